From an optimization exercise on the open Yosys and OpenROAD flow, aimed at small area; shortcuts taken in it are not production practice.
Where RTL was checked, it was by simulation tests only, not by an equivalence proof against the original.
Order is by start time. A run may have started before the one above it ended, and the first run may already hold edits.
Not every run is shown, and edits may drop behaviour that the tests do not exercise.
For runs 2 and 7, only the layout was checked, not whether the RTL still works.
Power and IR drop assume default switching activity.

<file path="run.sh">
#!/bin/bash
# synth_recipe.tcl (not shown) runs the flow's synth.tcl, then flattens the netlist and writes it again
# the make line also repeats each setting of config.mk as NAME=value (left out here)
make -C /OpenROAD-flow-scripts/flow DESIGN_CONFIG=/design/flow/config.mk WORK_HOME=/design/flow/orfs CLKGATE_MAP_FILE= SYNTH_SCRIPT=/design/flow/synth_recipe.tcl finish
</file>
<file path="config.mk">
export PLATFORM = sky130hd
export DESIGN_NAME = rv32_register_file
export DESIGN_NICKNAME = rv32_register_file
export VERILOG_FILES = /design/flow/design.v
export SDC_FILE = /design/flow/constraint.sdc
export NUM_CORES = 4
export LEC_CHECK = 0
export CAP_MARGIN = 20
export CORE_MARGIN = 2
export CORE_UTILIZATION = 40
export SLEW_MARGIN = 20
</file>
<file path="constraint.sdc">
create_clock -name core_clock -period 6.0 [get_ports {clk}]
set_input_delay 1.2000 -clock core_clock [delete_from_list [all_inputs] [get_ports {clk}]]
set_output_delay 1.2000 -clock core_clock [all_outputs]
set_load 0.01 [all_outputs]
</file>
<file path="design.v">
package rv32_regfile_pkg;
    localparam int unsigned DATA_WIDTH = 32;
    localparam int unsigned ADDR_WIDTH = 5;
    localparam int unsigned NUM_REGS   = 2 ** ADDR_WIDTH;
    localparam int unsigned ZERO_REG   = 0;
    typedef logic [ADDR_WIDTH-1:0] reg_addr_t;
    typedef logic [DATA_WIDTH-1:0] reg_data_t;
endpackage
module rv32_regfile_read_port #(
    parameter int unsigned DATA_WIDTH = rv32_regfile_pkg::DATA_WIDTH,
    parameter int unsigned ADDR_WIDTH = rv32_regfile_pkg::ADDR_WIDTH
) (
    input  logic [ADDR_WIDTH-1:0]                            addr,
    input  logic [(1 << ADDR_WIDTH)-1:0][DATA_WIDTH-1:0]     regs,
    output logic [DATA_WIDTH-1:0]                            data
);
    always_comb begin
        data = regs[addr];
        if (addr == ADDR_WIDTH'(rv32_regfile_pkg::ZERO_REG)) begin
            data = '0;
        end
    end
endmodule
module rv32_register_file #(
    parameter int unsigned DATA_WIDTH = rv32_regfile_pkg::DATA_WIDTH,
    parameter int unsigned ADDR_WIDTH = rv32_regfile_pkg::ADDR_WIDTH
) (
    input  logic                  clk,
    input  logic                  reset,
    input  logic [ADDR_WIDTH-1:0] r1Address,
    input  logic [ADDR_WIDTH-1:0] r2Address,
    output logic [DATA_WIDTH-1:0] r1Data,
    output logic [DATA_WIDTH-1:0] r2Data,
    input  logic                  writeRegister,
    input  logic [ADDR_WIDTH-1:0] writeAddress,
    input  logic [DATA_WIDTH-1:0] writeData
);
    localparam int unsigned NumRegs = 1 << ADDR_WIDTH;
    logic [NumRegs-1:0][DATA_WIDTH-1:0] regs;
    assign regs[rv32_regfile_pkg::ZERO_REG] = '0;
    for (genvar i = 1; i < NumRegs; i++) begin : g_regs
        logic [DATA_WIDTH-1:0] data_q;
        always_ff @(posedge clk or posedge reset) begin
            if (reset) begin
                data_q <= '0;
            end else if (writeRegister && (writeAddress == ADDR_WIDTH'(i))) begin
                data_q <= writeData;
            end
        end
        assign regs[i] = data_q;
    end
    rv32_regfile_read_port #(
        .DATA_WIDTH (DATA_WIDTH),
        .ADDR_WIDTH (ADDR_WIDTH)
    ) u_read_port1 (
        .addr       (r1Address),
        .regs       (regs),
        .data       (r1Data)
    );
    rv32_regfile_read_port #(
        .DATA_WIDTH (DATA_WIDTH),
        .ADDR_WIDTH (ADDR_WIDTH)
    ) u_read_port2 (
        .addr       (r2Address),
        .regs       (regs),
        .data       (r2Data)
    );
endmodule
</file>
==> results of run 1 <==
[power by group]
part           switching (mW)  internal, mW  leakage [nW]
sequential              0.948          8.01          12.7
clock                    2.89          4.00          1.85
combinational            1.78          2.26          12.3
total                    5.62          14.3          26.8
[cells by family after synthesis]
group           Yosys count  share of synthesized area, %
flops                   992                         46.53
compound gates          512                         6.745
simple gates            296                         3.009
mux                    1823                         39.71
buf+inv                 432                         4.004
[path summary, 6_finish.rpt]
check / startpoint / end / depth (start not counted)
hold reg to reg: g_regs[12].data_q[11] / g_regs[12].data_q[11] / 1
min in group asynchronous: reset / g_regs[7].data_q[26] / 2
hold / removal: g_regs[12].data_q[11] / g_regs[12].data_q[11] / 1
setup reg to reg: g_regs[11].data_q[23] / g_regs[11].data_q[23] / 1
max in group asynchronous: reset / g_regs[27].data_q[14] / 3
setup / recovery: r1Address[4] / r1Data[5] / 8
[layout make-up]
class / instances / area [um2]
Clock buffer: 180 / 3482
Clock inverter: 30 / 216.5
Fill cell: 11840 / 71800
Inverter: 1 / 7.507
Multi-Input combinational cell: 2631 / 26680
Sequential cell: 992 / 24820
Tap cell: 1755 / 2196
Timing Repair Buffer: 264 / 2763
[per-layer routing]
metal	global-route usage [%]	wire [um]	vias up
met2	38.10	76980	1324
met1	36.73	78920	19410
met3	5.468	13150	345
met5	0	37	-
li1	-	-	15380
met4	8.736	6293	6
[critical path, cell delays in order]
cell	delay [ps]
sky130_fd_sc_hd__clkdlybuf4s50_1	690
sky130_fd_sc_hd__and3b_2	520
sky130_fd_sc_hd__buf_4	340
sky130_fd_sc_hd__a22oi_1	170
sky130_fd_sc_hd__a31oi_1	170
sky130_fd_sc_hd__nor3_1	480
sky130_fd_sc_hd__buf_4	190
sky130_fd_sc_hd__clkdlybuf4s50_1	530
[cells in the final DEF (no fill, tap or decap), drive strengths merged, types with 25 or more instances in the layout]
cell and count:
a211oi 34, a21oi 32, a221o 63, a22o 31, a22oi 64, a31oi 31, buf 173, clkbuf 180
clkdlybuf4s50 91, clkinv 25, dfrtp 992, mux2 1056, mux2i 638, mux4 129, nor2b 39, nor3 162
nor4 32, o22ai 256
[stage by stage]
step	setup slack (ps)	std cells	TNS, ps	hold slack (ps)
after floorplan	-8866	4055	-8795410	475.8
after global placement	543.5	5642	0	488.2
after detailed placement	536.2	5642	0	500.1
after CTS	518.3	5852	0	513.4
after global routing	421.0	5853	0	527.1
final	503.9	5853	0	512.6
==> PnR_summary.wiki, run 1 <==
{| class="wikitable"
! Metric !! Value
|-
| Most used standard cells in the synthesized netlist || sky130_fd_sc_hd__mux2_2 (1044), sky130_fd_sc_hd__dfrtp_1 (992), sky130_fd_sc_hd__mux2i_1 (638)
|-
| Synth Net Count || 4105
|-
| Seq/Total Area, Yosys || 46.53%
|-
| Most numerous cell in the Yosys netlist || sky130_fd_sc_hd__mux2_2
|-
| Total leakage power || 26.81 nW
|-
| Number of input and output port buffers inserted || 113
|-
| Max transition margin || a little over a fifth
|-
| Number of vias in the routed layout || 36470
|-
| Tmin final || 5496 ps
|-
| Clock tree root driver cell || sky130_fd_sc_hd__clkbuf_16
|-
| Initial DRC count || 2974
|-
| Total power || 19.88 mW
|-
| Height of the die || 369.2 um
|-
| Min-Delay Path Class || flip-flop to flip-flop
|-
| Global-route wire length before repair || between 200000 and 300000 um
|-
| Per-instance average area after synthesis || 13.16 um2
|-
| Post-CTS sizing || 0
|-
| Total non-filler cell area in the finished layout || 0.06017 mm2
|-
| Async set-or-reset flop fraction in the synthesized netlist || between 90% and 100%
|-
| Cell area after placement || ~0.057 mm2
|-
| Worst Path Arrival || ~4300 ps
|-
| Post-synthesis cell type count || 37
|-
| Top fanout value on the critical path || 22
|-
| Post-Route Skew || 0 ps
|-
| Number of nets at the end of the flow || 4054
|-
| Clock latency reported for the late side of the worst-skew pair || 710 ps
|-
| Routed wire per std cell || roughly 30 um
|-
| Total number of clock tree sinks || 992
|-
| Max-cap check violation count || 0
|-
| Endpoint required time on the critical path || 4800 ps
|-
| Maximum VDD drop || 245.2 uV
|-
| Number of storage elements in the synthesis netlist || 992
|-
| Critical path type || primary input to output port
|-
| Area of the die || 0.1363 mm2
|-
| Drt pass-1 iters || 6
|-
| Cts hold-fix bufs || 0
|-
| Startpoint types || primary input
|-
| Count of antenna diodes in the layout || 0
|-
| Number of flip-flops in the largest register || 992
|-
| Max clock buf depth || 3
|-
| # rows || roughly 130
|-
| Top flip-flop cell by instance count after synthesis || sky130_fd_sc_hd__dfrtp_1
|-
| Area leader, netlist || sky130_fd_sc_hd__dfrtp_1
|-
| Critical Path End Type || output port
|-
| Core Util, Final || between 40 and 50%
|-
| Highest Clock Rate || 0.1819 GHz
|-
| Remaining design rule violation count || 0
|-
| Number of buffers created by CTS || around 110
|-
| Initial antenna violation count || 5
|-
| Clock tree from TritonCTS || done
|-
| DR vias/cell || ~6.2
|-
| Flop2flop setup slack || around 5200 ps
|-
| Final period utilization || about nine tenths
|-
| DRT Wirelength || 175400 um
|-
| Power per cell area || 330.5 mW/mm2
|-
| Area of the core || 0.1320 mm2
|-
| Number of enable-type register cells in the synthesized netlist || 0
|-
| Biggest regs || g_regs.data_q x992
|-
| Ratio of cells with drive above 1 in the final layout || 38.68%
|-
| Area delta synth->final || 12.78%
|-
| Vias in the first global route || 36920
|-
| Maximum level of the CTS H-tree || 3
|-
| Die Wd || 369.2 um
|-
| Dpl hpwl || 101900 um
|-
| Synth top area cells || sky130_fd_sc_hd__dfrtp_1 (47%), sky130_fd_sc_hd__mux2_2 (22%), sky130_fd_sc_hd__mux2i_1 (12%)
|-
| Weighted congestion reported at the end of routability-driven placement || 0.8200
|-
| Fraction of post-synthesis cell area in the top cell type by area || 46.53%
|-
| Post-CTS repair timing setup buffer count || 0
|-
| Maximum number of pins on one net before global-route repair || 138
|-
| Run status || complete, no violations
|-
| Register with the most flip-flops || g_regs.data_q
|-
| GRT Residual Overflow || 0
|-
| Slew at the pin closest to its max-slew limit || 1173 ps
|-
| Overall track demand over capacity in global routing || 25.56%
|-
| Setup repair after global routing missed its margin || false
|-
| Starting utilization of the core area || 40.43%
|-
| Number of top-level design ports || approximately 110
|-
| Post-DRT Antenna Nets || 0
|-
| Final setup violation count || 0
|-
| Count of pins over their slew limit || 0
|-
| Post-Syn Instances || 4055
|-
| Hold Violations, Final || 0
|-
| Clock transition at path regs || about 60 ps
|-
| Cell area after technology mapping || roughly 0.053 mm2
|-
| YS warnings || 2
|}
==> run 2, diff against run 1 <==
==> design.v (replaced) <==
package rv32_regfile_pkg;
    localparam int unsigned DATA_WIDTH = 32;
    localparam int unsigned ADDR_WIDTH = 5;
    localparam int unsigned NUM_REGS   = 2 ** ADDR_WIDTH;
    localparam int unsigned ZERO_REG   = 0;
    typedef logic [ADDR_WIDTH-1:0] reg_addr_t;
    typedef logic [DATA_WIDTH-1:0] reg_data_t;
endpackage
module rv32_regfile_read_port (
    input  logic [31:1] sel_n,
    input  logic [31:1] bits,
    output logic        data_n
);
    logic [15:0] pair_n;   
    logic [3:0]  group;    
    for (genvar k = 0; k < 15; k++) begin : g_pairs
        rv32_regfile_oai22 u_pair (
            .a1 (sel_n[2*k+1]), .a2 (bits[2*k+1]),
            .b1 (sel_n[2*k+2]), .b2 (bits[2*k+2]),
            .y  (pair_n[k])
        );
    end
    rv32_regfile_nor2 u_last (.a (sel_n[31]), .b (bits[31]), .y (pair_n[15]));
    for (genvar g = 0; g < 4; g++) begin : g_groups
        rv32_regfile_nor4 u_group (
            .a (pair_n[4*g]), .b (pair_n[4*g+1]), .c (pair_n[4*g+2]), .d (pair_n[4*g+3]),
            .y (group[g])
        );
    end
    rv32_regfile_nand4 u_out (.a (group[0]), .b (group[1]), .c (group[2]), .d (group[3]), .y (data_n));
endmodule
module rv32_regfile_oai22 (
    input  logic a1, a2, b1, b2,
    output logic y
);
    assign y = !((a1 | a2) & (b1 | b2));
endmodule
module rv32_regfile_nor2 (
    input  logic a, b,
    output logic y
);
    assign y = !(a | b);
endmodule
module rv32_regfile_nor4 (
    input  logic a, b, c, d,
    output logic y
);
    assign y = !(a | b | c | d);
endmodule
module rv32_regfile_nand4 (
    input  logic a, b, c, d,
    output logic y
);
    assign y = !(a & b & c & d);
endmodule
module rv32_register_file #(
    parameter int unsigned DATA_WIDTH = rv32_regfile_pkg::DATA_WIDTH,
    parameter int unsigned ADDR_WIDTH = rv32_regfile_pkg::ADDR_WIDTH
) (
    input  logic                  clk,
    input  logic                  reset,
    input  logic [ADDR_WIDTH-1:0] r1Address,
    input  logic [ADDR_WIDTH-1:0] r2Address,
    output logic [DATA_WIDTH-1:0] r1Data,
    output logic [DATA_WIDTH-1:0] r2Data,
    input  logic                  writeRegister,
    input  logic [ADDR_WIDTH-1:0] writeAddress,
    input  logic [DATA_WIDTH-1:0] writeData
);
    localparam int unsigned NumRegs = 1 << ADDR_WIDTH;
    logic [DATA_WIDTH-1:0][NumRegs-1:1] regs_t;
    logic [NumRegs-1:1]                 sel1_n, sel2_n;
    for (genvar i = 1; i < NumRegs; i++) begin : g_regs
        logic                  we;
        logic                  valid_q;
        logic [DATA_WIDTH-1:0] data_q;
        assign we = writeRegister && (writeAddress == ADDR_WIDTH'(i));
        always_ff @(posedge clk or posedge reset) begin
            if (reset) begin
                valid_q <= 1'b0;
            end else if (we) begin
                valid_q <= 1'b1;
            end
        end
        always_ff @(posedge clk) begin
            if (we) begin
                data_q <= ~writeData;
            end
        end
        for (genvar j = 0; j < DATA_WIDTH; j++) begin : g_bits
            assign regs_t[j][i] = data_q[j];
        end
        assign sel1_n[i] = !(valid_q && (r1Address == ADDR_WIDTH'(i)));
        assign sel2_n[i] = !(valid_q && (r2Address == ADDR_WIDTH'(i)));
    end
    for (genvar j = 0; j < DATA_WIDTH; j++) begin : g_cols
        rv32_regfile_read_port u_r1 (
            .sel_n (sel1_n),
            .bits  (regs_t[j]),
            .data_n (r1Data[j])
        );
        rv32_regfile_read_port u_r2 (
            .sel_n (sel2_n),
            .bits  (regs_t[j]),
            .data_n (r2Data[j])
        );
    end
endmodule
--- a/config.mk
+++ b/config.mk
@@ -11 +11,3 @@
 export SLEW_MARGIN = 20
+export SYNTH_HIERARCHICAL = 1
+export SYNTH_MINIMUM_KEEP_SIZE = 0
==> run 2 against run 1 <==
Power shrank 22%. Non-clock buffer count grew 27. Design area shrank 17%. Sequential share of layout area grew 20 points. Worst hold slack gained 26 ps. Maximum frequency shrank 7.2%. Clock power shrank 6.0%. Critical endpoint is now r1Data[9].
==> PnR_summary.wiki, run 2 <==
{| class="wikitable"
! Metric !! Value
|-
| Clock transition at path regs || 60 ps
|-
| Worst Path Arrival || 4730 ps
|-
| Top flip-flop cell by instance count after synthesis || sky130_fd_sc_hd__edfxtp_1
|-
| CP max stage delay || 760 ps
|-
| Weighted congestion reported at the end of routability-driven placement || 0.9104
|-
| Critical path type || primary input to output port
|-
| Number of vias in the routed layout || 31690
|-
| Hold Violations, Final || 0
|-
| Startpoint types || primary input
|-
| Most common cell on crit path || sky130_fd_sc_hd__clkdlybuf4s50_1
|-
| Share of total power in combinational logic || 6.5%
|-
| Top fanout value on the critical path || 20
|-
| Routed wire per std cell || about 37 um
|-
| Height of the die || 326.7 um
|-
| Parity-gate share of the synthesized area counting xor and xnor cells || 0%
|-
| Post-CTS repair timing setup buffer count || 0
|-
| Cell area after placement || approximately 0.047 mm2
|-
| GRT Residual Overflow || 0
|-
| Post-synthesis share of cell area spent on full adders, half adders and majority gates || 0%
|-
| Sw frac || 22.38%
|-
| Dpl hpwl || 99260 um
|-
| Synth Net Count || 2639
|-
| Number of storage elements in the synthesis netlist || 1023
|-
| YS warnings || 7
|-
| Area taken by flip-flops and latches || 0.03056 mm2
|-
| Cell class contributing the biggest share of worst-path delay || buffers and inverters
|-
| Filler cell count || between 8000 and 9000
|-
| Number of input and output port buffers inserted || 113
|-
| Register with the most flip-flops || g_regs.data_q
|-
| Total number of clock tree sinks || 1023
|-
| Total Negative Setup Slacks || 0 ps
|-
| Final setup violation count || 0
|-
| Vias in the first global route || 31080
|-
| Power per cell area || slightly above 300 mW/mm2
|-
| Min-Delay Path Class || flip-flop to flip-flop
|-
| Startpoint of the worst register-to-register path || g_regs[2].valid_q
|-
| Post-Route Skew || 0 ps
|-
| Area leader, netlist || sky130_fd_sc_hd__edfxtp_1
|-
| Cell internal pwr || 12.09 mW
|-
| Seq/Total Area, Yosys || 73.40%
|-
| Synth top area cells || sky130_fd_sc_hd__edfxtp_1 (72%), sky130_fd_sc_hd__o22ai_1 (14%), sky130_fd_sc_hd__nor4_2 (7.7%)
|-
| DR vias/cell || 7.154
|-
| Number of top-level design ports || 114
|-
| Max transition margin || 18.35%
|-
| Tmin final || 5926 ps
|-
| Clock tree from TritonCTS || done
|-
| Number of nets at the end of the flow || 3013
|-
| Most used standard cells in the synthesized netlist || sky130_fd_sc_hd__edfxtp_1 (992), sky130_fd_sc_hd__o22ai_1 (960), sky130_fd_sc_hd__nor4_2 (256)
|-
| Final period utilization || 98.76%
|-
| Maximum VDD drop || 220.3 uV
|-
| Sequential share of power || 51.8%
|-
| Die Wd || 326.7 um
|-
| # rows || between 100 and 150
|-
| Biggest regs || g_regs.data_q x992, g_regs.valid_q x31
|-
| Area of the core || 0.1033 mm2
|-
| Setup repair after global routing missed its margin || false
|-
| Total non-filler cell area in the finished layout || ~0.050 mm2
|-
| Number of buffers created by CTS || 104
|-
| Share of the synthesized area in compound gates (AO/OA/AOI/OAI) || 15.04%
|-
| Clock tree root driver cell || sky130_fd_sc_hd__clkbuf_16
|-
| Share of synthesized cell area in and, or, nand and nor gates || 11.01%
|-
| Per-instance average area after synthesis || 16.08 um2
|-
| Count of pins over their slew limit || 0
|-
| Maximum level of the CTS H-tree || 3
|-
| Clock latency reported for the late side of the worst-skew pair || 680 ps
|-
| DRT Wirelength || between 150000 and 200000 um
|-
| Main combinational cell family by area after synthesis || compound AO/OA/AOI/OAI gates
|-
| Area of the die || 0.1067 mm2
|-
| Number of enable-type register cells in the synthesized netlist || 992
|-
| Async set-or-reset flop fraction in the synthesized netlist || 3.030%
|-
| Fraction of synthesized area in multiplexers || 0%
|-
| Number of flip-flops in the largest register || 992
|-
| Total power || between 15 and 20 mW
|-
| Startpoint of the tightest hold check path || g_regs[18].valid_q
|-
| Max clock buf depth || 3
|-
| Most common cell after layout, fill and taps aside || sky130_fd_sc_hd__edfxtp_1
|-
| Commonest cells after routing, fill and taps aside || sky130_fd_sc_hd__edfxtp_1 (992), sky130_fd_sc_hd__o22ai_1 (960), sky130_fd_sc_hd__nor4_2 (256), sky130_fd_sc_hd__buf_4 (131), sky130_fd_sc_hd__clkdlybuf4s50_1 (113)
|-
| Max-cap check violation count || 0
|-
| Post-synthesis cell type count || 26
|-
| Cell area after technology mapping || 0.04164 mm2
|-
| Endpoint required time on the critical path || between 4000 and 5000 ps
|-
| Slew at the pin closest to its max-slew limit || about 1200 ps
|-
| Hold Worst Slack || 538.9 ps
|-
| Run status || complete, no violations
|-
| Global-route wire length before repair || 228400 um
|-
| Area taken by multi-input logic gates || 0.01135 mm2
|-
| Highest Clock Rate || about 0.17 GHz
|-
| Starting utilization of the core area || 40.29%
|-
| Maximum number of pins on one net before global-route repair || 33
|-
| Critical path buffers and inverters || 4
|-
| Total leakage power || 15.34 nW
|-
| Ratio of cells with drive above 1 in the final layout || 22.05%
|-
| Post-Syn Instances || 2589
|-
| Most numerous cell in the Yosys netlist || sky130_fd_sc_hd__edfxtp_1
|-
| Initial DRC count || 4642
|-
| Clock share of power || 41.6%
|-
| Cell with the biggest individual delay on the critical path || sky130_fd_sc_hd__nor4_2
|-
| Start point of the critical path || r1Address[1]
|-
| Remaining design rule violation count || 0
|-
| Critical Path End Type || output port
|-
| Initial antenna violation count || 1
|-
| Fraction of post-synthesis cell area in the top cell type by area || between 70 and 80%
|-
| Area delta synth->final || 20.47%
|-
| Drt pass-1 iters || 6
|-
| Net switching component of the power || 3.484 mW
|-
| Cells after DPL || 4237
|-
| Post-DRT Antenna Nets || 0
|-
| Final non-filler cell total || 4429
|-
| Cells traversed along the worst timing path || clkdlybuf4s50_1 -> nor3b_1 -> buf_4 -> nand3_2 -> buf_12 -> o22ai_1 -> nor4_2 -> nand4_1 -> clkdlybuf4s50_1
|-
| Overall track demand over capacity in global routing || 30.13%
|}
-- run 2: per-module statistics from Yosys (local to each module, per instance), excerpt --
| module | times used | cells inside |
|---|---|---|
| rv32_register_file | 1 | 1245 |
| rv32_regfile_nor4 | 256 | 1 |
| rv32_regfile_nand4 | 64 | 1 |
| rv32_regfile_oai22 | 960 | 1 |
| rv32_regfile_nor2 | 64 | 1 |
-- run 2: layout make-up --
type,count,share of cell area (%)
Antenna cell,1,0.004988
Clock buffer,133,5.532
Clock inverter,58,1.120
Inverter,33,0.2469
Multi-Input combinational cell,1510,22.63
Sequential cell,1023,60.92
Tap cell,1380,3.442
Timing Repair Buffer,291,6.105
-- run 2: per-stage QoR --
| stage | worst slack, ps | utilization [%] |
|---|---|---|
| global placement | -140.3 | 45.28 |
| floorplan | 1646 | - |
| global route | 116.8 | 48.54 |
| detailed placement | -186.8 | 45.31 |
| finish | 74.33 | 48.54 |
| CTS | 276.3 | 48.54 |
-- run 2: repair_timing --
item,in CTS,in global routing
setup endpoints to repair,22,0
hold buffers,0,0
resized for setup,1,0
endpoints found under the hold margin,0,0
-- run 2: metal layers --
metal	vias to the layer above	global-route usage [%]	share of wire [%]	wire length, um
li1	12360	-	-	-
met1	15900	37.74	35	57290
met2	2763	47.08	46	75410
met3	667	8.629	13	21740
met4	2	16.87	6.3	10420
met5	-	0	0.0079	13
-- run 2: path summary, 6_finish.rpt --
path | endpoint | slack, ps | cells past startpoint
hold reg to reg | g_regs[18].valid_q | 540 | 1
setup / recovery | r1Data[9] | 70 | 9
min in group asynchronous | g_regs[30].valid_q | 970 | 3
hold / removal | g_regs[18].valid_q | 540 | 1
max in group asynchronous | g_regs[16].valid_q | 4690 | 3
setup reg to reg | g_regs[2].valid_q | 5240 | 1
-- run 2: logic make-up (layout without fill, tap and decap cells) --
logic type,after synthesis,after routing
buffers and inverters,56,515
and+or+nand+nor,519,519
other,0,1
AOI/OAI and AO/OA,991,991
DFF,1023,1023
-- run 2: power groups by stage --
stage	combinational [mW]	sequential, mW	clock (mW)
after floorplan	0.450	8.17	0
after global placement	0.989	8.21	0
after detailed placement	1.00	8.21	0
after CTS	1.01	8.06	6.51
after global routing	1.06	8.08	6.78
final	1.02	8.07	6.48
==> run 3, diff against run 2 <==
--- a/design.v
+++ b/design.v
@@ -14,3 +14,2 @@
     logic [15:0] pair_n;   
-    logic [3:0]  group;    
     for (genvar k = 0; k < 15; k++) begin : g_pairs
@@ -23,9 +22,3 @@
     rv32_regfile_nor2 u_last (.a (sel_n[31]), .b (bits[31]), .y (pair_n[15]));
-    for (genvar g = 0; g < 4; g++) begin : g_groups
-        rv32_regfile_nor4 u_group (
-            .a (pair_n[4*g]), .b (pair_n[4*g+1]), .c (pair_n[4*g+2]), .d (pair_n[4*g+3]),
-            .y (group[g])
-        );
-    end
-    rv32_regfile_nand4 u_out (.a (group[0]), .b (group[1]), .c (group[2]), .d (group[3]), .y (data_n));
+    rv32_regfile_nand16n u_out (.a_n (pair_n), .y (data_n));
 endmodule
@@ -43,13 +36,11 @@
 endmodule
-module rv32_regfile_nor4 (
-    input  logic a, b, c, d,
-    output logic y
+module rv32_regfile_nand16n (
+    input  logic [15:0] a_n,
+    output logic        y
 );
-    assign y = !(a | b | c | d);
-endmodule
-module rv32_regfile_nand4 (
-    input  logic a, b, c, d,
-    output logic y
-);
-    assign y = !(a & b & c & d);
+    logic [3:0] group;
+    for (genvar g = 0; g < 4; g++) begin : g_groups
+        assign group[g] = !(|a_n[4*g +: 4]);
+    end
+    assign y = !(&group);
 endmodule
==> flow/run.sh (new file) <==
#!/bin/bash
set -euo pipefail
export BUFFER_PORTS_ARGS="-buffer_cell sky130_fd_sc_hd__buf_1"
export CTS_ARGS="-sink_clustering_enable -repair_clock_nets -dont_use_dummy_load -buf_list {sky130_fd_sc_hd__clkbuf_8 sky130_fd_sc_hd__clkbuf_16} -sink_clustering_size 16 -sink_clustering_max_diameter 50"
bash standard.sh finish > standard.log 2>&1
==> standard.sh (new file) <==
#!/bin/bash
# synth_recipe.tcl (not shown) runs the flow's synth.tcl, then flattens the netlist and writes it again
# the make line also repeats each setting of config.mk as NAME=value (left out here)
make -C /OpenROAD-flow-scripts/flow DESIGN_CONFIG=/design/flow/config.mk WORK_HOME=/design/flow/orfs CLKGATE_MAP_FILE= SYNTH_SCRIPT=/design/flow/synth_recipe.tcl "${@:-finish}"
--- a/config.mk
+++ b/config.mk
@@ -9,3 +9,3 @@
 export CORE_MARGIN = 2
-export CORE_UTILIZATION = 40
+export CORE_UTILIZATION = 50
 export SLEW_MARGIN = 20
removed: run.sh
==> run 3 against run 2 <==
Clock-buffer cell count decreased by 26. Via count increased by 0.72%. Design area decreased by 7.7%. Non-clock buffer count decreased by 13. Global-route usage increased by 8.6 points. Clock power decreased by 14%. Sequential power about the same. Routed wire length decreased by 1.8%. Synthesized cell count unchanged. Worst hold slack improved by 4.9 ps. Largest cell class unchanged. Largest power group unchanged.
==> PnR_summary.wiki, run 3 <==
{| class="wikitable"
! Metric !! Value
|-
| Clock tree root driver cell || sky130_fd_sc_hd__clkbuf_16
|-
| Clock latency reported for the late side of the worst-skew pair || between 600 and 700 ps
|-
| Flop2flop setup slack || about 5200 ps
|-
| Total leakage power || 14.06 nW
|-
| DR vias/cell || 7.970
|-
| # rows || 103
|-
| Seq/Total Area, Yosys || 76.33%
|-
| Total power || 14.51 mW
|-
| Final period utilization || 92.30%
|-
| Synth top area cells || sky130_fd_sc_hd__edfxtp_1 (74%), sky130_fd_sc_hd__o22ai_1 (15%), sky130_fd_sc_hd__nor4_1 (4.0%)
|-
| Async set-or-reset flop fraction in the synthesized netlist || under 10%
|-
| Global-route wire length before repair || 222800 um
|-
| Max transition margin || between 20% and 30%
|-
| Total non-filler cell area in the finished layout || between 0.04 and 0.05 mm2
|-
| Area leader, netlist || sky130_fd_sc_hd__edfxtp_1
|-
| Hold Worst Slack || 543.8 ps
|-
| Post-synthesis cell type count || 26
|-
| Per-instance average area after synthesis || 15.47 um2
|-
| Final setup violation count || 0
|-
| Max clock buf depth || 3
|-
| Endpoint required time on the critical path || 4800 ps
|-
| Highest Clock Rate || 0.1806 GHz
|-
| Maximum VDD drop || 242.1 uV
|-
| GRT Residual Overflow || 0
|-
| Ratio of cells with drive above 1 in the final layout || 12.27%
|-
| Total Negative Setup Slacks || 0 ps
|-
| Weighted congestion reported at the end of routability-driven placement || 0.9311
|-
| Fraction of post-synthesis cell area in the top cell type by area || 74.40%
|-
| Top fanout value on the critical path || 15
|-
| Area of the core || 0.07913 mm2
|-
| Starting utilization of the core area || between 50% and 60%
|-
| Number of enable-type register cells in the synthesized netlist || between 900 and 1000
|-
| CP max stage delay || 850 ps
|-
| Cts hold-fix bufs || 0
|-
| Post-CTS repair timing setup buffer count || 0
|-
| Cells traversed along the worst timing path || buf_1 -> nor3b_1 -> nand3_2 -> buf_4 -> o22ai_1 -> nor4_1 -> buf_4 -> nand4_1 -> buf_1
|-
| Most numerous cell in the Yosys netlist || sky130_fd_sc_hd__edfxtp_1
|-
| Synth Net Count || 2639
|-
| Vias in the first global route || 30430
|-
| Cell area after technology mapping || 0.04004 mm2
|-
| Cell with the biggest individual delay on the critical path || sky130_fd_sc_hd__nor3b_1
|-
| Initial DRC count || 5668
|-
| Post-Syn Instances || ~2600
|-
| Post-Route Skew || 0 ps
|-
| Top flip-flop cell by instance count after synthesis || sky130_fd_sc_hd__edfxtp_1
|-
| Max-cap check violation count || 0
|-
| Number of vias in the routed layout || 31910
|-
| Count of pins over their slew limit || 0
|-
| Height of the die || 287.0 um
|-
| Post-CTS sizing || 0
|-
| Biggest regs || g_regs.data_q x992, g_regs.valid_q x31
|-
| Die Wd || 287.0 um
|-
| Dpl hpwl || 93720 um
|-
| Maximum number of pins on one net before global-route repair || 33
|-
| Remaining design rule violation count || 0
|-
| Critical Path End Type || output port
|-
| Run status || complete, no violations
|-
| Startpoint of the worst register-to-register path || g_regs[22].valid_q
|-
| Most used standard cells in the synthesized netlist || sky130_fd_sc_hd__edfxtp_1 (992), sky130_fd_sc_hd__o22ai_1 (960), sky130_fd_sc_hd__nor4_1 (256)
|-
| Overall track demand over capacity in global routing || 38.73%
|-
| Setup repair after global routing missed its margin || false
|-
| Worst Path Arrival || 4340 ps
|-
| Critical path type || primary input to output port
|-
| Number of buffers created by CTS || approximately 110
|-
| Clock tree from TritonCTS || done
|-
| Number of flip-flops in the largest register || 992
|-
| YS warnings || 7
|-
| Clock transition at path regs || 50 ps
|-
| Register with the most flip-flops || g_regs.data_q
|-
| Post-DRT Antenna Nets || 0
|-
| Commonest cells after routing, fill and taps aside || sky130_fd_sc_hd__edfxtp_1 (992), sky130_fd_sc_hd__o22ai_1 (960), sky130_fd_sc_hd__nor4_1 (255), sky130_fd_sc_hd__buf_4 (150), sky130_fd_sc_hd__buf_1 (113)
|-
| Initial antenna violation count || 5
|-
| Area delta synth->final || 15.63%
|-
| Startpoint types || primary input
|-
| Area of the die || 0.08236 mm2
|-
| Power per cell area || 313.5 mW/mm2
|-
| Number of nets at the end of the flow || 3003
|-
| Routed wire per std cell || about 40 um
|-
| Cell class contributing the biggest share of worst-path delay || simple AND/OR/NAND/NOR gates
|-
| Total number of clock tree sinks || approximately 1000
|-
| Maximum level of the CTS H-tree || 3
|-
| Hold Violations, Final || 0
|-
| Start point of the critical path || r1Address[1]
|-
| Core Util, Final || 58.51%
|-
| Startpoint of the tightest hold check path || g_regs[15].valid_q
|-
| Number of top-level design ports || between 100 and 150
|-
| Cell area after placement || 0.04355 mm2
|-
| Min-Delay Path Class || flip-flop to flip-flop
|-
| Slew at the pin closest to its max-slew limit || 1109 ps
|-
| Tmin final || between 5000 and 6000 ps
|-
| Drt pass-1 iters || 6
|-
| Critical path buffers and inverters || 4
|-
| Most common cell after layout, fill and taps aside || sky130_fd_sc_hd__edfxtp_1
|-
| DRT Wirelength || ~160000 um
|-
| Number of storage elements in the synthesis netlist || 1023
|-
| Number of input and output port buffers inserted || roughly 110
|}
## run 3: worst paths after layout
kind / end / depth (start not counted)
max in group asynchronous: g_regs[27].valid_q / 3
worst min-delay path: g_regs[15].valid_q / 1
worst max register to register: g_regs[22].valid_q / 1
worst max-delay path: r1Data[5] / 9
min in group asynchronous: g_regs[15].valid_q / 3
worst min register to register: g_regs[15].valid_q / 1
## run 3: power by group
part           internal, mW  switching (mW)
combinational         0.226           0.612
clock                  3.10            2.50
sequential             7.98           0.105
total                  11.3            3.22
## run 3: Yosys stat by module, one instance, submodules excluded, a selection
module,flip-flops and latches,times used,cell area [um2]
rv32_register_file,1023,1,31790
rv32_regfile_nor2,0,64,3.754
rv32_regfile_oai22,0,960,6.256
rv32_regfile_nand16n,0,64,31.28
## run 3: kinds of logic after synthesis
logic type,synth area share [%]
flops,76.33
simple gates,7.446
buf+inv,0.5750
compound gates,15.65
## run 3: area by class of cell
class / count / area [um2]
well taps: 1050 / 1314
repair buffers: 278 / 1848
multi-input cells: 1510 / 9766
clock buffers: 107 / 2678
fillers: 6106 / 32830
flip-flops and latches: 1023 / 30560
diodes: 3 / 7.507
inverters: 33 / 123.9
## run 3: metal layers
layer  vias up  share of wire [%]  global-route usage (%)
li1      12240                  -                       -
met1     15690                 34                   50.14
met2      3192                 42                   55.39
met3       777                 17                   15.33
met4        12                7.0                   22.58
met5         -              0.092                  0.6977
## run 3: through the flow
step                worst slack, ps  std cells
global placement              633.8       3891
global route                  450.3       4002
CTS                           629.5       3998
floorplan                      1666       2589
finish                        462.1       4004
detailed placement            626.4       3891
==> run 4, diff against run 3 <==
==> flow/run.sh (replaced) <==
#!/bin/bash
set -euo pipefail
export BUFFER_PORTS_ARGS="-buffer_cell sky130_fd_sc_hd__buf_2"
export CTS_ARGS="-sink_clustering_enable -repair_clock_nets -dont_use_dummy_load -buf_list {sky130_fd_sc_hd__clkbuf_8 sky130_fd_sc_hd__clkbuf_16} -sink_clustering_size 16 -sink_clustering_max_diameter 50"
bash standard.sh finish > standard.log 2>&1
==> run 4 against run 3 <==
Worst hold slack worse by 6.3 ps. Design area decreased by 0.15%. Critical path depth decreased by 1. Sequential cell count is the same. Synthesized area unchanged. Routed wire length decreased by 1.1%. Clock-buffer cell count fell by 4. Synthesized cell count did not move. Critical path type unchanged. Global-route usage is 0.51 points lower. Power fell by 0.92%. Clock skew unchanged. Maximum frequency grew 1.9%.
==> PnR_summary.wiki, run 4 <==
{| class="wikitable"
! Metric !! Value
|-
| Most common cell on crit path || sky130_fd_sc_hd__buf_2
|-
| Setup repair after global routing missed its margin || false
|-
| Synth top area cells || sky130_fd_sc_hd__edfxtp_1 (74%), sky130_fd_sc_hd__o22ai_1 (15%), sky130_fd_sc_hd__nor4_1 (4.0%)
|-
| Area taken by multi-input logic gates || 0.009767 mm2
|-
| Register with the most flip-flops || g_regs.data_q
|-
| Most used standard cells in the synthesized netlist || sky130_fd_sc_hd__edfxtp_1 (992), sky130_fd_sc_hd__o22ai_1 (960), sky130_fd_sc_hd__nor4_1 (256)
|-
| Fraction of post-synthesis cell area in the top cell type by area || 74.40%
|-
| Global-route wire length before repair || 220000 um
|-
| Total non-filler cell area in the finished layout || 0.04623 mm2
|-
| DRT Wirelength || 160200 um
|-
| Die Wd || approximately 290 um
|-
| Final setup violation count || 0
|-
| Top fanout value on the critical path || 19
|-
| Run status || complete, no violations
|-
| Post-Route Skew || 0 ps
|-
| Critical path type || primary input to output port
|-
| Height of the die || approximately 290 um
|-
| # rows || 103
|-
| Vias in the first global route || between 30000 and 40000
|-
| Cells traversed along the worst timing path || buf_2 -> nor2_1 -> nand3_2 -> buf_4 -> o22ai_1 -> nor4_1 -> nand4_1 -> buf_2
|-
| Power per cell area || 311.0 mW/mm2
|-
| Number of flip-flops in the largest register || 992
|-
| DR vias/cell || ~8.0
|-
| Drt pass-1 iters || 8
|-
| Initial antenna violation count || 5
|-
| Final non-filler cell total || 3973
|-
| Post-CTS repair timing setup buffer count || 0
|-
| Tmin final || 5436 ps
|-
| YS warnings || 7
|-
| Highest Clock Rate || 0.1840 GHz
|-
| Area leader, netlist || sky130_fd_sc_hd__edfxtp_1
|-
| Number of storage elements in the synthesis netlist || 1023
|-
| Ratio of cells with drive above 1 in the final layout || 15.17%
|-
| Dpl hpwl || approximately 94000 um
|-
| Clock latency reported for the late side of the worst-skew pair || 640 ps
|-
| Total Negative Setup Slacks || 0 ps
|-
| Most common cell after layout, fill and taps aside || sky130_fd_sc_hd__edfxtp_1
|-
| Worst Path Arrival || 4240 ps
|-
| Seq/Total Area, Yosys || between 70% and 80%
|-
| Critical Path End Type || output port
|-
| Top flip-flop cell by instance count after synthesis || sky130_fd_sc_hd__edfxtp_1
|-
| Biggest regs || g_regs.data_q x992, g_regs.valid_q x31
|-
| Clock tree from TritonCTS || done
|-
| Number of input and output port buffers inserted || 113
|-
| Clock transition at path regs || 50 ps
|-
| Routed wire per std cell || roughly 40 um
|-
| Per-instance average area after synthesis || 15.47 um2
|-
| CP max stage delay || between 1000 and 1500 ps
|-
| Max clock buf depth || 3
|-
| Remaining design rule violation count || 0
|-
| Maximum number of pins on one net before global-route repair || 33
|-
| Post-DRT Antenna Nets || 0
|-
| Area of the core || between 0.07 and 0.08 mm2
|-
| Slew at the pin closest to its max-slew limit || ~1300 ps
|-
| Number of buffers created by CTS || 103
|-
| GRT Residual Overflow || 0
|-
| Area of the die || 0.08236 mm2
|-
| Cell with the biggest individual delay on the critical path || sky130_fd_sc_hd__nand3_2
|-
| Starting utilization of the core area || 50.60%
|-
| Filler cell count || 6048
|-
| Post-synthesis cell type count || 26
|-
| Max-cap check violation count || 0
|-
| Maximum VDD drop || 217.4 uV
|-
| Most numerous cell in the Yosys netlist || sky130_fd_sc_hd__edfxtp_1
|-
| Number of top-level design ports || 114
|-
| Core Util, Final || between 50% and 60%
|-
| Initial DRC count || 5775
|-
| Startpoint types || primary input
|-
| Post-CTS sizing || 0
|-
| Number of enable-type register cells in the synthesized netlist || 992
|-
| Area taken by flip-flops and latches || 0.03056 mm2
|-
| Post-Syn Instances || 2589
|-
| Clock tree root driver cell || sky130_fd_sc_hd__clkbuf_16
|-
| Number of nets at the end of the flow || 2972
|-
| Maximum level of the CTS H-tree || 3
|-
| Async set-or-reset flop fraction in the synthesized netlist || 3.030%
|-
| Weighted congestion reported at the end of routability-driven placement || approximately 0.96
|-
| Hold Violations, Final || 0
|-
| Number of vias in the routed layout || 31740
|-
| Cts hold-fix bufs || 0
|-
| Final period utilization || 90.59%
|-
| Min-Delay Path Class || flip-flop to flip-flop
|-
| Cell area after technology mapping || ~0.040 mm2
|-
| Max transition margin || 15.19%
|-
| Endpoint required time on the critical path || 4800 ps
|-
| Cell area after placement || 0.04365 mm2
|-
| Overall track demand over capacity in global routing || 38.22%
|-
| Count of pins over their slew limit || 0
|-
| Total leakage power || 14.30 nW
|-
| Synth Net Count || ~2600
|-
| Cells after DPL || 3867
|-
| Commonest cells after routing, fill and taps aside || sky130_fd_sc_hd__edfxtp_1 (992), sky130_fd_sc_hd__o22ai_1 (960), sky130_fd_sc_hd__nor4_1 (256), sky130_fd_sc_hd__buf_4 (117), sky130_fd_sc_hd__buf_2 (113)
|-
| Total number of clock tree sinks || 1023
|-
| Area delta synth->final || 15.46%
|}
-- run 4: cell counts after synthesis --
Identical to the previous run, type by type.
-- run 4: layout make-up --
| type | count | area share, % |
|---|---|---|
| timing repair buffer | 251 | 4.065 |
| antenna | 3 | 0.01624 |
| clock buffer | 103 | 5.575 |
| tap | 1050 | 2.842 |
| multi-input combinational | 1510 | 21.13 |
| sequential | 1023 | 66.11 |
| inverter | 33 | 0.2679 |
-- run 4: logic make-up after synthesis --
logic type / share of synthesized area (%)
DFF: 76.33
buffers and inverters: 0.5750
and+or+nand+nor: 7.446
AOI/OAI and AO/OA: 15.65
-- run 4: power breakdown --
group / switching [mW] / total [mW] / internal, mW
Clock: 2.47 / 5.45 / 2.99
Sequential: 0.0979 / 8.07 / 7.98
Combinational: 0.609 / 0.855 / 0.246
-- run 4: final timing paths --
kind | depth (start not counted) | to | slack [ps] | startpoint
worst max-delay path | 8 | r2Data[24] | 560 | r2Address[0]
worst min-delay path | 1 | g_regs[14].valid_q | 540 | g_regs[14].valid_q
worst max register to register | 1 | g_regs[29].valid_q | 5230 | g_regs[29].valid_q
worst min register to register | 1 | g_regs[14].valid_q | 540 | g_regs[14].valid_q
max in group asynchronous | 3 | g_regs[4].valid_q | 5060 | reset
min in group asynchronous | 3 | g_regs[16].valid_q | 620 | reset
-- run 4: critical path: cells and delay by family --
family | cells | cell delay [ps]
buffers and inverters | 3 | 830
and+or+nand+nor | 4 | 1980
AOI/OAI and AO/OA | 1 | 190
-- run 4: Yosys stat by module (local to each module, per instance), excerpt --
module,cell area [um2],copies in the design,flops+latches,cells inside
rv32_register_file,31790,1,1023,1245
rv32_regfile_nor2,3.754,64,0,1
rv32_regfile_oai22,6.256,960,0,1
rv32_regfile_nand16n,31.28,64,0,5
-- run 4: routing by layer --
metal / global-route usage, % / routed length (um) / part of all wire, %
met1: 49.62 / 53390 / 33
met2: 54.59 / 67580 / 42
met3: 14.61 / 27860 / 17
met4: 23.13 / 11320 / 7.1
met5: 0 / 40 / 0.025
-- run 4: through the flow --
step | power, mW | worst slack (ps) | hold WS, ps
global route | 14.68 | 654.1 | 553.7
floorplan | 8.568 | 1666 | 458.1
CTS | 14.36 | 805.4 | 535.2
finish | 14.38 | 564.4 | 537.5
global placement | 9.018 | 898.8 | 523.1
detailed placement | 9.037 | 816.6 | 517.8
==> run 5, diff against run 4 <==
==> flow/run.sh (replaced) <==
#!/bin/bash
set -euo pipefail
export BUFFER_PORTS_ARGS="-buffer_cell sky130_fd_sc_hd__buf_2"
export CTS_ARGS="-sink_clustering_enable -repair_clock_nets -dont_use_dummy_load -buf_list sky130_fd_sc_hd__clkbuf_16 -sink_clustering_size 28 -sink_clustering_max_diameter 100"
bash standard.sh finish > standard.log 2>&1
--- a/config.mk
+++ b/config.mk
@@ -7,6 +7,7 @@
 export LEC_CHECK = 0
-export CAP_MARGIN = 20
+export CAP_MARGIN = 10
 export CORE_MARGIN = 2
 export CORE_UTILIZATION = 50
-export SLEW_MARGIN = 20
+export GPL_TIMING_DRIVEN = 0
+export SLEW_MARGIN = 10
 export SYNTH_HIERARCHICAL = 1
==> run 5 against run 4 <==
Final cell count shrank 2.1%. Critical endpoint is now r1Data[1]. Still clean on timing, DRC and antenna. Worst hold slack gained 16 ps. Critical path depth shrank 1. Highest routed layer unchanged. Global-route usage shrank 0.36 points. Synthesized cell count is the same.
==> PnR_summary.wiki, run 5 <==
{| class="wikitable"
! Metric !! Value
|-
| DRT Wirelength || 158600 um
|-
| Critical path type || primary input to output port
|-
| Commonest cells after routing, fill and taps aside || sky130_fd_sc_hd__edfxtp_1 (992), sky130_fd_sc_hd__o22ai_1 (960), sky130_fd_sc_hd__nor4_1 (256), sky130_fd_sc_hd__buf_2 (110), sky130_fd_sc_hd__nand4_1 (73)
|-
| Most numerous cell in the Yosys netlist || sky130_fd_sc_hd__edfxtp_1
|-
| Maximum level of the CTS H-tree || 2
|-
| Total leakage power || 13.77 nW
|-
| Parity-gate share of the synthesized area counting xor and xnor cells || 0%
|-
| Number of top-level design ports || approximately 110
|-
| Post-Syn Instances || around 2600
|-
| Fraction of synthesized area in multiplexers || 0%
|-
| Met1 GRT Util || just over 50%
|-
| Number of enable-type register cells in the synthesized netlist || 992
|-
| Async set-or-reset flop fraction in the synthesized netlist || 3.030%
|-
| Tmin final || 5686 ps
|-
| Share of synthesized cell area in and, or, nand and nor gates || 7.446%
|-
| Filler cell count || a little over 6000
|-
| Worst Path Arrival || around 4500 ps
|-
| Endpoint required time on the critical path || 4800 ps
|-
| Weighted congestion reported at the end of routability-driven placement || slightly below 0.9
|-
| Cts hold-fix bufs || 0
|-
| Maximum number of pins on one net before global-route repair || 33
|-
| Top fanout value on the critical path || 32
|-
| Post-DRT Antenna Nets || 0
|-
| Area leader, netlist || sky130_fd_sc_hd__edfxtp_1
|-
| Post-CTS repair timing setup buffer count || 0
|-
| Number of storage elements in the synthesis netlist || 1023
|-
| Starting utilization of the core area || between 50% and 60%
|-
| Post-synthesis share of cell area spent on full adders, half adders and majority gates || 0%
|-
| Power per cell area || 269.1 mW/mm2
|-
| Area of the die || between 0.08 and 0.09 mm2
|-
| Global-route wire length before repair || 217400 um
|-
| Dpl hpwl || 97810 um
|-
| Height of the die || 287.0 um
|-
| Overall track demand over capacity in global routing || 37.86%
|-
| Max transition margin || 19.53%
|-
| Highest Clock Rate || 0.1759 GHz
|-
| Total power || 12.30 mW
|-
| GRT Residual Overflow || 0
|-
| Final setup violation count || 0
|-
| Number of nets at the end of the flow || 2890
|-
| Layer with the highest usage || met2
|-
| Min-Delay Path Class || flip-flop to flip-flop
|-
| Area delta synth->final || 14.11%
|-
| Count of pins over their slew limit || 0
|-
| Number of flip-flops in the largest register || 992
|-
| Top flip-flop cell by instance count after synthesis || sky130_fd_sc_hd__edfxtp_1
|-
| Clock latency reported for the late side of the worst-skew pair || approximately 630 ps
|-
| Setup slack after layout || 313.6 ps
|-
| Biggest regs || g_regs.data_q x992, g_regs.valid_q x31
|-
| Area taken by flip-flops and latches || roughly 0.031 mm2
|-
| Run status || complete, no violations
|-
| Clock tree from TritonCTS || done
|-
| Hold Violations, Final || 0
|-
| Area of the core || 0.07913 mm2
|-
| Synth top area cells || sky130_fd_sc_hd__edfxtp_1 (74%), sky130_fd_sc_hd__o22ai_1 (15%), sky130_fd_sc_hd__nor4_1 (4.0%)
|-
| Number of buffers created by CTS || 42
|-
| Maximum VDD drop || approximately 230 uV
|-
| Remaining design rule violation count || 0
|-
| Most used standard cells in the synthesized netlist || sky130_fd_sc_hd__edfxtp_1 (992), sky130_fd_sc_hd__o22ai_1 (960), sky130_fd_sc_hd__nor4_1 (256)
|-
| Per-instance average area after synthesis || 15.47 um2
|-
| Ratio of cells with drive above 1 in the final layout || 12.16%
|-
| Number of vias in the routed layout || 31430
|-
| Clock transition at path regs || approximately 110 ps
|-
| YS warnings || 7
|-
| Vias in the first global route || 29820
|-
| Synth Net Count || 2639
|-
| # rows || 103
|-
| Seq/Total Area, Yosys || between 70% and 80%
|-
| Initial DRC count || 6141
|-
| Initial antenna violation count || 6
|-
| DR vias/cell || 8.078
|-
| Post-CTS sizing || 0
|-
| Met3 demand-to-capacity share in global routing || 15.52%
|-
| Number of input and output port buffers inserted || 106
|-
| Post-Route Skew || 0 ps
|-
| Area taken by multi-input logic gates || 0.009947 mm2
|-
| Final period utilization || 94.77%
|-
| Max-cap check violation count || 0
|-
| Clock tree root driver cell || sky130_fd_sc_hd__clkbuf_16
|-
| Most common cell after layout, fill and taps aside || sky130_fd_sc_hd__edfxtp_1
|-
| Total number of clock tree sinks || 1023
|-
| Setup repair after global routing missed its margin || false
|-
| Cell area after technology mapping || 0.04004 mm2
|-
| Slew at the pin closest to its max-slew limit || 1204 ps
|-
| Routed wire per std cell || 40.77 um
|-
| Main combinational cell family by area after synthesis || compound AO/OA/AOI/OAI gates
|-
| Grt met2 use || 53.20%
|-
| Pre-CTS WS || 604.1 ps
|-
| Fraction of post-synthesis cell area in the top cell type by area || 74.40%
|-
| Critical Path End Type || output port
|-
| Post-synthesis cell type count || 26
|-
| Max clock buf depth || 3
|-
| Register with the most flip-flops || g_regs.data_q
|-
| Startpoint types || primary input
|-
| Die Wd || 287.0 um
|-
| Drt pass-1 iters || 7
|-
| Share of the synthesized area in compound gates (AO/OA/AOI/OAI) || 15.65%
|}
-- run 5: cell counts after synthesis --
No cell type changed its count.
-- run 5: Yosys stat by module (local to each module, per instance), excerpt --
module	cells inside	copies in the design
rv32_regfile_nand16n	5	64
rv32_regfile_nor2	1	64
rv32_register_file	1245	1
rv32_regfile_oai22	1	960
-- run 5: layer usage --
metal / share of wire (%) / up-vias / wire, um
met2: 41 / 3205 / 65260
li1: - / 11990 / -
met3: 18 / 711 / 27820
met5: 0.073 / - / 116
met1: 35 / 15500 / 55310
met4: 6.4 / 18 / 10080
-- run 5: power breakdown --
| part | switching [mW] | leakage [nW] | total (mW) | internal (mW) |
|---|---|---|---|---|
| registers | 0.115 | 9.29 | 8.07 | 7.96 |
| clock network | 2.08 | 0.518 | 3.35 | 1.27 |
| logic | 0.616 | 3.96 | 0.875 | 0.259 |
| total | 2.81 | 13.8 | 12.3 | 9.48 |
-- run 5: area by class of cell --
| cell class | count | share of cell area [%] |
|---|---|---|
| inverter | 33 | 0.2711 |
| buffer | 23 | 0.2328 |
| clock buffer | 42 | 2.300 |
| multi-input combinational | 1510 | 21.77 |
| antenna | 2 | 0.01095 |
| tap | 1050 | 2.875 |
| sequential | 1023 | 66.89 |
| timing repair buffer | 207 | 5.649 |
-- run 5: final timing paths --
kind / from / depth (start not counted) / slack [ps] / to
worst max-delay path: r1Address[3] / 7 / 310 / r1Data[1]
worst min-delay path: g_regs[15].valid_q / 1 / 550 / g_regs[15].valid_q
worst max register to register: g_regs[1].valid_q / 1 / 5110 / g_regs[1].valid_q
worst min register to register: g_regs[15].valid_q / 1 / 550 / g_regs[15].valid_q
max in group asynchronous: reset / 2 / 4900 / g_regs[8].valid_q
min in group asynchronous: reset / 2 / 650 / g_regs[6].valid_q
-- run 5: critical path: stages --
cell and delay, ps:
sky130_fd_sc_hd__clkbuf_1 240, sky130_fd_sc_hd__nor3b_1 930, sky130_fd_sc_hd__nand3_4 950, sky130_fd_sc_hd__o22ai_1 520, sky130_fd_sc_hd__nor4_1 110, sky130_fd_sc_hd__nand4_1 300, sky130_fd_sc_hd__buf_2 210
-- run 5: kinds of logic (layout without fill, tap and decap cells) --
family                 Yosys count  after routing
DFF                           1023           1023
buffers and inverters           56            305
and+or+nand+nor                519            519
AOI/OAI and AO/OA              991            991
other                            0              2
-- run 5: per-stage QoR --
step	hold slack (ps)	instances	TNS [ps]	instance area, um2	util, %
after CTS	541.9	3888	0	45690	57.74
after global routing	577.8	3888	0	45690	57.74
after floorplan	458.1	2589	0	40040	-
after global placement	482.0	3745	-76630	41890	52.93
after detailed placement	512.5	3846	0	44640	56.41
final	553.7	3890	0	45690	57.74
==> run 6, diff against run 5 <==
--- a/config.mk
+++ b/config.mk
@@ -7,7 +7,6 @@
 export LEC_CHECK = 0
-export CAP_MARGIN = 10
+export CAP_MARGIN = 20
 export CORE_MARGIN = 2
 export CORE_UTILIZATION = 50
-export GPL_TIMING_DRIVEN = 0
-export SLEW_MARGIN = 10
+export SLEW_MARGIN = 20
 export SYNTH_HIERARCHICAL = 1
==> run 6 against run 5 <==
Maximum frequency grew 5.6%. Core utilization fell by 1.2 points. Final cell count rose by 0.64%. Global-route usage down 0.095 points. Design area is 2.0% lower. Sequential power barely moved. Power rose by 0.13%. Die area unchanged. Non-clock buffer count up 22. Sequential cell count unchanged. First-iteration DRC count shrank 13%. Clock power up 1%. Largest power group unchanged. Highest routed layer unchanged.
==> PnR_summary.wiki, run 6 <==
{| class="wikitable"
! Metric !! Value
|-
| Routed wire per std cell || 40.52 um
|-
| Ratio of cells with drive above 1 in the final layout || 13.42%
|-
| Total non-filler cell area in the finished layout || 0.04476 mm2
|-
| Area leader, netlist || sky130_fd_sc_hd__edfxtp_1
|-
| Cts hold-fix bufs || 0
|-
| Initial antenna violation count || 3
|-
| Area taken by multi-input logic gates || 0.009767 mm2
|-
| Biggest regs || g_regs.data_q x992, g_regs.valid_q x31
|-
| DR vias/cell || 7.991
|-
| Fraction of post-synthesis cell area in the top cell type by area || 74.40%
|-
| Cell area after placement || 0.04365 mm2
|-
| Number of nets at the end of the flow || a little under 3000
|-
| Final setup violation count || 0
|-
| Area of the die || 0.08236 mm2
|-
| GRT Residual Overflow || 0
|-
| Number of storage elements in the synthesis netlist || 1023
|-
| Post-synthesis cell type count || 26
|-
| Seq/Total Area, Yosys || roughly three quarters
|-
| Worst Path Arrival || 4190 ps
|-
| Critical path type || primary input to output port
|-
| Clock tree from TritonCTS || done
|-
| Tmin final || between 5000 and 6000 ps
|-
| Number of enable-type register cells in the synthesized netlist || 992
|-
| Hold Violations, Final || 0
|-
| Post-Syn Instances || around 2600
|-
| Min-Delay Path Class || flip-flop to flip-flop
|-
| Number of input and output port buffers inserted || 113
|-
| Grt met2 use || between 50% and 60%
|-
| Weighted congestion reported at the end of routability-driven placement || 0.9619
|-
| Top fanout value on the critical path || 19
|-
| Commonest cells after routing, fill and taps aside || sky130_fd_sc_hd__edfxtp_1 (992), sky130_fd_sc_hd__o22ai_1 (960), sky130_fd_sc_hd__nor4_1 (256), sky130_fd_sc_hd__buf_4 (117), sky130_fd_sc_hd__buf_2 (113)
|-
| Post-DRT Antenna Nets || 0
|-
| DRT Wirelength || approximately 160000 um
|-
| Clock tree root driver cell || sky130_fd_sc_hd__clkbuf_16
|-
| Most numerous cell in the Yosys netlist || sky130_fd_sc_hd__edfxtp_1
|-
| Max clock buf depth || 3
|-
| Clock latency reported for the late side of the worst-skew pair || approximately 600 ps
|-
| Drt pass-1 iters || 6
|-
| Maximum VDD drop || 203.5 uV
|-
| Dpl hpwl || 94140 um
|-
| Global-route wire length before repair || 217600 um
|-
| Cell area after technology mapping || around 0.040 mm2
|-
| Starting utilization of the core area || 50.60%
|-
| Clock transition at path regs || 80 ps
|-
| Most common cell after layout, fill and taps aside || sky130_fd_sc_hd__edfxtp_1
|-
| Max transition margin || 13.36%
|-
| # rows || ~100
|-
| Post-CTS repair timing setup buffer count || 0
|-
| Post-CTS sizing || 0
|-
| Remaining design rule violation count || 0
|-
| Met3 demand-to-capacity share in global routing || ~14%
|-
| Synth top area cells || sky130_fd_sc_hd__edfxtp_1 (74%), sky130_fd_sc_hd__o22ai_1 (15%), sky130_fd_sc_hd__nor4_1 (4.0%)
|-
| Final period utilization || 89.78%
|-
| Highest Clock Rate || 0.1856 GHz
|-
| Total number of clock tree sinks || between 1000 and 1500
|-
| Max-cap check violation count || 0
|-
| Total leakage power || 13.57 nW
|-
| Most used standard cells in the synthesized netlist || sky130_fd_sc_hd__edfxtp_1 (992), sky130_fd_sc_hd__o22ai_1 (960), sky130_fd_sc_hd__nor4_1 (256)
|-
| Endpoint required time on the critical path || between 4000 and 5000 ps
|-
| Startpoint types || primary input
|-
| Run status || complete, no violations
|-
| Number of vias in the routed layout || 31280
|-
| Critical Path End Type || output port
|-
| Power per cell area || 275.1 mW/mm2
|-
| Area delta synth->final || 11.79%
|-
| Vias in the first global route || a little under 30000
|-
| Layer with the highest usage || met2
|-
| Overall track demand over capacity in global routing || 37.76%
|-
| Register with the most flip-flops || g_regs.data_q
|-
| Number of top-level design ports || 114
|-
| Area of the core || 0.07913 mm2
|-
| Total Negative Setup Slacks || 0 ps
|-
| Post-Route Skew || 0 ps
|-
| Async set-or-reset flop fraction in the synthesized netlist || under 10%
|-
| Setup repair after global routing missed its margin || false
|-
| Flop2flop setup slack || 5230 ps
|-
| Maximum level of the CTS H-tree || 2
|-
| Synth Net Count || 2639
|-
| Die Wd || 287.0 um
|-
| Count of pins over their slew limit || 0
|-
| Maximum number of pins on one net before global-route repair || 33
|-
| Core Util, Final || approximately 57%
|-
| Number of buffers created by CTS || 43
|-
| YS warnings || 7
|-
| Filler cell count || 6206
|-
| Initial DRC count || 5365
|-
| Slew at the pin closest to its max-slew limit || 1296 ps
|-
| Per-instance average area after synthesis || 15.47 um2
|-
| Top flip-flop cell by instance count after synthesis || sky130_fd_sc_hd__edfxtp_1
|-
| Height of the die || between 200 and 300 um
|-
| Area taken by flip-flops and latches || 0.03056 mm2
|-
| Number of flip-flops in the largest register || 992
|-
| Met1 GRT Util || 49.71%
|}
==> run 6: final timing paths <==
kind	start	endpoint	cells past startpoint
max	r2Address[0]	r2Data[24]	8
min	g_regs[23].valid_q	g_regs[23].valid_q	1
max reg2reg	g_regs[29].valid_q	g_regs[29].valid_q	1
min reg2reg	g_regs[23].valid_q	g_regs[23].valid_q	1
max in group asynchronous	reset	g_regs[11].valid_q	3
min in group asynchronous	reset	g_regs[16].valid_q	3
==> run 6: per-module statistics from Yosys, one instance, submodules excluded, excerpt <==
| module | copies in the design | cells | area [um2] |
|---|---|---|---|
| rv32_register_file | 1 | 1245 | 31790 |
| rv32_regfile_nand16n | 64 | 5 | 31.28 |
| rv32_regfile_oai22 | 960 | 1 | 6.256 |
| rv32_regfile_nor2 | 64 | 1 | 3.754 |
==> run 6: logic make-up (layout without fill, tap and decap cells) <==
logic type | after synthesis | in the layout | synth area share (%)
AND/OR/NAND/NOR | 519 | 519 | 7.446
buffers and inverters | 56 | 328 | 0.5750
other | 0 | 4 | 0
flip-flops | 1023 | 1023 | 76.33
AO/OA/AOI/OAI | 991 | 991 | 15.65
==> run 6: layout make-up <==
type                    count  share of cell area, %
flip-flops and latches   1023                  68.28
multi-input cells        1510                  21.82
repair buffers            252                  4.260
well taps                1050                  2.935
clock buffers              43                  2.404
inverters                  33                 0.2767
diodes                      4                0.02236
==> run 6: power breakdown <==
group          total, mW  internal [mW]  switching, mW  leakage, nW
sequential          8.06           7.96         0.0980         9.29
clock               3.40           1.29           2.11        0.530
combinational      0.852          0.246          0.606         3.75
==> run 6: layer usage <==
metal  vias to the layer above  routed length [um]
li1                      12050                   -
met1                     15340               53880
met2                      3136               66820
met3                       757               26410
met4                         4               11450
met5                         -                  76
==> run 6: critical path: stages <==
cell                      delay [ps]
sky130_fd_sc_hd__buf_2           120
sky130_fd_sc_hd__nor2_1          660
sky130_fd_sc_hd__nand3_2        1030
sky130_fd_sc_hd__buf_4           540
sky130_fd_sc_hd__o22ai_1         180
sky130_fd_sc_hd__nor4_1           80
sky130_fd_sc_hd__nand4_1         170
sky130_fd_sc_hd__buf_2           180
==> run 6: stage by stage <==
stage          power [mW]  hold WS [ps]  cells  setup slack, ps
2_1_floorplan       8.568         458.1   2589             1666
3_3_place_gp        9.018         523.1   3865            898.8
3_5_place_dp        9.037         517.8   3867            816.6
4_1_cts             12.27         549.2   3910            809.2
5_1_grt             12.56         560.9   3912            624.7
6_report            12.31         549.9   3915            613.4
==> run 7, diff against run 6 <==
--- a/design.v
+++ b/design.v
@@ -46,2 +46,11 @@
 endmodule
+module rv32_regfile_read_decode (
+    input  logic [4:0]  addr,
+    input  logic [31:1] valid,
+    output logic [31:1] sel_n
+);
+    for (genvar i = 1; i < 32; i++) begin : g_rows
+        assign sel_n[i] = !(valid[i] && (addr == 5'(i)));
+    end
+endmodule
 module rv32_register_file #(
@@ -61,9 +70,26 @@
     localparam int unsigned NumRegs = 1 << ADDR_WIDTH;
+    localparam int unsigned Half    = DATA_WIDTH / 2;
     logic [DATA_WIDTH-1:0][NumRegs-1:1] regs_t;
-    logic [NumRegs-1:1]                 sel1_n, sel2_n;
+    logic [NumRegs-1:1]                 valid;
+    logic [1:0][NumRegs-1:1]            we, sel1_n, sel2_n;
+    for (genvar h = 0; h < 2; h++) begin : g_half
+        rv32_regfile_write_decode u_wdec (
+            .en   (writeRegister),
+            .addr (writeAddress),
+            .we   (we[h])
+        );
+        rv32_regfile_read_decode u_r1dec (
+            .addr  (r1Address),
+            .valid (valid),
+            .sel_n (sel1_n[h])
+        );
+        rv32_regfile_read_decode u_r2dec (
+            .addr  (r2Address),
+            .valid (valid),
+            .sel_n (sel2_n[h])
+        );
+    end
     for (genvar i = 1; i < NumRegs; i++) begin : g_regs
-        logic                  we;
         logic                  valid_q;
         logic [DATA_WIDTH-1:0] data_q;
-        assign we = writeRegister && (writeAddress == ADDR_WIDTH'(i));
         always_ff @(posedge clk or posedge reset) begin
@@ -71,3 +97,3 @@
                 valid_q <= 1'b0;
-            end else if (we) begin
+            end else if (we[0][i]) begin
                 valid_q <= 1'b1;
@@ -76,4 +102,6 @@
         always_ff @(posedge clk) begin
-            if (we) begin
-                data_q <= ~writeData;
+            for (int j = 0; j < DATA_WIDTH; j++) begin
+                if (we[j / Half][i]) begin
+                    data_q[j] <= ~writeData[j];
+                end
             end
@@ -83,4 +111,3 @@
         end
-        assign sel1_n[i] = !(valid_q && (r1Address == ADDR_WIDTH'(i)));
-        assign sel2_n[i] = !(valid_q && (r2Address == ADDR_WIDTH'(i)));
+        assign valid[i] = valid_q;
     end
@@ -88,4 +115,4 @@
         rv32_regfile_read_port u_r1 (
-            .sel_n (sel1_n),
-            .bits  (regs_t[j]),
+            .sel_n  (sel1_n[j / Half]),
+            .bits   (regs_t[j]),
             .data_n (r1Data[j])
@@ -93,4 +120,4 @@
         rv32_regfile_read_port u_r2 (
-            .sel_n (sel2_n),
-            .bits  (regs_t[j]),
+            .sel_n  (sel2_n[j / Half]),
+            .bits   (regs_t[j]),
             .data_n (r2Data[j])
@@ -99 +126,10 @@
 endmodule
+module rv32_regfile_write_decode (
+    input  logic        en,
+    input  logic [4:0]  addr,
+    output logic [31:1] we
+);
+    for (genvar i = 1; i < 32; i++) begin : g_rows
+        assign we[i] = en && (addr == 5'(i));
+    end
+endmodule
==> run 7 against run 6 <==
Still clean. Die area grew 1.8%. Sequential share of layout area down 1.7 points. Maximum frequency is 3.8% lower. Clock skew did not move. Sequential power up 0.7%. Non-clock buffer count grew 147. Worst hold slack better by 57 ps. Final cell count is 7.6% higher. Synthesized area is 1.8% higher. Critical path type unchanged.
==> PnR_summary.wiki, run 7 <==
{| class="wikitable"
! Metric !! Value
|-
| Run status || complete, no violations
|-
| Register with the most flip-flops || g_regs.data_q
|-
| Initial DRC count || ~4300
|-
| Cells after DPL || slightly above 4000
|-
| Global-route wire length before repair || 217100 um
|-
| Most used standard cells in the synthesized netlist || sky130_fd_sc_hd__edfxtp_1 (992), sky130_fd_sc_hd__o22ai_1 (960), sky130_fd_sc_hd__nor4_1 (256)
|-
| Most common cell after layout, fill and taps aside || sky130_fd_sc_hd__edfxtp_1
|-
| Critical path type || primary input to output port
|-
| Number of enable-type register cells in the synthesized netlist || 992
|-
| Clock share of power || 27.1%
|-
| Synth top area cells || sky130_fd_sc_hd__edfxtp_1 (73%), sky130_fd_sc_hd__o22ai_1 (15%), sky130_fd_sc_hd__nor4_1 (3.9%)
|-
| Maximum VDD drop || 243.4 uV
|-
| Commonest cells after routing, fill and taps aside || sky130_fd_sc_hd__edfxtp_1 (992), sky130_fd_sc_hd__o22ai_1 (960), sky130_fd_sc_hd__buf_4 (284), sky130_fd_sc_hd__nor4_1 (255), sky130_fd_sc_hd__buf_2 (113)
|-
| YS warnings || 7
|-
| Filler cell count || 6430
|-
| Pre-CTS WS || roughly 600 ps
|-
| Sw frac || 23.43%
|-
| Post-CTS repair timing setup buffer count || 0
|-
| Final period utilization || between 90 and 100%
|-
| Cell internal pwr || 9.545 mW
|-
| Remaining design rule violation count || 0
|-
| Share of total power in combinational logic || 7.8%
|-
| Final non-filler cell total || ~4200
|-
| Cell area after technology mapping || 0.04078 mm2
|-
| Slew at the pin closest to its max-slew limit || about 1300 ps
|-
| Per-instance average area after synthesis || between 10 and 15 um2
|-
| Weighted congestion reported at the end of routability-driven placement || around 1.1
|-
| Top fanout value on the critical path || 22
|-
| Post-DRT Antenna Nets || 0
|-
| Async set-or-reset flop fraction in the synthesized netlist || ~3%
|-
| Clock tree from TritonCTS || done
|-
| DRT Wirelength || 155300 um
|-
| Number of storage elements in the synthesis netlist || 1023
|-
| Tmin final || 5600 ps
|-
| Ratio of cells with drive above 1 in the final layout || between 10% and 20%
|-
| Number of input and output port buffers inserted || 113
|-
| Startpoint types || primary input
|-
| Post-Syn Instances || roughly 2700
|-
| Synth Net Count || roughly 2800
|-
| Power per cell area || roughly 270 mW/mm2
|-
| Most numerous cell in the Yosys netlist || sky130_fd_sc_hd__edfxtp_1
|-
| Initial antenna violation count || 15
|-
| Fraction of post-synthesis cell area in the top cell type by area || 73.04%
|-
| Number of vias in the routed layout || 31520
|-
| Routed wire per std cell || between 30 and 40 um
|-
| Core Util, Final || 56.91%
|-
| Dpl hpwl || 100800 um
|-
| Count of pins over their slew limit || 0
|-
| Highest Clock Rate || 0.1786 GHz
|-
| Area of the die || 0.08386 mm2
|-
| Clock transition at path regs || roughly 80 ps
|-
| Sequential share of power || 65.1%
|-
| Area leader, netlist || sky130_fd_sc_hd__edfxtp_1
|-
| Max-cap check violation count || 0
|-
| Drt pass-1 iters || 8
|-
| Post-CTS sizing || 0
|-
| Die Wd || 289.6 um
|-
| Clock tree root driver cell || sky130_fd_sc_hd__clkbuf_16
|-
| Total Negative Setup Slacks || 0 ps
|-
| GRT Residual Overflow || 0
|-
| Number of nets at the end of the flow || around 3200
|-
| Min-Delay Path Class || flip-flop to flip-flop
|-
| Biggest regs || g_regs.data_q x992, g_regs.valid_q x31
|-
| Number of top-level design ports || 114
|-
| Post-Route Skew || 0 ps
|-
| Area delta synth->final || 12.59%
|-
| Hold Violations, Final || 0
|-
| Post-synthesis cell type count || 23
|-
| Worst Path Arrival || ~4400 ps
|-
| Net switching component of the power || 2.920 mW
|-
| Final setup violation count || 0
|-
| Max clock buf depth || 3
|-
| Total leakage power || 14.30 nW
|-
| Number of flip-flops in the largest register || slightly below 1000
|-
| Starting utilization of the core area || between 50% and 60%
|-
| Clock latency reported for the late side of the worst-skew pair || 640 ps
|-
| Height of the die || roughly 290 um
|-
| Endpoint required time on the critical path || roughly 4800 ps
|-
| Number of buffers created by CTS || 43
|-
| Top flip-flop cell by instance count after synthesis || sky130_fd_sc_hd__edfxtp_1
|-
| # rows || roughly 100
|-
| Setup slack after layout || 400.4 ps
|-
| Maximum number of pins on one net before global-route repair || 32
|-
| Critical Path End Type || output port
|-
| Setup repair after global routing missed its margin || false
|-
| Area of the core || 0.08068 mm2
|-
| Cts hold-fix bufs || 0
|-
| DR vias/cell || 7.485
|-
| Overall track demand over capacity in global routing || between 30% and 40%
|-
| Maximum level of the CTS H-tree || 2
|-
| Total number of clock tree sinks || 1023
|-
| Seq/Total Area, Yosys || 74.95%
|-
| Hold Worst Slack || 606.8 ps
|-
| Vias in the first global route || 29970
|-
| Max transition margin || 15.83%
|}
[run 7: changes by cell type in the layout (fill, tap and decap cells not counted), sizes merged, moves of 4 or more]
cell    previous run  this run
buf              252       399
nor2              98       134
nand3             53        88
or2                1        33
o21bai            31         0
nand4             73        98
and3b              4        12
diode              4        12
nand4b             4        10
nor3b              7        12
and2b              0         4
[run 7: power groups by stage]
| stage | Combinational, mW | Sequential, mW | Clock (mW) |
|---|---|---|---|
| after CTS | 0.937 | 8.10 | 3.39 |
| final | 0.973 | 8.12 | 3.37 |
| after global routing | 1.00 | 8.13 | 3.61 |
| after floorplan | 0.410 | 8.19 | 0 |
| after global placement | 0.923 | 8.27 | 0 |
| after detailed placement | 0.936 | 8.27 | 0 |
[run 7: per-stage QoR]
stage | cell area [um2] | power [mW]
final | 45910 | 12.46
after global routing | 45890 | 12.74
after detailed placement | 44770 | 9.203
after global placement | 44760 | 9.189
after floorplan | 40780 | 8.596
after CTS | 45840 | 12.43
[run 7: worst paths after layout]
| check | from | to | slack [ps] | cells after the start |
|---|---|---|---|---|
| max in group asynchronous | reset | g_regs[7].valid_q | 4980 | 3 |
| worst max register to register | g_regs[18].valid_q | g_regs[18].valid_q | 5070 | 1 |
| worst min register to register | g_regs[8].valid_q | g_regs[8].valid_q | 610 | 1 |
| worst max-delay path | r1Address[2] | r1Data[31] | 400 | 9 |
| min in group asynchronous | reset | g_regs[14].valid_q | 660 | 3 |
| worst min-delay path | g_regs[8].valid_q | g_regs[8].valid_q | 610 | 1 |
[run 7: area by class of cell]
type	instances	area, um2	share of cell area (%)
Clock buffer	43	1076	2.344
Inverter	33	123.9	0.2698
Antenna cell	12	30.03	0.06540
Sequential cell	1023	30560	66.57
Tap cell	1060	1326	2.889
Timing Repair Buffer	399	2724	5.933
Multi-Input combinational cell	1641	10070	21.93
[run 7: kinds of logic after synthesis]
kind of cell,Yosys count,share of synthesized area (%)
buffers and inverters,55,0.5553
AO/OA/AOI/OAI,960,14.73
flip-flops,1023,74.95
AND/OR/NAND/NOR,681,9.772
[run 7: Yosys stat by module (local to each module, per instance), a selection]
module	flops+latches	cells	area, um2	copies in the design
rv32_regfile_nand16n	0	5	31.28	64
rv32_regfile_nor2	0	1	3.754	64
rv32_regfile_oai22	0	1	6.256	960
rv32_regfile_read_decode	0	49	297.8	4
rv32_regfile_write_decode	0	46	230.2	2
rv32_register_file	1023	1087	30880	1
[run 7: metal layers]
layer  global-route usage [%]  wire length (um)  vias up
met4                    28.69             15030       10
met3                    7.143             17810      570
met5                        0                65        -
li1                         -                 -    12820
met1                    45.43             52070    15540
met2                    57.29             70360     2581
[run 7: critical path, stage by stage]
cell                      delay (ps)
sky130_fd_sc_hd__buf_2           380
sky130_fd_sc_hd__and2b_1         320
sky130_fd_sc_hd__nand3_1         520
sky130_fd_sc_hd__buf_4           300
sky130_fd_sc_hd__o22ai_1         100
sky130_fd_sc_hd__nor4_1          870
sky130_fd_sc_hd__buf_4           250
sky130_fd_sc_hd__nand4_1         180
sky130_fd_sc_hd__buf_2           260
==> run 8, diff against run 7 <==
==> design.v: back to that of run 3 <==
--- a/config.mk
+++ b/config.mk
@@ -7,6 +7,6 @@
 export LEC_CHECK = 0
-export CAP_MARGIN = 20
+export CAP_MARGIN = 0
 export CORE_MARGIN = 2
 export CORE_UTILIZATION = 50
-export SLEW_MARGIN = 20
+export SLEW_MARGIN = 0
 export SYNTH_HIERARCHICAL = 1
==> run 8 against run 7 <==
Still clean. First-iteration DRC count is 34% higher. Sequential share of layout area is 1.9 points higher. Clock-buffer cell count is 1 lower. Combinational power is 13% lower. Critical path type unchanged. Largest cell class unchanged.
==> PnR_summary.wiki, run 8 <==
{| class="wikitable"
! Metric !! Value
|-
| Sw frac || 22.83%
|-
| Register with the most flip-flops || g_regs.data_q
|-
| Filler cell count || 6218
|-
| Power per cell area || about 270 mW/mm2
|-
| Critical path type || primary input to output port
|-
| Ratio of cells with drive above 1 in the final layout || 13.30%
|-
| # rows || ~100
|-
| Share of total power in combinational logic || under 10%
|-
| Share of the synthesized area in compound gates (AO/OA/AOI/OAI) || between 10% and 20%
|-
| Post-DRT Antenna Nets || 0
|-
| Clock tree root driver cell || sky130_fd_sc_hd__clkbuf_16
|-
| Number of input and output port buffers inserted || 113
|-
| Cells traversed along the worst timing path || buf_2 -> nor2b_1 -> nand4_1 -> buf_4 -> o22ai_1 -> nor4_1 -> nand4_1 -> buf_2
|-
| Net switching component of the power || 2.802 mW
|-
| Cts hold-fix bufs || 0
|-
| Area leader, netlist || sky130_fd_sc_hd__edfxtp_1
|-
| GRT Residual Overflow || 0
|-
| Dpl hpwl || 93830 um
|-
| Most common cell after layout, fill and taps aside || sky130_fd_sc_hd__edfxtp_1
|-
| Parity-gate share of the synthesized area counting xor and xnor cells || 0%
|-
| Clock share of power || 27.4%
|-
| Initial DRC count || 5747
|-
| Commonest cells after routing, fill and taps aside || sky130_fd_sc_hd__edfxtp_1 (992), sky130_fd_sc_hd__o22ai_1 (960), sky130_fd_sc_hd__nor4_1 (256), sky130_fd_sc_hd__buf_4 (117), sky130_fd_sc_hd__buf_2 (113)
|-
| Post-Syn Instances || 2589
|-
| Post-synthesis cell type count || 26
|-
| Clock tree from TritonCTS || done
|-
| Post-synthesis share of cell area spent on full adders, half adders and majority gates || 0%
|-
| Async set-or-reset flop fraction in the synthesized netlist || 3.030%
|-
| Endpoint required time on the critical path || 4800 ps
|-
| Most numerous cell in the Yosys netlist || sky130_fd_sc_hd__edfxtp_1
|-
| Share of synthesized cell area in and, or, nand and nor gates || 7.446%
|-
| DRT Wirelength || 158400 um
|-
| Cell with the biggest individual delay on the critical path || sky130_fd_sc_hd__nand4_1
|-
| Number of flip-flops in the largest register || roughly 1000
|-
| DR vias/cell || between 7 and 8
|-
| Top fanout value on the critical path || 10
|-
| Fraction of synthesized area in multiplexers || 0%
|-
| Post-Route Skew || 0 ps
|-
| Cell class contributing the biggest share of worst-path delay || simple AND/OR/NAND/NOR gates
|-
| Most used standard cells in the synthesized netlist || sky130_fd_sc_hd__edfxtp_1 (992), sky130_fd_sc_hd__o22ai_1 (960), sky130_fd_sc_hd__nor4_1 (256)
|-
| Maximum number of pins on one net before global-route repair || 33
|-
| Number of enable-type register cells in the synthesized netlist || 992
|-
| Maximum level of the CTS H-tree || 2
|-
| Initial antenna violation count || 7
|-
| Number of storage elements in the synthesis netlist || between 1000 and 1500
|-
| Final period utilization || 89.95%
|-
| Clock transition at path regs || 90 ps
|-
| Number of vias in the routed layout || 31120
|-
| Cell area after technology mapping || about 0.04 mm2
|-
| Final setup violation count || 0
|-
| CP max stage delay || about 1100 ps
|-
| Hold Violations, Final || 0
|-
| Post-CTS sizing || 0
|-
| Drt pass-1 iters || 6
|-
| Global-route wire length before repair || 218000 um
|-
| Tmin final || 5397 ps
|-
| Overall track demand over capacity in global routing || 37.72%
|-
| Total number of clock tree sinks || between 1000 and 1500
|-
| Min-Delay Path Class || flip-flop to flip-flop
|-
| Seq/Total Area, Yosys || 76.33%
|-
| Run status || complete, no violations
|-
| Total non-filler cell area in the finished layout || about 0.045 mm2
|-
| Area of the die || 0.08236 mm2
|-
| YS warnings || 7
|-
| Critical path buffers and inverters || 3
|-
| Total Negative Setup Slacks || 0 ps
|-
| Weighted congestion reported at the end of routability-driven placement || around 0.96
|-
| Slew at the pin closest to its max-slew limit || 1413 ps
|-
| Post-CTS repair timing setup buffer count || 0
|-
| Per-instance average area after synthesis || 15.47 um2
|-
| Synth top area cells || sky130_fd_sc_hd__edfxtp_1 (74%), sky130_fd_sc_hd__o22ai_1 (15%), sky130_fd_sc_hd__nor4_1 (4.0%)
|-
| Worst Path Arrival || 4200 ps
|-
| Area of the core || 0.07913 mm2
|-
| Area delta synth->final || 11.53%
|-
| Max transition margin || 5.559%
|-
| Max-cap check violation count || 0
|-
| Total leakage power || 13.53 nW
|-
| Cell internal pwr || 9.472 mW
|-
| Highest Clock Rate || 0.1853 GHz
|-
| Count of pins over their slew limit || 0
|-
| Routed wire per std cell || 40.48 um
|-
| Biggest regs || g_regs.data_q x992, g_regs.valid_q x31
|-
| Setup repair after global routing missed its margin || false
|-
| Remaining design rule violation count || 0
|-
| Critical Path End Type || output port
|-
| Clock latency reported for the late side of the worst-skew pair || ~600 ps
|-
| Cell area after placement || 0.04359 mm2
|-
| Vias in the first global route || 29730
|-
| Maximum VDD drop || around 200 uV
|-
| Startpoint types || primary input
|-
| Height of the die || 287.0 um
|-
| Top flip-flop cell by instance count after synthesis || sky130_fd_sc_hd__edfxtp_1
|-
| Synth Net Count || 2639
|-
| Number of nets at the end of the flow || 2909
|-
| Starting utilization of the core area || 50.60%
|-
| Sequential share of power || 65.6%
|-
| Max clock buf depth || 3
|-
| Die Wd || roughly 290 um
|-
| Fraction of post-synthesis cell area in the top cell type by area || about three quarters
|-
| Number of top-level design ports || 114
|-
| Main combinational cell family by area after synthesis || compound AO/OA/AOI/OAI gates
|-
| Number of buffers created by CTS || 42
|}
[run 8: changes by cell type in the layout (fill, tap and decap cells not counted), moves of 7 or more]
cell and delta:
sky130_fd_sc_hd__nor2_1 -44, sky130_fd_sc_hd__nor3b_1 +7, sky130_fd_sc_hd__nor3b_2 -12, sky130_fd_sc_hd__diode_2 -7, sky130_fd_sc_hd__buf_12 +19, sky130_fd_sc_hd__nor2_2 -20, sky130_fd_sc_hd__or2_1 -31, sky130_fd_sc_hd__nand3_1 -88
sky130_fd_sc_hd__nand3_2 +50, sky130_fd_sc_hd__nand4_1 -25, sky130_fd_sc_hd__and3b_1 -8, sky130_fd_sc_hd__buf_4 -167, sky130_fd_sc_hd__o21bai_1 +28, sky130_fd_sc_hd__nor2_4 +28
[run 8: per-stage QoR]
stage | power [mW] | cells | setup WS, ps | utilization [%] | hold WS [ps]
finish | 12.27 | 3912 | 603.0 | 56.44 | 550.9
global route | 12.54 | 3910 | 694.1 | 56.43 | 562.5
CTS | 12.23 | 3907 | 853.7 | 56.42 | 548.1
detailed placement | 9.037 | 3865 | 856.1 | 55.09 | 515.8
global placement | 9.018 | 3865 | 898.8 | 55.09 | 523.1
floorplan | 8.568 | 2589 | 1666 | - | 458.1
[run 8: path summary, 6_finish.rpt]
| path | end | slack [ps] | cells after the start | start |
|---|---|---|---|---|
| min reg2reg | g_regs[14].valid_q | 550 | 1 | g_regs[14].valid_q |
| max | r1Data[4] | 600 | 8 | r1Address[4] |
| min | g_regs[14].valid_q | 550 | 1 | g_regs[14].valid_q |
| max in group asynchronous | g_regs[11].valid_q | 5030 | 3 | reset |
| min in group asynchronous | g_regs[5].valid_q | 650 | 3 | reset |
| max reg2reg | g_regs[29].valid_q | 5220 | 1 | g_regs[29].valid_q |
[run 8: cells by family after synthesis]
logic type             count (synthesis)
DFF                                 1023
AOI/OAI and AO/OA                    991
and+or+nand+nor                      519
buffers and inverters                 56
[run 8: per-module statistics from Yosys (local to each module, per instance), excerpt]
| module | times used | cells inside | flip-flops and latches | area [um2] |
|---|---|---|---|---|
| rv32_regfile_nand16n | 64 | 5 | 0 | 31.28 |
| rv32_register_file | 1 | 1245 | 1023 | 31790 |
| rv32_regfile_oai22 | 960 | 1 | 0 | 6.256 |
| rv32_regfile_nor2 | 64 | 1 | 0 | 3.754 |
[run 8: routing by layer]
layer | global-route usage, % | wire length (um) | vias to the layer above
li1 | - | - | 12030
met1 | 49.76 | 54590 | 15360
met2 | 54.78 | 67560 | 3059
met3 | 13.37 | 25640 | 665
met4 | 20.55 | 10490 | 4
met5 | 0.6977 | 83 | -
[run 8: area by class of cell]
class,count,area (um2),share of cell area (%)
multi-input cells,1510,9767,21.87
flip-flops and latches,1023,30560,68.44
diodes,5,12.51,0.02802
clock buffers,42,1051,2.354
inverters,33,123.9,0.2774
repair buffers,249,1824,4.085
well taps,1050,1314,2.942
[run 8: power by group through the flow]
stage	clock, mW	combinational, mW	sequential [mW]
3_3_place_gp	0	0.808	8.21
4_1_cts	3.35	0.823	8.05
6_report	3.37	0.849	8.06
2_1_floorplan	0	0.398	8.17
5_1_grt	3.59	0.874	8.07
3_5_place_dp	0	0.822	8.21
==> run 9, diff against run 8 <==
--- a/config.mk
+++ b/config.mk
@@ -7,6 +7,6 @@
 export LEC_CHECK = 0
-export CAP_MARGIN = 0
+export CAP_MARGIN = 20
 export CORE_MARGIN = 2
-export CORE_UTILIZATION = 50
-export SLEW_MARGIN = 0
+export CORE_UTILIZATION = 72
+export SLEW_MARGIN = 20
 export SYNTH_HIERARCHICAL = 1
==> run 9 against run 8 <==
Still clean on timing, DRC and antenna. Clock skew did not move. Final cell count decreased by 7.7%. Setup slack got worse by 100 ps. Maximum frequency is 1.9% lower. Die area is 30% lower. Routed wire length is 6.2% lower. Via count up 3.2%. Design area decreased by 1.1%. Synthesized area is the same. Sequential power is essentially flat. Largest power group unchanged.
==> PnR_summary.wiki, run 9 <==
{| class="wikitable"
! Metric !! Value
|-
| Number of enable-type register cells in the synthesized netlist || between 900 and 1000
|-
| Number of buffers created by CTS || 42
|-
| Most common cell on crit path || sky130_fd_sc_hd__buf_2
|-
| Maximum level of the CTS H-tree || 2
|-
| Min-Delay Path Class || flip-flop to flip-flop
|-
| Weighted congestion reported at the end of routability-driven placement || 0.9883
|-
| Power per cell area || about 280 mW/mm2
|-
| Max-cap check violation count || 0
|-
| Cell with the biggest individual delay on the critical path || sky130_fd_sc_hd__nand3_2
|-
| Number of input and output port buffers inserted || 113
|-
| Fraction of post-synthesis cell area in the top cell type by area || 74.40%
|-
| Area leader, netlist || sky130_fd_sc_hd__edfxtp_1
|-
| Max transition margin || 12.33%
|-
| Number of flip-flops in the largest register || 992
|-
| Final setup violation count || 0
|-
| Top fanout value on the critical path || 15
|-
| Top flip-flop cell by instance count after synthesis || sky130_fd_sc_hd__edfxtp_1
|-
| GRT Residual Overflow || 0
|-
| Post-CTS repair timing setup buffer count || 0
|-
| Cell count of the worst hold path || 1
|-
| Routed wire per std cell || 41.14 um
|-
| Overall track demand over capacity in global routing || 52.21%
|-
| Initial DRC count || about 6600
|-
| Hold Worst Slack || 547.6 ps
|-
| Area taken by multi-input logic gates || around 0.0097 mm2
|-
| Drt pass-1 iters || 6
|-
| Vias in the first global route || between 30000 and 40000
|-
| Most used standard cells in the synthesized netlist || sky130_fd_sc_hd__edfxtp_1 (992), sky130_fd_sc_hd__o22ai_1 (960), sky130_fd_sc_hd__nor4_1 (256)
|-
| Number of vias in the routed layout || approximately 32000
|-
| Cells traversed along the worst timing path || buf_2 -> nor3b_1 -> nand3_2 -> buf_4 -> o22ai_1 -> nor4_1 -> nand4_1 -> buf_2
|-
| Area of the die || 0.05751 mm2
|-
| Maximum VDD drop || 294.2 uV
|-
| Post-synthesis cell type count || 26
|-
| Biggest regs || g_regs.data_q x992, g_regs.valid_q x31
|-
| Per-instance average area after synthesis || 15.47 um2
|-
| Ratio of cells with drive above 1 in the final layout || 13.46%
|-
| Cell area after technology mapping || 0.04004 mm2
|-
| Setup repair after global routing missed its margin || false
|-
| Slew at the pin closest to its max-slew limit || 1312 ps
|-
| Clock latency reported for the late side of the worst-skew pair || 640 ps
|-
| Most common cell after layout, fill and taps aside || sky130_fd_sc_hd__edfxtp_1
|-
| DRT Wirelength || 148500 um
|-
| Post-DRT Antenna Nets || 0
|-
| DR vias/cell || 8.894
|-
| Post-Syn Instances || 2589
|-
| Maximum number of pins on one net before global-route repair || 33
|-
| Hold Violations, Final || 0
|-
| Tmin final || 5501 ps
|-
| Area delta synth->final || 10.30%
|-
| Clock tree root driver cell || sky130_fd_sc_hd__clkbuf_16
|-
| Dpl hpwl || ~89000 um
|-
| Post-CTS sizing || 0
|-
| Total leakage power || roughly 13 nW
|-
| Highest Clock Rate || roughly 0.18 GHz
|-
| Post-Route Skew || 0 ps
|-
| Height of the die || 239.8 um
|-
| Cell class contributing the biggest share of worst-path delay || simple AND/OR/NAND/NOR gates
|-
| Startpoint types || primary input
|-
| Number of storage elements in the synthesis netlist || 1023
|-
| Critical Path End Type || output port
|-
| WP depth || 8
|-
| Die Wd || 239.8 um
|-
| Count of pins over their slew limit || 0
|-
| Cts hold-fix bufs || 0
|-
| Number of nets at the end of the flow || 2913
|-
| Async set-or-reset flop fraction in the synthesized netlist || 3.030%
|-
| Register with the most flip-flops || g_regs.data_q
|-
| Path depth of the worst reg2reg path || 1
|-
| Max clock buf depth || 3
|-
| CP max stage delay || 920 ps
|-
| Critical path type || primary input to output port
|-
| Global-route wire length before repair || approximately 210000 um
|-
| Endpoint required time on the critical path || ~4800 ps
|-
| Seq/Total Area, Yosys || 76.33%
|-
| # rows || 86
|-
| Synth Net Count || 2639
|-
| Run status || complete, no violations
|-
| Filler cell count || 2983
|-
| Area taken by flip-flops and latches || 0.03056 mm2
|-
| Total Negative Setup Slacks || 0 ps
|-
| Total number of clock tree sinks || 1023
|-
| Total power || approximately 12 mW
|-
| Commonest cells after routing, fill and taps aside || sky130_fd_sc_hd__edfxtp_1 (992), sky130_fd_sc_hd__o22ai_1 (960), sky130_fd_sc_hd__nor4_1 (256), sky130_fd_sc_hd__buf_4 (130), sky130_fd_sc_hd__buf_2 (113)
|-
| Synth top area cells || sky130_fd_sc_hd__edfxtp_1 (74%), sky130_fd_sc_hd__o22ai_1 (15%), sky130_fd_sc_hd__nor4_1 (4.0%)
|-
| Starting utilization of the core area || 72.68%
|-
| Area of the core || ~0.055 mm2
|-
| Final period utilization || around 92%
|-
| Initial antenna violation count || 8
|-
| YS warnings || 7
|-
| Critical path buffers and inverters || 3
|-
| Worst Path Arrival || roughly 4300 ps
|-
| Most numerous cell in the Yosys netlist || sky130_fd_sc_hd__edfxtp_1
|-
| Remaining design rule violation count || 0
|-
| Clock tree from TritonCTS || done
|-
| Clock transition at path regs || between 100 and 150 ps
|-
| Number of top-level design ports || 114
|}
## run 9: cell counts after synthesis
No cell type changed its count.
## run 9: layout make-up
type | instances | area share (%)
antenna | 1 | 0.005666
timing repair buffer | 253 | 3.941
clock buffer | 42 | 2.380
sequential | 1023 | 69.20
inverter | 33 | 0.2805
tap | 748 | 2.119
multi-input combinational | 1510 | 22.07
## run 9: worst paths after layout
check / from / to / slack (ps)
worst min register to register: g_regs[27].valid_q / g_regs[27].valid_q / 550
min in group asynchronous: reset / g_regs[26].valid_q / 630
max in group asynchronous: reset / g_regs[5].valid_q / 5050
worst min-delay path: g_regs[27].valid_q / g_regs[27].valid_q / 550
worst max register to register: g_regs[3].valid_q / g_regs[3].valid_q / 5200
worst max-delay path: r1Address[1] / r1Data[10] / 500
## run 9: modules after synthesis (local to each module, per instance), a selection
module,area (um2),cells,times used,flops+latches
rv32_regfile_oai22,6.256,1,960,0
rv32_register_file,31790,1245,1,1023
rv32_regfile_nor2,3.754,1,64,0
rv32_regfile_nand16n,31.28,5,64,0
## run 9: cells by family after synthesis
| logic type | count (synthesis) | share of synthesized area [%] |
|---|---|---|
| buf+inv | 56 | 0.5750 |
| flops | 1023 | 76.33 |
| compound gates | 991 | 15.65 |
| simple gates | 519 | 7.446 |
## run 9: metrics by stage
step | utilization, % | cell area [um2] | setup slack, ps | cells
2_1_floorplan | - | 40040 | 1666 | 2589
3_3_place_gp | 78.18 | 43070 | 839.8 | 3565
3_5_place_dp | 78.18 | 43070 | 837.7 | 3565
4_1_cts | 80.09 | 44120 | 844.0 | 3607
5_1_grt | 80.16 | 44160 | 604.6 | 3609
6_report | 80.16 | 44160 | 499.3 | 3610
## run 9: power breakdown
| part | total (mW) | switching (mW) | internal (mW) | leakage, nW |
|---|---|---|---|---|
| Sequential | 8.06 | 0.103 | 7.96 | 9.29 |
| Combinational | 0.849 | 0.606 | 0.244 | 3.68 |
| Clock | 3.32 | 2.06 | 1.27 | 0.518 |
## run 9: routing by layer
layer | track usage [%] | up-vias | wire length, um | part of all wire, %
met2 | 72.30 | 3841 | 60980 | 41
met5 | 1.818 | - | 232 | 0.16
met4 | 34.65 | 24 | 13670 | 9.2
met1 | 65.24 | 15060 | 43970 | 30
li1 | - | 12020 | - | -
met3 | 25.60 | 1158 | 29650 | 20
==> run 10, diff against run 9 <==
--- a/config.mk
+++ b/config.mk
@@ -9,3 +9,3 @@
 export CORE_MARGIN = 2
-export CORE_UTILIZATION = 72
+export CORE_UTILIZATION = 62
 export SLEW_MARGIN = 20
==> run 10 against run 9 <==
Design area up 0.42%. Highest routed layer unchanged. Die area up 16%. First-iteration DRC count down 19%. Sequential cell count unchanged. Routed wire length up 3.2%. Synthesized cell count unchanged. Synthesized area unchanged. Setup slack better by 220 ps.
==> PnR_summary.wiki, run 10 <==
{| class="wikitable"
! Metric !! Value
|-
| Run status || complete, no violations
|-
| Maximum level of the CTS H-tree || 2
|-
| Max clock buf depth || 3
|-
| Slew at the pin closest to its max-slew limit || 1198 ps
|-
| Top fanout value on the critical path || 16
|-
| Maximum number of pins on one net before global-route repair || 33
|-
| Setup repair after global routing missed its margin || false
|-
| Top flip-flop cell by instance count after synthesis || sky130_fd_sc_hd__edfxtp_1
|-
| Most numerous cell in the Yosys netlist || sky130_fd_sc_hd__edfxtp_1
|-
| Final non-filler cell total || 3724
|-
| Number of enable-type register cells in the synthesized netlist || 992
|-
| Overall track demand over capacity in global routing || 45.74%
|-
| Number of nets at the end of the flow || ~3000
|-
| CP max stage delay || 750 ps
|-
| Area of the core || ~0.064 mm2
|-
| Register with the most flip-flops || g_regs.data_q
|-
| Maximum VDD drop || about 310 uV
|-
| Critical Path End Type || output port
|-
| Number of top-level design ports || 114
|-
| Clock tree from TritonCTS || done
|-
| Area of the die || 0.06663 mm2
|-
| Number of buffers created by CTS || 42
|-
| DR vias/cell || 8.361
|-
| Height of the die || 258.1 um
|-
| # rows || 93
|-
| Remaining design rule violation count || 0
|-
| Dpl hpwl || 90040 um
|-
| DRT Wirelength || between 150000 and 200000 um
|-
| Fraction of post-synthesis cell area in the top cell type by area || between 70% and 80%
|-
| Ratio of cells with drive above 1 in the final layout || 13.63%
|-
| Biggest regs || g_regs.data_q x992, g_regs.valid_q x31
|-
| Cells traversed along the worst timing path || buf_2 -> nor3b_1 -> nand3_2 -> o22ai_1 -> nor4_1 -> nand4_1 -> buf_2
|-
| Number of storage elements in the synthesis netlist || 1023
|-
| Max-cap check violation count || 0
|-
| Area delta synth->final || 10.76%
|-
| Critical path type || primary input to output port
|-
| Weighted congestion reported at the end of routability-driven placement || 0.9772
|-
| Final setup violation count || 0
|-
| Starting utilization of the core area || 62.45%
|-
| Cell area after technology mapping || 0.04004 mm2
|-
| Seq/Total Area, Yosys || 76.33%
|-
| Total leakage power || around 14 nW
|-
| Most common cell after layout, fill and taps aside || sky130_fd_sc_hd__edfxtp_1
|-
| Highest Clock Rate || approximately 0.19 GHz
|-
| Post-Route Skew || 0 ps
|-
| Most common cell on crit path || sky130_fd_sc_hd__buf_2
|-
| Post-CTS repair timing setup buffer count || 0
|-
| Drt pass-1 iters || 8
|-
| Routed wire per std cell || 41.15 um
|-
| Number of flip-flops in the largest register || 992
|-
| Cts hold-fix bufs || 0
|-
| GRT Residual Overflow || 0
|-
| Cell with the biggest individual delay on the critical path || sky130_fd_sc_hd__nand3_2
|-
| Min-Delay Path Class || flip-flop to flip-flop
|-
| Tmin final || 5277 ps
|-
| Number of input and output port buffers inserted || 113
|-
| Per-instance average area after synthesis || between 15 and 20 um2
|-
| Most used standard cells in the synthesized netlist || sky130_fd_sc_hd__edfxtp_1 (992), sky130_fd_sc_hd__o22ai_1 (960), sky130_fd_sc_hd__nor4_1 (256)
|-
| Power per cell area || ~280 mW/mm2
|-
| Synth Net Count || 2639
|-
| Area leader, netlist || sky130_fd_sc_hd__edfxtp_1
|-
| Global-route wire length before repair || 212800 um
|-
| Post-DRT Antenna Nets || 0
|-
| YS warnings || 7
|-
| Commonest cells after routing, fill and taps aside || sky130_fd_sc_hd__edfxtp_1 (992), sky130_fd_sc_hd__o22ai_1 (960), sky130_fd_sc_hd__nor4_1 (256), sky130_fd_sc_hd__buf_4 (137), sky130_fd_sc_hd__buf_2 (113)
|-
| Die Wd || 258.1 um
|-
| Startpoint types || primary input
|-
| Number of vias in the routed layout || 31140
|-
| Initial DRC count || 5287
|-
| Synth top area cells || sky130_fd_sc_hd__edfxtp_1 (74%), sky130_fd_sc_hd__o22ai_1 (15%), sky130_fd_sc_hd__nor4_1 (4.0%)
|-
| Clock transition at path regs || 100 ps
|-
| Final period utilization || 87.96%
|-
| Initial antenna violation count || 5
|-
| Post-Syn Instances || roughly 2600
|-
| Total Negative Setup Slacks || 0 ps
|-
| Async set-or-reset flop fraction in the synthesized netlist || under 10%
|-
| Vias in the first global route || 30170
|-
| Clock latency reported for the late side of the worst-skew pair || 600 ps
|-
| Hold Violations, Final || 0
|-
| Endpoint required time on the critical path || 4800 ps
|-
| Cells after DPL || 3681
|-
| Post-synthesis cell type count || 26
|-
| Max transition margin || approximately 20%
|-
| Total number of clock tree sinks || 1023
|-
| Count of pins over their slew limit || 0
|-
| Post-CTS sizing || 0
|-
| Worst Path Arrival || roughly 4100 ps
|-
| Clock tree root driver cell || sky130_fd_sc_hd__clkbuf_16
|}
## run 10: cell counts after synthesis
No cell type changed its count.
## run 10: cell families (layout without fill, tap and decap cells)
family / after synthesis / after routing / synth area share (%)
flip-flops: 1023 / 1023 / 76.33
other: 0 / 1 / 0
AO/OA/AOI/OAI: 991 / 991 / 15.65
AND/OR/NAND/NOR: 519 / 519 / 7.446
buffers and inverters: 56 / 335 / 0.5750
## run 10: layout make-up
type	count	area, um2
repair buffers	260	1794
multi-input cells	1510	9744
fillers	4314	19770
well taps	855	1070
diodes	1	2.502
clock buffers	42	1051
inverters	33	123.9
flip-flops and latches	1023	30560
## run 10: power breakdown
part | internal (mW) | leakage (nW) | switching [mW]
logic | 0.246 | 3.72 | 0.614
clock network | 1.27 | 0.518 | 2.07
registers | 7.96 | 9.29 | 0.108
total | 9.47 | 13.5 | 2.79
## run 10: worst max-delay path: cells and delay by family
kind                   cells  cell delay (ps)
AOI/OAI and AO/OA          1              410
and+or+nand+nor            4             1980
buffers and inverters      2              470
## run 10: final timing paths
check	from	to	slack (ps)	depth (start not counted)
worst max-delay path	r1Address[1]	r1Data[15]	720	7
worst min-delay path	g_regs[11].valid_q	g_regs[11].valid_q	550	1
worst max register to register	g_regs[29].valid_q	g_regs[29].valid_q	5200	1
worst min register to register	g_regs[11].valid_q	g_regs[11].valid_q	550	1
max in group asynchronous	reset	g_regs[23].valid_q	5030	3
min in group asynchronous	reset	g_regs[18].valid_q	670	3
## run 10: stage by stage
step,cell area [um2],setup slack (ps),hold slack [ps],total power [mW],util [%]
6_report,44350,722.6,553.8,12.26,69.17
5_1_grt,44350,686.1,555.8,12.50,69.17
4_1_cts,44350,907.4,534.8,12.19,69.17
3_5_place_dp,43300,914.2,511.0,9.036,67.53
3_3_place_gp,43300,912.5,517.5,9.018,67.53
2_1_floorplan,40040,1666,458.1,8.568,-
## run 10: modules after synthesis, one instance, submodules excluded, a selection
module | cell area, um2 | cells inside | times used
rv32_regfile_nor2 | 3.754 | 1 | 64
rv32_register_file | 31790 | 1245 | 1
rv32_regfile_oai22 | 6.256 | 1 | 960
rv32_regfile_nand16n | 31.28 | 5 | 64
## run 10: per-layer routing
metal  share of wire [%]  global-route usage (%)  wire length [um]  vias to the layer above
met1                  32                   57.18             48810                    15090
li1                    -                       -                 -                    12040
met3                  17                   17.98             26340                      786
met4                 7.2                   25.74             10960                        6
met2                  44                   68.83             67120                     3207
met5               0.022                       0                33                        -
==> run 11, diff against run 10 <==
--- a/design.v
+++ b/design.v
@@ -46,2 +46,25 @@
 endmodule
+module rv32_regfile_nand3 (
+    input  logic a, b, c,
+    output logic y
+);
+    assign y = !(a & b & c);
+endmodule
+module rv32_regfile_read_decode (
+    input  logic [4:0]  addr,
+    input  logic [31:1] valid,
+    output logic [31:1] sel_n
+);
+    logic [3:0] lo;
+    logic [7:0] hi;
+    for (genvar k = 0; k < 4; k++) begin : g_lo
+        assign lo[k] = (addr[1:0] == 2'(k));
+    end
+    for (genvar m = 0; m < 8; m++) begin : g_hi
+        assign hi[m] = (addr[4:2] == 3'(m));
+    end
+    for (genvar i = 1; i < 32; i++) begin : g_rows
+        rv32_regfile_nand3 u_sel (.a (valid[i]), .b (lo[i % 4]), .c (hi[i / 4]), .y (sel_n[i]));
+    end
+endmodule
 module rv32_register_file #(
@@ -62,8 +85,21 @@
     logic [DATA_WIDTH-1:0][NumRegs-1:1] regs_t;
-    logic [NumRegs-1:1]                 sel1_n, sel2_n;
+    logic [NumRegs-1:1]                 valid, we, sel1_n, sel2_n;
+    rv32_regfile_write_decode u_wdec (
+        .en   (writeRegister),
+        .addr (writeAddress),
+        .we   (we)
+    );
+    rv32_regfile_read_decode u_r1dec (
+        .addr  (r1Address),
+        .valid (valid),
+        .sel_n (sel1_n)
+    );
+    rv32_regfile_read_decode u_r2dec (
+        .addr  (r2Address),
+        .valid (valid),
+        .sel_n (sel2_n)
+    );
     for (genvar i = 1; i < NumRegs; i++) begin : g_regs
-        logic                  we;
         logic                  valid_q;
         logic [DATA_WIDTH-1:0] data_q;
-        assign we = writeRegister && (writeAddress == ADDR_WIDTH'(i));
         always_ff @(posedge clk or posedge reset) begin
@@ -71,3 +107,3 @@
                 valid_q <= 1'b0;
-            end else if (we) begin
+            end else if (we[i]) begin
                 valid_q <= 1'b1;
@@ -76,3 +112,3 @@
         always_ff @(posedge clk) begin
-            if (we) begin
+            if (we[i]) begin
                 data_q <= ~writeData;
@@ -83,4 +119,3 @@
         end
-        assign sel1_n[i] = !(valid_q && (r1Address == ADDR_WIDTH'(i)));
-        assign sel2_n[i] = !(valid_q && (r2Address == ADDR_WIDTH'(i)));
+        assign valid[i] = valid_q;
     end
@@ -99 +134,18 @@
 endmodule
+module rv32_regfile_write_decode (
+    input  logic        en,
+    input  logic [4:0]  addr,
+    output logic [31:1] we
+);
+    logic [3:0] lo_n;
+    logic [7:0] hi_n;
+    for (genvar k = 0; k < 4; k++) begin : g_lo
+        assign lo_n[k] = !(en && (addr[1:0] == 2'(k)));
+    end
+    for (genvar m = 0; m < 8; m++) begin : g_hi
+        assign hi_n[m] = !(addr[4:2] == 3'(m));
+    end
+    for (genvar i = 1; i < 32; i++) begin : g_rows
+        rv32_regfile_nor2 u_we (.a (lo_n[i % 4]), .b (hi_n[i / 4]), .y (we[i]));
+    end
+endmodule
==> run 11 against run 10 <==
Sequential power barely moved. Combinational power fell by 5.8%. Sequential share of layout area rose by 0.068 points. Die area fell by 0.54%. Clock skew did not move. Clock-buffer cell count did not move. Core utilization rose by 0.81 points. Sequential cell count did not move. Setup slack got worse by 75 ps. Synthesized area fell by 0.55%. Power fell by 0.65%.
==> PnR_summary.wiki, run 11 <==
{| class="wikitable"
! Metric !! Value
|-
| DRT Wirelength || 152300 um
|-
| CP max stage delay || 850 ps
|-
| Top fanout value on the critical path || 10
|-
| Count of pins over their slew limit || 0
|-
| Final period utilization || 89.20%
|-
| Number of flip-flops in the largest register || about 1000
|-
| Post-Route Skew || 0 ps
|-
| Post-CTS repair timing setup buffer count || 0
|-
| Power per cell area || 274.9 mW/mm2
|-
| Clock transition at path regs || 100 ps
|-
| Initial DRC count || 6278
|-
| Remaining design rule violation count || 0
|-
| Max-cap check violation count || 0
|-
| Total Negative Setup Slacks || 0 ps
|-
| Clock share of power || a little over a quarter
|-
| Sequential share of power || 66.1%
|-
| Cells traversed along the worst timing path || buf_2 -> nor3b_1 -> nand3_2 -> buf_4 -> o22ai_1 -> nor4_1 -> buf_4 -> nand4_1 -> buf_2
|-
| YS warnings || 7
|-
| Startpoint types || primary input
|-
| Post-synthesis cell type count || 18
|-
| Dpl hpwl || roughly 92000 um
|-
| Starting utilization of the core area || 62.90%
|-
| Flop2flop setup slack || slightly above 5000 ps
|-
| Cell area after placement || 0.04322 mm2
|-
| Clock tree from TritonCTS || done
|-
| Clock tree root driver cell || sky130_fd_sc_hd__clkbuf_16
|-
| Maximum VDD drop || between 300 and 400 uV
|-
| Total number of clock tree sinks || ~1000
|-
| Synth Net Count || around 2600
|-
| Hold Worst Slack || 483.8 ps
|-
| Top flip-flop cell by instance count after synthesis || sky130_fd_sc_hd__edfxtp_1
|-
| Critical path type || primary input to output port
|-
| Per-instance average area after synthesis || between 15 and 20 um2
|-
| Cell internal pwr || around 9.5 mW
|-
| Overall track demand over capacity in global routing || 45.60%
|-
| Worst Path Arrival || 4150 ps
|-
| Clock latency reported for the late side of the worst-skew pair || 610 ps
|-
| Number of buffers created by CTS || 42
|-
| Number of enable-type register cells in the synthesized netlist || 992
|-
| Share of total power in combinational logic || 6.7%
|-
| Vias in the first global route || 29500
|-
| Amount of wire on met2 after detailed routing || 64960 um
|-
| Register with the most flip-flops || g_regs.data_q
|-
| Cell with the biggest individual delay on the critical path || sky130_fd_sc_hd__nor3b_1
|-
| Number of nets at the end of the flow || between 2000 and 3000
|-
| Seq/Total Area, Yosys || 76.75%
|-
| Run status || complete, no violations
|-
| Cell area after technology mapping || 0.03982 mm2
|-
| Min-Delay Path Class || primary input to async pin
|-
| Post-DRT Antenna Nets || 0
|-
| Most common cell after layout, fill and taps aside || sky130_fd_sc_hd__edfxtp_1
|-
| Max clock buf depth || 3
|-
| Drt pass-1 iters || 9
|-
| Sw frac || 22.37%
|-
| Max transition margin || 17.17%
|-
| Number of input and output port buffers inserted || about 110
|-
| Initial antenna violation count || 2
|-
| Area delta synth->final || 11.26%
|-
| Top routing layer in use || met5
|-
| Critical Path End Type || output port
|-
| Most used standard cells in the synthesized netlist || sky130_fd_sc_hd__edfxtp_1 (992), sky130_fd_sc_hd__o22ai_1 (960), sky130_fd_sc_hd__nor4_1 (256)
|-
| Final setup violation count || 0
|-
| Async set-or-reset flop fraction in the synthesized netlist || 3.030%
|-
| Ratio of cells with drive above 1 in the final layout || between 10% and 20%
|-
| Setup repair after global routing missed its margin || false
|-
| Routed length on met1 || 48200 um
|-
| Global-route wire length before repair || 210800 um
|-
| Area of the die || 0.06627 mm2
|-
| Tmin final || 5352 ps
|-
| Maximum number of pins on one net before global-route repair || 34
|-
| Routed wire per std cell || between 40 and 50 um
|-
| Height of the die || 257.4 um
|-
| Number of top-level design ports || 114
|-
| Net switching component of the power || 2.724 mW
|-
| Highest Clock Rate || ~0.19 GHz
|-
| Cts hold-fix bufs || 0
|-
| Area leader, netlist || sky130_fd_sc_hd__edfxtp_1
|-
| Slew at the pin closest to its max-slew limit || 1240 ps
|-
| Die Wd || around 260 um
|-
| GRT Residual Overflow || 0
|-
| Setup slack after layout || 647.9 ps
|-
| Post-Syn Instances || 2560
|-
| Endpoint required time on the critical path || 4800 ps
|-
| Critical path buffers and inverters || 4
|-
| Number of vias in the routed layout || 31280
|-
| Cell class contributing the biggest share of worst-path delay || simple AND/OR/NAND/NOR gates
|-
| Biggest regs || g_regs.data_q x992, g_regs.valid_q x31
|-
| Number of storage elements in the synthesis netlist || 1023
|-
| Maximum level of the CTS H-tree || 2
|-
| Commonest cells after routing, fill and taps aside || sky130_fd_sc_hd__edfxtp_1 (992), sky130_fd_sc_hd__o22ai_1 (960), sky130_fd_sc_hd__nor4_1 (255), sky130_fd_sc_hd__buf_4 (130), sky130_fd_sc_hd__buf_2 (113)
|-
| Synth top area cells || sky130_fd_sc_hd__edfxtp_1 (75%), sky130_fd_sc_hd__o22ai_1 (15%), sky130_fd_sc_hd__nor4_1 (4.0%)
|-
| Total non-filler cell area in the finished layout || 0.04431 mm2
|-
| # rows || 92
|-
| Hold Violations, Final || 0
|-
| Weighted congestion reported at the end of routability-driven placement || 0.9713
|-
| Metal3 WL || 27320 um
|-
| Fraction of post-synthesis cell area in the top cell type by area || 74.81%
|-
| Total leakage power || 13.54 nW
|-
| Area of the core || 0.06331 mm2
|-
| Post-CTS sizing || 0
|-
| Most numerous cell in the Yosys netlist || sky130_fd_sc_hd__edfxtp_1
|-
| DR vias/cell || 8.438
|-
| Pre-CTS WS || around 880 ps
|}
==> run 11: modules after synthesis, one instance, submodules excluded, a selection <==
module                     times used  flops+latches
rv32_regfile_nand16n               64              0
rv32_regfile_nand3                 62              0
rv32_regfile_write_decode           1              0
rv32_regfile_read_decode            2              0
rv32_regfile_oai22                960              0
rv32_regfile_nor2                  95              0
rv32_register_file                  1           1023
==> run 11: kinds of logic (layout without fill, tap and decap cells) <==
| kind of cell | after synthesis | count (layout) | synth area share, % |
|---|---|---|---|
| flip-flops | 1023 | 1023 | 76.75 |
| AO/OA/AOI/OAI | 960 | 960 | 15.08 |
| other | 0 | 2 | 0 |
| buffers and inverters | 33 | 332 | 0.3111 |
| AND/OR/NAND/NOR | 544 | 544 | 7.852 |
==> run 11: worst paths after layout <==
kind	startpoint	endpoint	cells after the start
max in group asynchronous	reset	g_regs[22].valid_q	3
hold reg to reg	g_regs[17].valid_q	g_regs[17].valid_q	1
setup / recovery	r1Address[4]	r1Data[13]	9
min in group core_clock	g_regs[17].valid_q	g_regs[17].valid_q	1
hold / removal	reset	g_regs[5].valid_q	2
setup reg to reg	g_regs[26].valid_q	g_regs[26].valid_q	1
==> run 11: cell type report <==
cell class                      count  area (um2)
Multi-Input combinational cell   1504        9682
Antenna cell                        2       5.005
Tap cell                          846        1059
Clock buffer                       42        1051
Sequential cell                  1023       30560
Inverter                           33       123.9
Fill cell                        4161       19000
Timing Repair Buffer              257        1822
==> run 11: per-layer routing <==
metal | GRT usage, % | vias to the layer above
met5 | 0.5117 | -
met4 | 27.52 | 2
met3 | 17.58 | 809
met2 | 66.08 | 3404
met1 | 58.69 | 15080
li1 | - | 11990
==> run 11: stage by stage <==
| step | cells | total power [mW] | util [%] |
|---|---|---|---|
| 6_report | 3707 | 12.18 | 69.98 |
| 3_3_place_gp | 3662 | 8.969 | 68.27 |
| 2_1_floorplan | 2560 | 8.544 | - |
| 3_5_place_dp | 3662 | 8.990 | 68.27 |
| 5_1_grt | 3705 | 12.43 | 69.97 |
| 4_1_cts | 3704 | 12.11 | 69.93 |
==> run 11: power groups by stage <==
stage | clock, mW | sequential [mW] | combinational [mW]
final | 3.31 | 8.06 | 0.810
after global routing | 3.52 | 8.07 | 0.832
after CTS | 3.28 | 8.05 | 0.777
after detailed placement | 0 | 8.21 | 0.776
after global placement | 0 | 8.21 | 0.761
after floorplan | 0 | 8.17 | 0.374
==> run 12, diff against run 11 <==
--- a/config.mk
+++ b/config.mk
@@ -10,2 +10,3 @@
 export CORE_UTILIZATION = 62
+export PLACE_DENSITY = 0.85
 export SLEW_MARGIN = 20
==> run 12 against run 11 <==
Highest routed layer unchanged. Routed wire length is 2.5% lower. Largest power group unchanged. Critical path type unchanged. Clock-buffer cell count stayed put. Largest cell class unchanged. Setup slack worse by 120 ps. Still clean on timing, DRC and antenna. Clock skew unchanged.
==> PnR_summary.wiki, run 12 <==
{| class="wikitable"
! Metric !! Value
|-
| Power per cell area || 276.3 mW/mm2
|-
| DRT Wirelength || 148500 um
|-
| Synth top area cells || sky130_fd_sc_hd__edfxtp_1 (75%), sky130_fd_sc_hd__o22ai_1 (15%), sky130_fd_sc_hd__nor4_1 (4.0%)
|-
| Highest Clock Rate || 0.1828 GHz
|-
| DR vias/cell || 8.860
|-
| Weighted congestion reported at the end of routability-driven placement || 0.9741
|-
| Pre-CTS WS || about 900 ps
|-
| Max clock buf depth || 3
|-
| Number of enable-type register cells in the synthesized netlist || 992
|-
| Top flip-flop cell by instance count after synthesis || sky130_fd_sc_hd__edfxtp_1
|-
| Commonest cells after routing, fill and taps aside || sky130_fd_sc_hd__edfxtp_1 (992), sky130_fd_sc_hd__o22ai_1 (960), sky130_fd_sc_hd__nor4_1 (256), sky130_fd_sc_hd__buf_4 (127), sky130_fd_sc_hd__buf_2 (113)
|-
| Filler cell count || 3796
|-
| Run status || complete, no violations
|-
| Drt pass-1 iters || 15
|-
| Initial antenna violation count || 8
|-
| Async set-or-reset flop fraction in the synthesized netlist || 3.030%
|-
| Vias in the first global route || 31810
|-
| YS warnings || 7
|-
| Area taken by multi-input logic gates || 0.009676 mm2
|-
| Number of nets at the end of the flow || around 2900
|-
| Top fanout value on the critical path || 22
|-
| Number of storage elements in the synthesis netlist || 1023
|-
| Setup slack after layout || 529.6 ps
|-
| Post-Route Skew || 0 ps
|-
| Hold Worst Slack || 547.8 ps
|-
| Critical Path End Type || output port
|-
| Total Negative Setup Slacks || 0 ps
|-
| Routed wire per std cell || between 40 and 50 um
|-
| Max-cap check violation count || 0
|-
| Post-Syn Instances || 2560
|-
| Hold Violations, Final || 0
|-
| Overall track demand over capacity in global routing || 44.30%
|-
| Ratio of cells with drive above 1 in the final layout || between 10 and 15%
|-
| Post-synthesis cell type count || 18
|-
| Initial DRC count || 7390
|-
| Area delta synth->final || 10.74%
|-
| Remaining design rule violation count || 0
|-
| Biggest regs || g_regs.data_q x992, g_regs.valid_q x31
|-
| GRT Residual Overflow || 0
|-
| Tmin final || 5470 ps
|-
| Most common cell after layout, fill and taps aside || sky130_fd_sc_hd__edfxtp_1
|-
| Critical path type || primary input to output port
|-
| Fraction of post-synthesis cell area in the top cell type by area || 74.81%
|-
| Most numerous cell in the Yosys netlist || sky130_fd_sc_hd__edfxtp_1
|-
| Number of input and output port buffers inserted || 113
|-
| Maximum VDD drop || 372.2 uV
|-
| Cell area after technology mapping || 0.03982 mm2
|-
| Min-Delay Path Class || flip-flop to flip-flop
|-
| Startpoint types || primary input
|-
| Total leakage power || ~13 nW
|-
| Total number of clock tree sinks || 1023
|-
| Cts hold-fix bufs || 0
|-
| Endpoint required time on the critical path || 4800 ps
|-
| Number of flip-flops in the largest register || 992
|-
| Seq/Total Area, Yosys || 76.75%
|-
| Most used standard cells in the synthesized netlist || sky130_fd_sc_hd__edfxtp_1 (992), sky130_fd_sc_hd__o22ai_1 (960), sky130_fd_sc_hd__nor4_1 (256)
|-
| Number of buffers created by CTS || 42
|-
| Area of the core || 0.06331 mm2
|-
| Post-CTS sizing || 0
|-
| Max transition margin || between 10% and 20%
|-
| Register with the most flip-flops || g_regs.data_q
|-
| Slew at the pin closest to its max-slew limit || 1226 ps
|-
| Maximum number of pins on one net before global-route repair || 34
|-
| Final non-filler cell total || 3702
|-
| Cell count of the worst hold path || 1
|-
| Clock transition at path regs || approximately 90 ps
|-
| Height of the die || 257.4 um
|-
| Area of the die || 0.06627 mm2
|-
| Global-route wire length before repair || 210100 um
|-
| Clock latency reported for the late side of the worst-skew pair || 610 ps
|-
| Maximum level of the CTS H-tree || 2
|-
| Number of vias in the routed layout || 32800
|-
| Dpl hpwl || 85840 um
|-
| # rows || 92
|-
| Final setup violation count || 0
|-
| Final period utilization || 91.17%
|-
| Count of pins over their slew limit || 0
|-
| Starting utilization of the core area || 62.90%
|-
| Synth Net Count || 2610
|-
| Clock tree root driver cell || sky130_fd_sc_hd__clkbuf_16
|-
| Per-instance average area after synthesis || 15.55 um2
|-
| Setup repair after global routing missed its margin || false
|-
| Worst Path Arrival || around 4300 ps
|-
| Cells after DPL || 3650
|-
| Post-CTS repair timing setup buffer count || 0
|-
| Number of top-level design ports || 114
|-
| Area taken by flip-flops and latches || 0.03056 mm2
|-
| Area leader, netlist || sky130_fd_sc_hd__edfxtp_1
|-
| Path depth of the worst reg2reg path || 1
|-
| Clock tree from TritonCTS || done
|-
| Die Wd || roughly 260 um
|-
| Post-DRT Antenna Nets || 0
|}
[run 12: cell counts after synthesis]
No cell type changed its count.
[run 12: kinds of logic (layout without fill, tap and decap cells)]
| kind of cell | count (synthesis) | after routing | synth area share (%) |
|---|---|---|---|
| flip-flops | 1023 | 1023 | 76.75 |
| AND/OR/NAND/NOR | 544 | 544 | 7.852 |
| other | 0 | 10 | 0 |
| AO/OA/AOI/OAI | 960 | 960 | 15.08 |
| buffers and inverters | 33 | 319 | 0.3111 |
[run 12: worst paths after layout]
check,startpoint,endpoint,slack [ps]
max in group asynchronous,reset,g_regs[18].valid_q,5060
worst max register to register,g_regs[26].valid_q,g_regs[26].valid_q,5180
worst max-delay path,r1Address[1],r1Data[28],530
min in group asynchronous,reset,g_regs[1].valid_q,620
worst min-delay path,g_regs[12].valid_q,g_regs[12].valid_q,550
worst min register to register,g_regs[12].valid_q,g_regs[12].valid_q,550
[run 12: layer usage]
metal / GRT usage (%) / part of all wire, %
met1: 54.30 / 28
met5: 0.9503 / 0.082
met3: 22.47 / 22
met2: 61.93 / 41
met4: 28.97 / 9.4
[run 12: critical path, cell delays in order]
cell                      delay (ps)
sky130_fd_sc_hd__buf_2           120
sky130_fd_sc_hd__nor2_1          660
sky130_fd_sc_hd__nand3_2        1090
sky130_fd_sc_hd__buf_4           490
sky130_fd_sc_hd__o22ai_1         120
sky130_fd_sc_hd__nor4_1           90
sky130_fd_sc_hd__nand4_1         250
sky130_fd_sc_hd__buf_2           190
[run 12: final cells by class]
type / instances / area share [%]
flip-flops and latches: 1023 / 69.31
multi-input cells: 1504 / 21.94
clock buffers: 42 / 2.383
inverters: 33 / 0.2809
well taps: 846 / 2.400
repair buffers: 244 / 3.626
diodes: 10 / 0.05675
[run 12: per-module statistics from Yosys, one instance, submodules excluded, a selection]
module	cells inside	cell area (um2)	flip-flops and latches
rv32_regfile_nand16n	5	31.28	0
rv32_regfile_write_decode	12	88.84	0
rv32_register_file	1087	30880	1023
rv32_regfile_nor2	1	3.754	0
rv32_regfile_oai22	1	6.256	0
rv32_regfile_nand3	1	5.005	0
rv32_regfile_read_decode	12	87.58	0
[run 12: power breakdown]
part           switching [mW]  internal, mW
clock network            2.05          1.27
registers               0.101          7.96
logic                   0.582         0.227
[run 12: through the flow]
stage / util [%] / power, mW / area, um2
floorplan: - / 8.544 / 39820
global placement: 67.92 / 8.932 / 43000
detailed placement: 67.95 / 8.972 / 43020
CTS: 69.61 / 12.05 / 44070
global route: 69.62 / 12.37 / 44070
finish: 69.65 / 12.18 / 44100
==> run 13, diff against run 12 <==
--- a/config.mk
+++ b/config.mk
@@ -10,3 +10,3 @@
 export CORE_UTILIZATION = 62
-export PLACE_DENSITY = 0.85
+export PLACE_DENSITY = 0.75
 export SLEW_MARGIN = 20
==> run 13 against run 12 <==
Die area is the same. Worst hold slack is essentially flat. Design area grew 0.38%. Routed wire length shrank 1.7%. Critical path type unchanged. Critical endpoint is now r1Data[17]. Largest cell class unchanged. Highest routed layer unchanged.
==> PnR_summary.wiki, run 13 <==
{| class="wikitable"
! Metric !! Value
|-
| Run status || complete, no violations
|-
| Vias in the first global route || just over 30000
|-
| Total Negative Setup Slacks || 0 ps
|-
| Clock tree root driver cell || sky130_fd_sc_hd__clkbuf_16
|-
| Initial DRC count || 5881
|-
| Total leakage power || 13.51 nW
|-
| Post-synthesis cell type count || 18
|-
| Endpoint required time on the critical path || 4800 ps
|-
| Drt pass-1 iters || 9
|-
| Critical path type || primary input to output port
|-
| Post-Syn Instances || 2560
|-
| Starting utilization of the core area || 62.90%
|-
| Synth top area cells || sky130_fd_sc_hd__edfxtp_1 (75%), sky130_fd_sc_hd__o22ai_1 (15%), sky130_fd_sc_hd__nor4_1 (4.0%)
|-
| Die Wd || 257.4 um
|-
| DR vias/cell || between 8 and 9
|-
| Area delta synth->final || 11.16%
|-
| Clock latency reported for the late side of the worst-skew pair || 620 ps
|-
| Area of the core || 0.06331 mm2
|-
| Startpoint types || primary input
|-
| Global-route wire length before repair || 205000 um
|-
| Number of buffers created by CTS || 42
|-
| Max-cap check violation count || 0
|-
| Cell with the biggest individual delay on the critical path || sky130_fd_sc_hd__nand3_2
|-
| Biggest regs || g_regs.data_q x992, g_regs.valid_q x31
|-
| Top fanout value on the critical path || 18
|-
| Clock transition at path regs || about 110 ps
|-
| Hold Violations, Final || 0
|-
| CP max stage delay || between 900 and 1000 ps
|-
| Final period utilization || 92.23%
|-
| Worst Path Arrival || approximately 4300 ps
|-
| Maximum level of the CTS H-tree || 2
|-
| Post-CTS repair timing setup buffer count || 0
|-
| Cells traversed along the worst timing path || buf_2 -> nor3b_1 -> nand3_2 -> buf_4 -> o22ai_1 -> nor4_1 -> nand4_1 -> buf_2
|-
| Initial antenna violation count || 5
|-
| Share of the synthesized area in compound gates (AO/OA/AOI/OAI) || between 10% and 20%
|-
| Area of the die || 0.06627 mm2
|-
| Number of nets at the end of the flow || 2906
|-
| Top flip-flop cell by instance count after synthesis || sky130_fd_sc_hd__edfxtp_1
|-
| YS warnings || 7
|-
| Count of pins over their slew limit || 0
|-
| Number of storage elements in the synthesis netlist || 1023
|-
| Number of flip-flops in the largest register || 992
|-
| Area leader, netlist || sky130_fd_sc_hd__edfxtp_1
|-
| Routed wire per std cell || 39.40 um
|-
| Overall track demand over capacity in global routing || 43.52%
|-
| Main combinational cell family by area after synthesis || compound AO/OA/AOI/OAI gates
|-
| Most used standard cells in the synthesized netlist || sky130_fd_sc_hd__edfxtp_1 (992), sky130_fd_sc_hd__o22ai_1 (960), sky130_fd_sc_hd__nor4_1 (256)
|-
| Cell area after technology mapping || between 0.03 and 0.04 mm2
|-
| Most common cell after layout, fill and taps aside || sky130_fd_sc_hd__edfxtp_1
|-
| Post-synthesis share of cell area spent on full adders, half adders and majority gates || 0%
|-
| Max transition margin || 14.52%
|-
| Fraction of post-synthesis cell area in the top cell type by area || 74.81%
|-
| Final setup violation count || 0
|-
| Maximum number of pins on one net before global-route repair || 34
|-
| Parity-gate share of the synthesized area counting xor and xnor cells || 0%
|-
| Setup repair after global routing missed its margin || false
|-
| Post-CTS sizing || 0
|-
| Register with the most flip-flops || g_regs.data_q
|-
| Async set-or-reset flop fraction in the synthesized netlist || 3.030%
|-
| Most common cell on crit path || sky130_fd_sc_hd__buf_2
|-
| Share of synthesized cell area in and, or, nand and nor gates || 7.852%
|-
| Setup slack after layout || 466.0 ps
|-
| Remaining design rule violation count || 0
|-
| Per-instance average area after synthesis || about 16 um2
|-
| Min-Delay Path Class || flip-flop to flip-flop
|-
| Slew at the pin closest to its max-slew limit || between 1000 and 1500 ps
|-
| Synth Net Count || roughly 2600
|-
| Clock tree from TritonCTS || done
|-
| GRT Residual Overflow || 0
|-
| # rows || 92
|-
| Number of vias in the routed layout || between 30000 and 40000
|-
| Number of enable-type register cells in the synthesized netlist || 992
|-
| Power per cell area || 275.2 mW/mm2
|-
| Highest Clock Rate || 0.1807 GHz
|-
| Tmin final || approximately 5500 ps
|-
| Cts hold-fix bufs || 0
|-
| Fraction of synthesized area in multiplexers || 0%
|-
| Number of input and output port buffers inserted || 113
|-
| Post-Route Skew || 0 ps
|-
| Post-DRT Antenna Nets || 0
|-
| Number of top-level design ports || 114
|-
| Seq/Total Area, Yosys || 76.75%
|-
| Height of the die || between 200 and 300 um
|-
| Ratio of cells with drive above 1 in the final layout || ~14%
|-
| Filler cell count || a little over 4000
|-
| Commonest cells after routing, fill and taps aside || sky130_fd_sc_hd__edfxtp_1 (992), sky130_fd_sc_hd__o22ai_1 (960), sky130_fd_sc_hd__nor4_1 (256), sky130_fd_sc_hd__buf_4 (126), sky130_fd_sc_hd__buf_2 (113)
|-
| Total number of clock tree sinks || about 1000
|-
| Critical Path End Type || output port
|-
| Most numerous cell in the Yosys netlist || sky130_fd_sc_hd__edfxtp_1
|-
| Maximum VDD drop || 206.6 uV
|-
| Dpl hpwl || 89330 um
|-
| DRT Wirelength || 145900 um
|-
| Max clock buf depth || 3
|-
| Weighted congestion reported at the end of routability-driven placement || 0.9936
|-
| Pre-CTS WS || 866.8 ps
|}
## run 13: layer usage
metal,vias up,part of all wire [%],GRT usage [%]
met5,-,0.069,0.5117
met4,8,8.7,30.11
met3,915,17,15.95
met2,3456,43,64.48
met1,14950,31,53.59
li1,11960,-,-
## run 13: cell type report
class,instances,area [um2],share of cell area (%)
multi-input cells,1504,9676,21.86
flip-flops and latches,1023,30560,69.05
well taps,846,1059,2.391
repair buffers,252,1787,4.036
inverters,33,123.9,0.2798
clock buffers,42,1051,2.374
diodes,2,5.005,0.01131
## run 13: critical path: cells and delay by family
family                 cells  cell delay, ps
AOI/OAI and AO/OA          1             160
and+or+nand+nor            4            2120
buffers and inverters      3             830
## run 13: logic make-up (layout without fill, tap and decap cells)
kind of cell | Yosys count | in the layout
DFF | 1023 | 1023
AOI/OAI and AO/OA | 960 | 960
and+or+nand+nor | 544 | 544
buffers and inverters | 33 | 327
other | 0 | 2
## run 13: per-module statistics from Yosys, one instance, submodules excluded, a selection
module	area, um2	flops+latches	cells
rv32_regfile_nand16n	31.28	0	5
rv32_regfile_nand3	5.005	0	1
rv32_regfile_nor2	3.754	0	1
rv32_regfile_oai22	6.256	0	1
rv32_regfile_read_decode	87.58	0	12
rv32_regfile_write_decode	88.84	0	12
rv32_register_file	30880	1023	1087
## run 13: worst paths after layout
path | start | end | slack, ps | cells past startpoint
setup / recovery | r1Address[4] | r1Data[17] | 470 | 8
hold / removal | g_regs[27].valid_q | g_regs[27].valid_q | 550 | 1
setup reg to reg | g_regs[6].valid_q | g_regs[6].valid_q | 5210 | 1
hold reg to reg | g_regs[27].valid_q | g_regs[27].valid_q | 550 | 1
max in group asynchronous | reset | g_regs[21].valid_q | 5030 | 3
min in group asynchronous | reset | g_regs[26].valid_q | 620 | 3
## run 13: power by group
group	internal, mW	switching [mW]	leakage [nW]
Sequential	7.96	0.0941	9.29
Clock	1.27	2.06	0.518
Combinational	0.229	0.574	3.70
## run 13: per-stage QoR
stage,hold slack [ps],power [mW],instance area (um2),cells,util [%]
2_1_floorplan,457.9,8.544,39820,2560,-
3_3_place_gp,509.2,8.946,43130,3655,68.13
3_5_place_dp,516.1,8.978,43160,3656,68.17
4_1_cts,542.8,12.10,44210,3698,69.83
5_1_grt,565.1,12.41,44260,3700,69.91
6_report,547.5,12.18,44270,3702,69.92

separate check: timing with driven ports:
The results above use ideal ports. As a check the final layouts listed here were re-extracted and re-timed, cells and wires unchanged.
Step 1 assumes that a clkbuf_16 drives the clock port and a buf_2 every other input.
Step 2 adds t to the input delays and takes it off the output delays; t is the mean of the earliest and latest rising clock arrival at the registers after step 1. Input paths then give back, and output paths get back, about the clock's delay inside the block.
Three values: ideal ports, drivers, drivers and shift; two values: the first two.
| run | t, ns | setup slack, ns | pins driven straight from the clock port |
|---|---|---|---|
| run 1 | 0.782 | 0.504 / 0.475 / 0.475 | 1 |
| run 2 | 0.758 | 0.074 / 0.047 / 0.047 | 1 |
| run 3 | 0.719 | 0.462 / 0.442 / 0.442 | 1 |
| run 4 | 0.724 | 0.564 / 0.539 / 0.539 | 1 |
| run 5 | 0.698 | 0.314 / 0.283 / 0.283 | 1 |
| run 6 | 0.684 | 0.613 / 0.588 / 0.588 | 1 |
| run 7 | 0.692 | 0.400 / 0.275 / 0.275 | 1 |
| run 8 | 0.683 | 0.603 / 0.580 / 0.580 | 1 |
| run 9 | 0.701 | 0.499 / 0.477 / 0.477 | 1 |
| run 10 | 0.680 | 0.723 / 0.698 / 0.698 | 1 |
| run 11 | 0.677 | 0.648 / 0.625 / 0.625 | 1 |
| run 12 | 0.684 | 0.530 / 0.506 / 0.506 | 1 |
| run 13 | 0.693 | 0.466 / 0.445 / 0.445 | 1 |
After both steps setup and hold are still met in every run listed. The setup slack of run 7, which loses most, moves by -0.125 ns with the drivers and by -0.125 ns with both steps.
